This design comes from an exercise in tuning for small area on the open sky130 flow, not from production work. The RTL was checked by simulation tests, not by an equivalence proof against the original design. Runs are listed by start time; runs that overlapped did not see each other's results, and the first one shown may already differ from the original design. Some runs may be left out. An edit can pass the tests and still lose a function that they never use.

==> design/flow/design.v <==
package datapath_pkg;
	typedef enum logic [5-1:0] {
		opAdd   = 5'd0,
		opSub   = 5'd1,
		opAnd   = 5'd2,
		opOr    = 5'd3,
		opShr   = 5'd4,
		opShra  = 5'd5,
		opShl   = 5'd6,
		opRor   = 5'd7,
		opRol   = 5'd8,
		opMul   = 5'd9,
		opDiv   = 5'd10,
		opNeg   = 5'd11,
		opNot   = 5'd12,
		opIncPc = 5'd13
	} aluOp_e;
endpackage
module busMux (
	output logic [32-1:0] bus,
	input  logic                 regSel,
	input  logic [7:0]           outStrobe,
	input  logic [32-1:0] regRdData,
	input  logic [32-1:0] hi,
	input  logic [32-1:0] lo,
	input  logic [32-1:0] zHi,
	input  logic [32-1:0] zLo,
	input  logic [32-1:0] pc,
	input  logic [32-1:0] mdr,
	input  logic [32-1:0] inport,
	input  logic [32-1:0] cSignExt
);
	logic [7:0] sel;
	logic       blocked;
	always_comb begin
		blocked = regSel;
		for (int k = 7; k >= 0; k--) begin
			sel[k]  = outStrobe[k] & ~blocked;
			blocked = blocked | outStrobe[k];
		end
	end
	assign bus = regRdData
		| ({32{sel[7]}} & hi)
		| ({32{sel[6]}} & lo)
		| ({32{sel[5]}} & zHi)
		| ({32{sel[4]}} & zLo)
		| ({32{sel[3]}} & pc)
		| ({32{sel[2]}} & mdr)
		| ({32{sel[1]}} & inport)
		| ({32{sel[0]}} & cSignExt);
endmodule
module registerFile (
	input  logic                 clock,
	input  logic                 rstN,
	input  logic [16-1:0] wrEn,
	input  logic [16-1:0] rdSel,
	input  logic [32-1:0] bus,
	output logic [32-1:0] rdData
);
	logic [32-1:0] regs [16];
	genvar i;
	generate
		for (i = 0; i < 16; i++) begin : gReg
			logic ld, hd;
			assign ld = wrEn[i] & rstN;
			assign hd = ~wrEn[i] & rstN;
			always_ff @(posedge clock) begin
				regs[i] <= ({32{ld}} & bus) | ({32{hd}} & regs[i]);
			end
		end
	endgenerate
	always_comb begin
		rdData = '0;
		for (int k = 0; k < 16; k++)
			rdData = rdData | ({32{rdSel[k]}} & regs[k]);
	end
endmodule
module selectEncode (
	input  logic [31:0]          ir,
	input  logic                 gra,
	input  logic                 grb,
	input  logic                 grc,
	input  logic                 rIn,
	input  logic                 rdValid,
	input  logic                 baOut,
	output logic [16-1:0] wrEn,
	output logic [16-1:0] rdSel,
	output logic [32-1:0] cSignExt
);
	logic [3:0] field;
	always_comb begin
		if (gra)      field = ir[26:23];
		else if (grb) field = ir[22:19];
		else if (grc) field = ir[18:15];
		else          field = 4'd0;
	end
	always_comb begin
		for (int k = 0; k < 16; k++) begin
			wrEn[k]  = rIn && (field == k);
			rdSel[k] = rdValid && (field == k);
		end
		if (baOut) rdSel[0] = 1'b0;
	end
	assign cSignExt = {{13{ir[18]}}, ir[18:0]};
endmodule
module alu (
	input  logic [32-1:0]   a,
	input  logic [32-1:0]   b,
	input  logic [4:0]             op,
	input  logic                   incPc,
	output logic [2*32-1:0] result
);
	logic [4:0]  shamt, rotAmt;
	logic [31:0] rot, maskHi, maskLo, shiftRes;
	logic [31:0] addX, addY, sum;
	logic        addC;
	logic [63:0] mulDiv;
	logic signed [63:0] product;
	logic signed [31:0] quotient, remainder;
	always_comb begin
		addX = a;
		addY = b;
		addC = 1'b0;
		if (incPc || op == 5'd13) begin
			addX = '0;
			addC = 1'b1;
		end else if (op == 5'd11) begin
			addX = '0;
			addY = ~b;
			addC = 1'b1;
		end else if (op == 5'd1) begin
			addY = ~b;
			addC = 1'b1;
		end
	end
	assign sum = addX + addY + {31'b0, addC};
	assign shamt  = b[4:0];
	assign rotAmt = (op == 5'd6 || op == 5'd8) ? (5'd0 - shamt) : shamt;
	assign rot    = ({a, a} >> rotAmt);
	always_comb begin
		for (int j = 0; j < 32; j++) begin
			maskLo[j] = (j < shamt);           
			maskHi[j] = ((31 - j) < shamt);    
		end
	end
	always_comb begin
		case (op)
			5'd4:    shiftRes = rot & ~maskHi;
			5'd5:    shiftRes = (rot & ~maskHi) | ({32{a[31]}} & maskHi);
			5'd6:    shiftRes = rot & ~maskLo;
			default: shiftRes = rot;
		endcase
	end
	assign product = $signed(a) * $signed(b);
	always_comb begin
		if (b == '0) begin
			quotient  = '1;
			remainder = a;
		end else if (a == {1'b1, {(32-1){1'b0}}} && b == '1) begin
			quotient  = {1'b1, {(32-1){1'b0}}};
			remainder = '0;
		end else begin
			quotient  = $signed(a) / $signed(b);
			remainder = $signed(a) % $signed(b);
		end
	end
	assign mulDiv = (op == 5'd9) ? product : {remainder, quotient};
	always_comb begin
		result = '0;
		if (incPc) begin
			result[31:0] = sum;
		end else begin
			case (op)
				5'd0, 5'd1, 5'd11, 5'd13: result[31:0] = sum;
				5'd2:                     result[31:0] = a & b;
				5'd3:                     result[31:0] = a | b;
				5'd4, 5'd5, 5'd6, 5'd7, 5'd8: result[31:0] = shiftRes;
				5'd9, 5'd10:              result = mulDiv;
				5'd12:                    result[31:0] = ~b;
				default:                  result = '0;
			endcase
		end
	end
endmodule
module ldReg #(parameter int W = 32) (
	input  logic         clock,
	input  logic         rstN,
	input  logic         load,
	input  logic [W-1:0] d,
	output logic [W-1:0] q
);
	logic ld, hd;
	assign ld = load & rstN;
	assign hd = ~load & rstN;
	always_ff @(posedge clock) begin
		q <= ({W{ld}} & d) | ({W{hd}} & q);
	end
endmodule
module specialRegs (
	input  logic                   clock,
	input  logic                   rstN,
	input  logic [9:0]             load,
	input  logic                   memRead,
	input  logic [32-1:0]   bus,
	input  logic [32-1:0]   memData,
	input  logic [32-1:0]   inportData,
	input  logic [2*32-1:0] aluResult,
	output logic [32-1:0]   ir,
	output logic [32-1:0]   ry,
	output logic [32-1:0]   pc,
	output logic [32-1:0]   zHi,
	output logic [32-1:0]   zLo,
	output logic [32-1:0]   hi,
	output logic [32-1:0]   lo,
	output logic [32-1:0]   mdr,
	output logic [32-1:0]   inport,
	output logic [32-1:0]   marAddr,
	output logic [32-1:0]   outportData
);
	logic [32-1:0] mdrNext;
	assign mdrNext = memRead ? memData : bus;
	ldReg uPc      (.clock(clock), .rstN(rstN), .load(load[9]), .d(bus),        .q(pc));
	ldReg uIr      (.clock(clock), .rstN(rstN), .load(load[8]), .d(bus),        .q(ir));
	ldReg uRy      (.clock(clock), .rstN(rstN), .load(load[7]), .d(bus),        .q(ry));
	ldReg uZHi     (.clock(clock), .rstN(rstN), .load(load[6]), .d(aluResult[2*32-1:32]), .q(zHi));
	ldReg uZLo     (.clock(clock), .rstN(rstN), .load(load[6]), .d(aluResult[32-1:0]), .q(zLo));
	ldReg uHi      (.clock(clock), .rstN(rstN), .load(load[5]), .d(bus),        .q(hi));
	ldReg uLo      (.clock(clock), .rstN(rstN), .load(load[4]), .d(bus),        .q(lo));
	ldReg uMar     (.clock(clock), .rstN(rstN), .load(load[3]), .d(bus),        .q(marAddr));
	ldReg uMdr     (.clock(clock), .rstN(rstN), .load(load[2]), .d(mdrNext),    .q(mdr));
	ldReg uInport  (.clock(clock), .rstN(rstN), .load(load[1]), .d(inportData), .q(inport));
	ldReg uOutport (.clock(clock), .rstN(rstN), .load(load[0]), .d(bus),        .q(outportData));
endmodule
module dataPath (
	input  logic                        clock,
	input  logic                        rstN,
	input  logic [30:0]                 ctrl,
	input  logic [32-1:0]        memData,
	input  logic [32-1:0]        inportData,
	output logic [32-1:0]        marAddr,
	output logic [32-1:0]        outportData,
	output logic [32-1:0]        busValue
);
	logic [16-1:0]   regWrEn;
	logic [16-1:0]   regRdSel;
	logic [32-1:0]   regRdData;
	logic [32-1:0]   cSignExt;
	logic [32-1:0]   ir, ry, pc, zHi, zLo, hi, lo, mdr, inport;
	logic [2*32-1:0] aluResult;
	logic                   regSel;
	assign regSel = ctrl[26] | ctrl[25];
	busMux uBusMux (
		.bus       (busValue),
		.regSel    (regSel),
		.outStrobe (ctrl[13:6]),
		.regRdData (regRdData),
		.hi        (hi),
		.lo        (lo),
		.zHi       (zHi),
		.zLo       (zLo),
		.pc        (pc),
		.mdr       (mdr),
		.inport    (inport),
		.cSignExt  (cSignExt)
	);
	selectEncode uSelectEncode (
		.ir       (ir),
		.gra      (ctrl[30]),
		.grb      (ctrl[29]),
		.grc      (ctrl[28]),
		.rIn      (ctrl[27]),
		.rdValid  (regSel),
		.baOut    (ctrl[25]),
		.wrEn     (regWrEn),
		.rdSel    (regRdSel),
		.cSignExt (cSignExt)
	);
	registerFile uRegisterFile (
		.clock  (clock),
		.rstN   (rstN),
		.wrEn   (regWrEn),
		.rdSel  (regRdSel),
		.bus    (busValue),
		.rdData (regRdData)
	);
	alu uAlu (
		.a      (ry),
		.b      (busValue),
		.op     (ctrl[4:0]),
		.incPc  (ctrl[14]),
		.result (aluResult)
	);
	specialRegs uSpecialRegs (
		.clock       (clock),
		.rstN        (rstN),
		.load        ({ctrl[24:17], ctrl[16], ctrl[15]}),
		.memRead     (ctrl[5]),
		.bus         (busValue),
		.memData     (memData),
		.inportData  (inportData),
		.aluResult   (aluResult),
		.ir          (ir),
		.ry          (ry),
		.pc          (pc),
		.zHi         (zHi),
		.zLo         (zLo),
		.hi          (hi),
		.lo          (lo),
		.mdr         (mdr),
		.inport      (inport),
		.marAddr     (marAddr),
		.outportData (outportData)
	);
endmodule
==> design/flow/run.sh <==
#!/bin/bash
# synth_recipe.tcl (not shown) runs the flow's synth.tcl, then flattens the netlist and writes it again
# the make line also repeats each setting of config.mk as NAME=value (left out here)
make -C /OpenROAD-flow-scripts/flow DESIGN_CONFIG=/design/flow/config.mk WORK_HOME=/design/flow/orfs CLKGATE_MAP_FILE= SYNTH_SCRIPT=/design/flow/synth_recipe.tcl finish
==> design/flow/config.mk <==
export PLATFORM = sky130hd
export DESIGN_NAME = dataPath
export DESIGN_NICKNAME = dataPath
export VERILOG_FILES = /design/flow/design.v
export SDC_FILE = /design/flow/constraint.sdc
export NUM_CORES = 4
export LEC_CHECK = 0
export CAP_MARGIN = 20
export CORE_MARGIN = 2
export CORE_UTILIZATION = 30
export PLACE_DENSITY = 0.4
export SLEW_MARGIN = 20
==> design/flow/constraint.sdc <==
create_clock -name core_clock -period 120.0 [get_ports {clock}]
set_input_delay 24.0000 -clock core_clock [delete_from_list [all_inputs] [get_ports {clock}]]
set_output_delay 24.0000 -clock core_clock [all_outputs]
set_load 0.01 [all_outputs]
==> flow_summary_export.csv, run 1 <==
group,metric,value,unit
outcome,status,"no timing/DRC/antenna violations",
floorplan,die_h,608,um
setup_path,worstPathRequired,120620,ps
setup_path,reg2reg_depth,459,
cts,htreeDepth,3,
sta,slew_headroom,19.1,%
setup_path,crit_top_cell,"o21a_1",
detailed_routing,wire_per_inst,29.7,um
flow_run,cap_violations,0,
sta,setup_viol,0,
synthesis,synth.distinct_cells,119,
setup_path,cp_max_fo,32,
global_routing,antenna_found_initial,43,
finish,utilization,37.5,%
synthesis,synthTopCellsByArea,"fa_1, dfxtp_1, ha_1",
sta,finClkSkew,73.7,ps
global_routing,grt_pass1_wl,862000,um
floorplan,rows,221,
place,io_buffers,192,
detailed_routing,vias,115294,
synthesis,syn_area,110000,um^2
synthesis,ys_dominant_reg_cell,"dfxtp_1",
synthesis,synth.yosys.seq_area_share,15.7,%
cts,clock_path_buffers,3,
setup_path,critPathMaxStageDelay,940,ps
setup_path,r2r_end,"uSpecialRegs.uZLo.q[15]$_DFF_P_",
synthesis,yosysWarnings,6,
finish,final_common_cell,"buf_4",
finish,area_delta_synth_final,24.2,%
cts,cts_sinks,859,
global_routing,grt_pass1_vias,115210,
sta,finalHoldViolCount,0,
cts,cts_root_buf,"clkbuf_16",
place,gp_congestion,0.984,
floorplan,fp.dieArea,370000,um^2
synthesis,synth_top_cell_by_area,"fa_1",
finish,nets,17628,
synthesis,syn_inst,14108,
synthesis,synth_area_per_cell,7.77,um^2
setup_path,slowest_stage,"a2111oi_0",
floorplan,io_pins,193,
detailed_routing,firstDrtPassIters,8,
setup_path,cp.arrival,115370,ps
sta,worst_slew_pin_slew,1180,ps
detailed_routing,totalWireLength,612000,um
detailed_routing,initialDrtViolationCount,11710,
sta,fmax,0.00871,GHz
finish,final_cell_mix,"buf_4, nand2_1, inv_1",
global_routing,grt_usage,32.1,%
synthesis,synth_edf_count,0,
finish,drive_gt1_share,18.7,%
cts,clk-insertion-delay-late,760,ps
global_routing,grt_start_max_net_pins,97,
floorplan,coreArea,363000,um^2
setup_path,cp-end-kind,"flip-flop",
cts,path_clk_slew,60,ps
synthesis,synthArstFlopShare,0,%
setup_path,rrSetupSlack,28850,ps
sta,fin_hold_ws,451,ps
sta,period_needed,114750,ps
cts,cts-buffers-inserted,103,
setup_path,start_kind,"input port",
hold_path,min_path_cells,2,
place,place_hpwl,471000,um
hold_path,min_to,"uRegisterFile.regs[9][11]$_DFF_P_",
cts,tritoncts,"built",
sta,drv_slew,0,
hold_path,hp-class,"reg2reg",
floorplan,die_w,608,um
sta,period_share,95.6,%
setup_path,crit_type,"in2reg",
synthesis,syn-num-nets,16045,
synthesis,synth_top_cell_area_share,19.8,%
floorplan,start_util,30.2,%
synthesis,ys_ff_latch,859,
detailed_routing,drcViolationCount,0,
detailed_routing,via_per_inst,5.60,
global_routing,overflow,0,
detailed_routing,antenna_left,0,
hold_path,min_from,"uRegisterFile.regs[9][11]$_DFF_P_",
setup_path,r2r-start,"uSpecialRegs.uIr.q[18]$_DFF_P_",
-- cell usage after synthesis (38+ instances only) --
library cell / n
mux2_2: 42
or2_2: 60
a211oi_1: 290
xor2_1: 181
dfxtp_1: 859
mux2i_1: 230
o21ai_0: 1036
nand4_1: 137
nor2_1: 1102
buf_1: 110
nor2b_1: 159
buf_2: 79
a2111oi_0: 44
nand2_1: 2138
o2111ai_1: 38
o21a_1: 155
a21oi_1: 629
inv_1: 1315
and2_1: 216
o31ai_1: 61
a31oi_1: 126
a21o_1: 193
clkbuf_1: 734
a22oi_1: 171
nor3_1: 255
o21bai_1: 49
ha_1: 755
fa_1: 1085
a221o_1: 42
nor4_1: 127
o211ai_1: 139
and3_1: 63
xnor2_1: 382
nand3b_1: 45
or3_1: 86
nand3_1: 196
nand2b_1: 101
a221oi_1: 70
-- worst max-delay path by stage --
stage | start | end | slack (ps) | depth (start not counted)
6_report | ctrl[12] | uSpecialRegs.uZLo.q[15]$_DFF_P_ | 5250 | 458
5_1_grt | ctrl[28] | uSpecialRegs.uZHi.q[30]$_DFF_P_ | -210 | 470
4_1_cts | ctrl[29] | uSpecialRegs.uZHi.q[31]$_DFF_P_ | 80 | 465
3_5_place_dp | ctrl[30] | uSpecialRegs.uZHi.q[31]$_DFF_P_ | -2120 | 449
3_3_place_gp | ctrl[29] | uSpecialRegs.uZHi.q[29]$_DFF_P_ | -950 | 450
2_1_floorplan | ctrl[29] | uSpecialRegs.uZHi.q[30]$_DFF_P_ | 30 | 484
-- layer usage --
metal  share of wire (%)  routed length [um]  vias to the layer above  GRT usage, %
li1                    -                   -                    51335             -
met1                  42              258000                    58161          41.7
met2                  45              278000                     4748          52.2
met3                 7.0               42600                     1042          4.91
met4                 5.5               33600                        8          15.0
met5              0.0095                  58                        -             0
-- cells by family after synthesis --
logic type                 count (synthesis)  synth area share, %
xor gates and xnor gates                 564                 4.53
buffers and inverters                   2296                 8.11
muxes                                    273                 2.55
AOI/OAI and AO/OA                       3466                 20.7
adders and majority gates               1841                 28.5
and+or+nand+nor                         4809                 20.0
DFF                                      859                 15.7
-- critical path, delay by kind of cell --
kind | cells | cell delay [ps]
AOI/OAI and AO/OA | 244 | 48350
xor gates and xnor gates | 1 | 220
adders and majority gates | 31 | 8940
buffers and inverters | 57 | 10200
muxes | 5 | 1120
and+or+nand+nor | 120 | 22370
-- per-stage QoR --
stage,worst slack (ps),area [um^2],TNS [ps],cells
CTS,77.2,135000,0,20523
global route,-212,136000,-938,20570
detailed placement,-2120,131000,-94120,20321
finish,5250,136000,0,20588
global placement,-954,131000,-24560,20320
floorplan,32.4,110000,0,14108
-- area by class of cell --
class / instances / area, um^2
repair buffers: 2434 / 19100
diodes: 21 / 52.6
clock inverters: 27 / 385
well taps: 4794 / 6000
multi-input cells: 10954 / 85200
inverters: 1339 / 5040
flip-flops and latches: 859 / 17200
fillers: 37897 / 227000
clock buffers: 160 / 3060
-- registers in the layout (all words and copies together) (netlist names) --
signal,flops
uRegisterFile.regs,512
uSpecialRegs.uHi.q,32
uSpecialRegs.uInport.q,32
uSpecialRegs.uLo.q,32
uSpecialRegs.uMar.q,32
uSpecialRegs.uMdr.q,32
uSpecialRegs.uOutport.q,32
uSpecialRegs.uPc.q,32
uSpecialRegs.uRy.q,32
uSpecialRegs.uZHi.q,32
uSpecialRegs.uZLo.q,32
uSpecialRegs.uIr.q,27
-- timing repair --
item | CTS | global route
setup buffers | 15 | 43
endpoints found under the setup margin | 64 | 64
pin swaps | 9 | 33
hold buffers | 0 | 0
gates cloned | 0 | 1
gates resized for setup | 23 | 191
Power of run 1 is left out: the tool's default activity adds up to more than one toggle a clock period on the data nets, which glitch-free logic cannot reach.
==> run 2, diff against run 1 <==
--- a/design/flow/design.v
+++ b/design/flow/design.v
@@ -103,6 +103,178 @@
 	end
 	assign cSignExt = {{13{ir[18]}}, ir[18:0]};
 endmodule
+module mulDivArray (
+	input  logic [31:0] a,
+	input  logic [31:0] b,
+	input  logic        mul,
+	output logic [63:0] result
+);
+	localparam int NC = 66;
+	localparam logic [63:0] KMUL = 64'h5555_5556_0000_0000;
+	logic        sA, sB, bZero, div;
+	logic [31:0] absA, absB, absAg;
+	logic [31:0] n0, n1, n2, n3, n4, dN;
+	logic [4:0]  k;
+	logic [63:0] xInit;
+	assign div   = ~mul;
+	assign sA    = a[31];
+	assign sB    = b[31];
+	assign bZero = (b == 32'd0);
+	assign absA  = sA ? (~a + 32'd1) : a;
+	assign absB  = sB ? (~b + 32'd1) : b;
+	assign absAg = div ? absA : 32'd0;
+	assign k[4] = ~|absB[31:16];
+	assign n0   = k[4] ? {absB[15:0], 16'd0} : absB;
+	assign k[3] = ~|n0[31:24];
+	assign n1   = k[3] ? {n0[23:0], 8'd0} : n0;
+	assign k[2] = ~|n1[31:28];
+	assign n2   = k[2] ? {n1[27:0], 4'd0} : n1;
+	assign k[1] = ~|n2[31:30];
+	assign n3   = k[1] ? {n2[29:0], 2'd0} : n2;
+	assign k[0] = ~n3[31];
+	assign n4   = k[0] ? {n3[30:0], 1'b0} : n3;
+	assign dN   = n4;
+	assign xInit = {32'd0, absAg} << k;
+	logic [33:0]   xc;           
+	logic [NC-1:0] sv [17];      
+	logic [NC-1:0] cv [17];      
+	logic [NC-1:0] c2;           
+	logic [31:0]   qPos, qNeg;   
+	assign xc = mul ? {a[31], a[31], a} : {2'b00, dN};
+	always_comb begin
+		sv[16] = '0;
+		cv[16] = '0;
+		sv[16][63:0] = xInit;
+		cv[16][63:0] = mul ? KMUL : 64'd0;
+	end
+	genvar r, c;
+	generate
+		for (r = 15; r >= 0; r--) begin : gRow
+			logic [6:0] s7, c7;
+			logic signed [6:0] e;
+			logic [2:0] dHat;
+			logic signed [6:0] m2, m1, m0, mn1;
+			logic ge2, ge1, ge0, gen1;
+			logic qOne, qTwo, qNegD;       
+			logic bOne, bTwo, bNeg;        
+			logic one, two, neg;
+			logic [34:0] op;
+			assign s7   = sv[r+1][2*r+34:2*r+28];
+			assign c7   = cv[r+1][2*r+34:2*r+28];
+			assign e    = s7 + c7;
+			assign dHat = dN[30:28];
+			always_comb begin
+				case (dHat)
+					3'd0: begin m2 = 7'sd12; m1 = 7'sd4; m0 = -7'sd5; mn1 = -7'sd13; end
+					3'd1: begin m2 = 7'sd14; m1 = 7'sd4; m0 = -7'sd5; mn1 = -7'sd15; end
+					3'd2: begin m2 = 7'sd15; m1 = 7'sd5; m0 = -7'sd6; mn1 = -7'sd16; end
+					3'd3: begin m2 = 7'sd17; m1 = 7'sd5; m0 = -7'sd6; mn1 = -7'sd18; end
+					3'd4: begin m2 = 7'sd18; m1 = 7'sd6; m0 = -7'sd7; mn1 = -7'sd19; end
+					3'd5: begin m2 = 7'sd20; m1 = 7'sd6; m0 = -7'sd7; mn1 = -7'sd21; end
+					3'd6: begin m2 = 7'sd21; m1 = 7'sd7; m0 = -7'sd8; mn1 = -7'sd22; end
+					default: begin m2 = 7'sd23; m1 = 7'sd7; m0 = -7'sd8; mn1 = -7'sd24; end
+				endcase
+			end
+			assign ge2  = (e >= m2);
+			assign ge1  = (e >= m1);
+			assign ge0  = (e >= m0);
+			assign gen1 = (e >= mn1);
+			assign qNegD = ge1;                        
+			assign qTwo  = ge2 | ~gen1;
+			assign qOne  = (ge1 & ~ge2) | (gen1 & ~ge0);
+			assign qPos[2*r+1:2*r] = {ge2, ge1 & ~ge2};
+			assign qNeg[2*r+1:2*r] = {~gen1, gen1 & ~ge0};
+			if (r == 0) begin : gB
+				assign bOne = b[0];
+				assign bTwo = b[1] & ~b[0];
+				assign bNeg = b[1];
+			end else begin : gB
+				assign bOne = b[2*r] ^ b[2*r-1];
+				assign bTwo = (b[2*r+1] & ~b[2*r] & ~b[2*r-1]) | (~b[2*r+1] & b[2*r] & b[2*r-1]);
+				assign bNeg = b[2*r+1] & ~(b[2*r] & b[2*r-1]);
+			end
+			assign one = mul ? bOne : qOne;
+			assign two = mul ? bTwo : qTwo;
+			assign neg = mul ? bNeg : qNegD;
+			for (c = 0; c < 35; c++) begin : gOp
+				if (c == 0)
+					assign op[c] = (one & xc[0]) ^ neg;
+				else if (c < 33)
+					assign op[c] = ((one & xc[c]) | (two & xc[c-1])) ^ neg;
+				else if (c == 33)
+					assign op[c] = ((one & xc[33]) | (two & xc[32])) ^ neg ^ mul;
+				else
+					assign op[c] = div & neg;
+			end
+			for (c = 0; c < NC; c++) begin : gCol
+				if (c >= 2*r && c <= 2*r + 34) begin : gFa
+					logic x, y, z;
+					assign x = sv[r+1][c];
+					assign y = (c == 2*r) ? neg : cv[r+1][c];
+					assign z = op[c-2*r];
+					assign sv[r][c] = x ^ y ^ z;
+					if (c < 2*r + 34) begin : gC
+						assign cv[r][c+1] = (x & y) | (x & z) | (y & z);
+					end else begin : gC
+						assign c2[c+1] = (x & y) | (x & z) | (y & z);
+					end
+				end else begin : gPass
+					assign sv[r][c] = sv[r+1][c];
+				end
+				if (c == 2*r) begin : gC0
+					assign cv[r][c] = 1'b0;
+				end else if (c < 2*r || c >= 2*r + 35) begin : gCp
+					assign cv[r][c] = cv[r+1][c];
+				end
+			end
+		end
+	endgenerate
+	generate
+		for (c = 0; c < NC; c++) begin : gC2z
+			if (c < 35 || (c % 2) == 0) begin : gZ
+				assign c2[c] = 1'b0;
+			end
+		end
+	endgenerate
+	logic [63:0] fs, fc, fsum;
+	assign fc[35] = 1'b0;
+	generate
+		for (c = 0; c < 64; c++) begin : gFold
+			if (c < 35) begin : gLo
+				assign fs[c] = sv[0][c];
+				assign fc[c] = cv[0][c];
+			end else if ((c % 2) == 0) begin : gEven
+				logic x, y;
+				assign x = sv[0][c];
+				assign y = cv[0][c];
+				assign fs[c] = x ^ y;
+				if (c < 63) begin : gCy
+					assign fc[c+1] = x & y;
+				end
+			end else begin : gOdd
+				logic x, y, z;
+				assign x = sv[0][c];
+				assign y = cv[0][c];
+				assign z = c2[c];
+				assign fs[c] = x ^ y ^ z;
+				if (c < 63) begin : gCy
+					assign fc[c+1] = (x & y) | (x & z) | (y & z);
+				end
+			end
+		end
+	endgenerate
+	assign fsum = fs + fc;
+	logic        rNeg, negQ;
+	logic [31:0] rc, remMag, quoMag, quo, rem;
+	assign rNeg   = fsum[34];
+	assign rc     = fsum[31:0] + (rNeg ? dN : 32'd0);
+	assign remMag = rc >> k;
+	assign quoMag = qPos + ~qNeg + {31'd0, ~rNeg};
+	assign negQ   = (sA ^ sB) & ~bZero;
+	assign quo    = bZero ? 32'hFFFF_FFFF : (negQ ? (~quoMag + 32'd1) : quoMag);
+	assign rem    = bZero ? a : (sA ? (~remMag + 32'd1) : remMag);
+	assign result = mul ? fsum : {rem, quo};
+endmodule
 module alu (
 	input  logic [32-1:0]   a,
 	input  logic [32-1:0]   b,
@@ -115,8 +287,6 @@
 	logic [31:0] addX, addY, sum;
 	logic        addC;
 	logic [63:0] mulDiv;
-	logic signed [63:0] product;
-	logic signed [31:0] quotient, remainder;
 	always_comb begin
 		addX = a;
 		addY = b;
@@ -151,20 +321,12 @@
 			default: shiftRes = rot;
 		endcase
 	end
-	assign product = $signed(a) * $signed(b);
-	always_comb begin
-		if (b == '0) begin
-			quotient  = '1;
-			remainder = a;
-		end else if (a == {1'b1, {(32-1){1'b0}}} && b == '1) begin
-			quotient  = {1'b1, {(32-1){1'b0}}};
-			remainder = '0;
-		end else begin
-			quotient  = $signed(a) / $signed(b);
-			remainder = $signed(a) % $signed(b);
-		end
-	end
-	assign mulDiv = (op == 5'd9) ? product : {remainder, quotient};
+	mulDivArray uMulDiv (
+		.a      (a),
+		.b      (b),
+		.mul    (op == 5'd9),
+		.result (mulDiv)
+	);
 	always_comb begin
 		result = '0;
 		if (incPc) begin
==> run 2 against run 1 <==
Worst setup slack better by 7100 ps. Non-clock buffer count is 1826 lower. Worst hold slack worse by 5.9 ps. Clock-buffer cell count is 21 lower. Critical path type unchanged. Highest routed layer unchanged.
==> flow_summary_export.csv, run 2 <==
group,metric,value,unit
outcome,status,"no timing/DRC/antenna violations",
cts,clock_path_buffers,3,
synthesis,yosys.area_share.xor_xnor,9.00,%
sta,finalHoldViolCount,0,
place,pre_cts_slack,12630,ps
detailed_routing,via_per_inst,5.95,
synthesis,synth_area_per_cell,8.01,um^2
synthesis,synthArstFlopShare,0,%
synthesis,ys_ff_latch,859,
synthesis,synthAdderAreaFrac,20.9,%
finish,final_cell_mix,"nand2_1, o21ai_0, dfxtp_1",
sta,rsz0062_at_grt,"false",
synthesis,synth.distinct_cells,121,
place,gp_congestion,0.977,
synthesis,synth-compound-area-share,24.8,%
synthesis,yosysWarnings,2121,
global_routing,overflow,0,
sta,tns,0,ps
flow_run,cap_violations,0,
setup_path,slowest_stage,"a311oi_1",
detailed_routing,wire_per_inst,34.1,um
cts,post-cts-setup-buffer-count,0,
sta,drv_slew,0,
sta,setup_viol,0,
cts,clk-insertion-delay-late,760,ps
synthesis,syn_inst,10875,
sta,worst_slack,12370,ps
floorplan,die_w,543,um
cts,htreeDepth,3,
synthesis,synth.top_cells.by_count,"nand2_1, o21ai_0, dfxtp_1, clkbuf_1, nor2_1",
place,place_hpwl,370000,um
synthesis,ys_dominant_reg_cell,"dfxtp_1",
sta,finClkSkew,72.1,ps
global_routing,grt_start_max_net_pins,82,
sta,period_share,89.7,%
floorplan,coreArea,288000,um^2
cts,cts_sinks,859,
finish,nets,11856,
detailed_routing,antenna_left,0,
synthesis,synthMuxAreaShare,4.58,%
sta,slew_headroom,13.2,%
cts,ctsHoldBuffers,0,
setup_path,crit_type,"in2reg",
place,placed_area,94300,um^2
cts,path_clk_slew,60,ps
setup_path,endpoint,"uSpecialRegs.uZHi.q[29]$_DFF_P_",
cts,tritoncts,"built",
floorplan,rows,197,
synthesis,syn_area,87100,um^2
synthesis,synth.yosys.seq_area_share,19.7,%
sta,period_needed,107630,ps
setup_path,cp_max_fo,41,
synthesis,synth_top_cell_by_area,"dfxtp_1",
cts,cts-buffers-inserted,92,
finish,utilization,33.8,%
detailed_routing,vias,86166,
finish,final_common_cell,"nand2_1",
cts,cts_root_buf,"clkbuf_16",
detailed_routing,initialDrtViolationCount,9850,
finish,fill_cells,30377,
detailed_routing,totalWireLength,494000,um
finish,largest_reg_flops,512,
finish,final_area,97600,um^2
global_routing,grt_pass1_vias,83161,
global_routing,grt_usage,32.5,%
setup_path,start_kind,"input port",
synthesis,synth_comb_area_leader,"compound AO/OA/AOI/OAI gates",
floorplan,io_pins,193,
setup_path,worstPathRequired,120600,ps
floorplan,die_h,543,um
global_routing,grt_pass1_wl,683000,um
cts,postCtsResizedCells,0,
place,io_buffers,192,
setup_path,r2r_end,"uSpecialRegs.uZHi.q[29]$_DFF_P_",
floorplan,fp.dieArea,295000,um^2
synthesis,synth_top_cell_area_share,19.7,%
setup_path,crit_top_cell,"ha_1",
detailed_routing,drcViolationCount,0,
detailed_routing,firstDrtPassIters,9,
synthesis,synth_edf_count,0,
sta,worst_slew_pin_slew,1290,ps
setup_path,cp-startpoint,"ctrl[29]",
floorplan,start_util,30.2,%
global_routing,antenna_found_initial,36,
finish,drive_gt1_share,8.04,%
setup_path,critPathMaxStageDelay,970,ps
setup_path,r2r-start,"uSpecialRegs.uIr.q[18]$_DFF_P_",
hold_path,hp-class,"reg2reg",
finish,area_delta_synth_final,12.0,%
synthesis,synth-simple-area-share,14.0,%
finish,top_register,"uRegisterFile.regs",
sta,fmax,0.00929,GHz
setup_path,cp.arrival,108230,ps
synthesis,syn-num-nets,12105,
setup_path,reg2reg_depth,354,
synthesis,synthTopCellsByArea,"dfxtp_1, fa_1, ha_1",
synthesis,yosysMostFrequentCell,"nand2_1",
setup_path,cp-end-kind,"flip-flop",
setup_path,rrSetupSlack,35620,ps
run 2: worst max-delay path, delay by kind of cell:
kind | cells | cell delay [ps]
fa+ha+maj | 79 | 27550
xor+xnor | 32 | 5920
simple gates | 86 | 15080
buf+inv | 59 | 9310
compound gates | 100 | 25240
mux | 3 | 640
run 2: final cells by class:
class | count | area, um^2 | share of cell area [%]
multi-input combinational | 8474 | 65200 | 66.8
tap | 3781 | 4730 | 4.85
timing repair buffer | 608 | 5060 | 5.18
clock buffer | 139 | 2680 | 2.75
clock inverter | 26 | 465 | 0.477
sequential | 859 | 17200 | 17.6
antenna | 13 | 32.5 | 0.0333
inverter | 591 | 2230 | 2.29
run 2: worst min-delay path by stage:
stage / startpoint / cells past startpoint / end / slack [ps]
5_1_grt: uRegisterFile.regs[6][17]$_DFF_P_ / 2 / uRegisterFile.regs[6][17]$_DFF_P_ / 470
6_report: uRegisterFile.regs[7][29]$_DFF_P_ / 2 / uRegisterFile.regs[7][29]$_DFF_P_ / 450
2_1_floorplan: uSpecialRegs.uZLo.q[27]$_DFF_P_ / 2 / uSpecialRegs.uZLo.q[27]$_DFF_P_ / 420
3_5_place_dp: uRegisterFile.regs[7][29]$_DFF_P_ / 2 / uRegisterFile.regs[7][29]$_DFF_P_ / 440
4_1_cts: uRegisterFile.regs[7][29]$_DFF_P_ / 2 / uRegisterFile.regs[7][29]$_DFF_P_ / 450
3_3_place_gp: uRegisterFile.regs[7][29]$_DFF_P_ / 2 / uRegisterFile.regs[7][29]$_DFF_P_ / 430
run 2: routing by layer:
layer	up-vias	part of all wire [%]	global-route usage [%]
li1	38134	-	-
met1	43419	43	43.8
met2	3830	44	51.0
met3	775	7.5	5.35
met4	8	5.0	14.0
met5	-	0.010	0
run 2: logic make-up after synthesis:
family                     Yosys count
DFF                                859
adders and majority gates         1138
xor gates and xnor gates           894
and+or+nand+nor                   2708
AOI/OAI and AO/OA                 3343
buffers and inverters             1542
muxes                              390
other                                1
run 2: per-stage QoR:
stage | cells | hold slack (ps)
final | 14491 | 445
after global routing | 14479 | 474
after CTS | 14477 | 451
after detailed placement | 14312 | 436
after global placement | 14307 | 430
after floorplan | 10875 | 416
Power of run 2 is left out for the same reason.
==> run 3, diff against run 2 <==
--- a/design/flow/design.v
+++ b/design/flow/design.v
@@ -103,87 +103,149 @@
 	end
 	assign cSignExt = {{13{ir[18]}}, ir[18:0]};
 endmodule
+module skAdd #(parameter int W = 32) (
+	input  logic [W-1:0] a,
+	input  logic [W-1:0] b,
+	input  logic         ci,
+	output logic [W-1:0] s
+);
+	localparam int LV = $clog2(W);
+	logic [W-1:0] g [LV+1];
+	logic [W-1:0] p [LV+1];
+	logic [W-1:0] h;
+	assign h = a ^ b;
+	always_comb begin
+		g[0] = a & b;
+		p[0] = h;
+		g[0][0] = (a[0] & b[0]) | (h[0] & ci);
+	end
+	genvar l, i;
+	generate
+		for (l = 0; l < LV; l++) begin : gLv
+			for (i = 0; i < W; i++) begin : gBit
+				if ((i >> l) & 1) begin : gOp
+					assign g[l+1][i] = g[l][i] | (p[l][i] & g[l][((i >> l) << l) - 1]);
+					assign p[l+1][i] = p[l][i] & p[l][((i >> l) << l) - 1];
+				end else begin : gPass
+					assign g[l+1][i] = g[l][i];
+					assign p[l+1][i] = p[l][i];
+				end
+			end
+		end
+	endgenerate
+	assign s = h ^ {g[LV][W-2:0], ci};
+endmodule
+module condNeg #(parameter int W = 32) (
+	input  logic [W-1:0] x,
+	input  logic         neg,
+	output logic [W-1:0] y
+);
+	localparam int LV = $clog2(W);
+	logic [W-1:0] o [LV+1];
+	assign o[0] = x;
+	genvar l, i;
+	generate
+		for (l = 0; l < LV; l++) begin : gLv
+			for (i = 0; i < W; i++) begin : gBit
+				if ((i >> l) & 1) begin : gOp
+					assign o[l+1][i] = o[l][i] | o[l][((i >> l) << l) - 1];
+				end else begin : gPass
+					assign o[l+1][i] = o[l][i];
+				end
+			end
+		end
+	endgenerate
+	assign y = x ^ ({o[LV][W-2:0], 1'b0} & {W{neg}});
+endmodule
+module rcAdd #(parameter int W = 32) (
+	input  logic [W-1:0] a,
+	input  logic [W-1:0] b,
+	input  logic         ci,
+	output logic [W-1:0] s
+);
+	logic [W:0] c;
+	assign c[0] = ci;
+	genvar i;
+	generate
+		for (i = 0; i < W; i++) begin : gBit
+			assign s[i]   = a[i] ^ b[i] ^ c[i];
+			assign c[i+1] = (a[i] & b[i]) | (a[i] & c[i]) | (b[i] & c[i]);
+		end
+	endgenerate
+endmodule
+module srtSelect (
+	input  logic [6:0] s7,
+	input  logic [6:0] c7,
+	input  logic [2:0] dHat,
+	output logic       one,
+	output logic       two,
+	output logic       neg
+);
+	logic signed [6:0] e, m2, m1, m0, mn1;
+	logic ge2, ge1, ge0, gen1;
+	assign e = s7 + c7;
+	always_comb begin
+		case (dHat)
+			3'd0:    begin m2 = 7'sd12; m1 = 7'sd4; m0 = -7'sd5; mn1 = -7'sd13; end
+			3'd1:    begin m2 = 7'sd14; m1 = 7'sd4; m0 = -7'sd5; mn1 = -7'sd15; end
+			3'd2:    begin m2 = 7'sd15; m1 = 7'sd5; m0 = -7'sd6; mn1 = -7'sd16; end
+			3'd3:    begin m2 = 7'sd17; m1 = 7'sd5; m0 = -7'sd6; mn1 = -7'sd18; end
+			3'd4:    begin m2 = 7'sd18; m1 = 7'sd6; m0 = -7'sd7; mn1 = -7'sd19; end
+			3'd5:    begin m2 = 7'sd20; m1 = 7'sd6; m0 = -7'sd7; mn1 = -7'sd21; end
+			3'd6:    begin m2 = 7'sd21; m1 = 7'sd7; m0 = -7'sd8; mn1 = -7'sd22; end
+			default: begin m2 = 7'sd23; m1 = 7'sd7; m0 = -7'sd8; mn1 = -7'sd24; end
+		endcase
+	end
+	assign ge2  = (e >= m2);
+	assign ge1  = (e >= m1);
+	assign ge0  = (e >= m0);
+	assign gen1 = (e >= mn1);
+	assign neg = ge1;
+	assign two = ge2 | ~gen1;
+	assign one = (ge1 & ~ge2) | (gen1 & ~ge0);
+endmodule
 module mulDivArray (
 	input  logic [31:0] a,
 	input  logic [31:0] b,
 	input  logic        mul,
-	output logic [63:0] result
+	input  logic [63:0] xInit,     
+	input  logic [31:0] dN,        
+	output logic [31:0] qPos,
+	output logic [31:0] qNeg,
+	output logic [63:0] fsum
 );
 	localparam int NC = 66;
 	localparam logic [63:0] KMUL = 64'h5555_5556_0000_0000;
-	logic        sA, sB, bZero, div;
-	logic [31:0] absA, absB, absAg;
-	logic [31:0] n0, n1, n2, n3, n4, dN;
-	logic [4:0]  k;
-	logic [63:0] xInit;
-	assign div   = ~mul;
-	assign sA    = a[31];
-	assign sB    = b[31];
-	assign bZero = (b == 32'd0);
-	assign absA  = sA ? (~a + 32'd1) : a;
-	assign absB  = sB ? (~b + 32'd1) : b;
-	assign absAg = div ? absA : 32'd0;
-	assign k[4] = ~|absB[31:16];
-	assign n0   = k[4] ? {absB[15:0], 16'd0} : absB;
-	assign k[3] = ~|n0[31:24];
-	assign n1   = k[3] ? {n0[23:0], 8'd0} : n0;
-	assign k[2] = ~|n1[31:28];
-	assign n2   = k[2] ? {n1[27:0], 4'd0} : n1;
-	assign k[1] = ~|n2[31:30];
-	assign n3   = k[1] ? {n2[29:0], 2'd0} : n2;
-	assign k[0] = ~n3[31];
-	assign n4   = k[0] ? {n3[30:0], 1'b0} : n3;
-	assign dN   = n4;
-	assign xInit = {32'd0, absAg} << k;
+	logic          div;
 	logic [33:0]   xc;           
 	logic [NC-1:0] sv [17];      
 	logic [NC-1:0] cv [17];      
 	logic [NC-1:0] c2;           
-	logic [31:0]   qPos, qNeg;   
-	assign xc = mul ? {a[31], a[31], a} : {2'b00, dN};
+	assign div = ~mul;
+	assign xc  = mul ? {a[31], a[31], a} : {2'b00, dN};
 	always_comb begin
 		sv[16] = '0;
 		cv[16] = '0;
-		sv[16][63:0] = xInit;
+		sv[16][63:0] = mul ? 64'd0 : xInit;
 		cv[16][63:0] = mul ? KMUL : 64'd0;
 	end
 	genvar r, c;
 	generate
 		for (r = 15; r >= 0; r--) begin : gRow
-			logic [6:0] s7, c7;
-			logic signed [6:0] e;
-			logic [2:0] dHat;
-			logic signed [6:0] m2, m1, m0, mn1;
-			logic ge2, ge1, ge0, gen1;
 			logic qOne, qTwo, qNegD;       
 			logic bOne, bTwo, bNeg;        
 			logic one, two, neg;
 			logic [34:0] op;
-			assign s7   = sv[r+1][2*r+34:2*r+28];
-			assign c7   = cv[r+1][2*r+34:2*r+28];
-			assign e    = s7 + c7;
-			assign dHat = dN[30:28];
-			always_comb begin
-				case (dHat)
-					3'd0: begin m2 = 7'sd12; m1 = 7'sd4; m0 = -7'sd5; mn1 = -7'sd13; end
-					3'd1: begin m2 = 7'sd14; m1 = 7'sd4; m0 = -7'sd5; mn1 = -7'sd15; end
-					3'd2: begin m2 = 7'sd15; m1 = 7'sd5; m0 = -7'sd6; mn1 = -7'sd16; end
-					3'd3: begin m2 = 7'sd17; m1 = 7'sd5; m0 = -7'sd6; mn1 = -7'sd18; end
-					3'd4: begin m2 = 7'sd18; m1 = 7'sd6; m0 = -7'sd7; mn1 = -7'sd19; end
-					3'd5: begin m2 = 7'sd20; m1 = 7'sd6; m0 = -7'sd7; mn1 = -7'sd21; end
-					3'd6: begin m2 = 7'sd21; m1 = 7'sd7; m0 = -7'sd8; mn1 = -7'sd22; end
-					default: begin m2 = 7'sd23; m1 = 7'sd7; m0 = -7'sd8; mn1 = -7'sd24; end
-				endcase
-			end
-			assign ge2  = (e >= m2);
-			assign ge1  = (e >= m1);
-			assign ge0  = (e >= m0);
-			assign gen1 = (e >= mn1);
-			assign qNegD = ge1;                        
-			assign qTwo  = ge2 | ~gen1;
-			assign qOne  = (ge1 & ~ge2) | (gen1 & ~ge0);
-			assign qPos[2*r+1:2*r] = {ge2, ge1 & ~ge2};
-			assign qNeg[2*r+1:2*r] = {~gen1, gen1 & ~ge0};
+			srtSelect uSel (
+				.s7   (sv[r+1][2*r+34:2*r+28]),
+				.c7   (cv[r+1][2*r+34:2*r+28]),
+				.dHat (dN[30:28]),
+				.one  (qOne),
+				.two  (qTwo),
+				.neg  (qNegD)
+			);
+			assign qPos[2*r+1:2*r] = {qTwo & qNegD, qOne & qNegD};
+			assign qNeg[2*r+1:2*r] = {qTwo & ~qNegD, qOne & ~qNegD};
 			if (r == 0) begin : gB
 				assign bOne = b[0];
 				assign bTwo = b[1] & ~b[0];
@@ -236,7 +298,7 @@
 			end
 		end
 	endgenerate
-	logic [63:0] fs, fc, fsum;
+	logic [63:0] fs, fc;
 	assign fc[35] = 1'b0;
 	generate
 		for (c = 0; c < 64; c++) begin : gFold
@@ -263,17 +325,7 @@
 			end
 		end
 	endgenerate
-	assign fsum = fs + fc;
-	logic        rNeg, negQ;
-	logic [31:0] rc, remMag, quoMag, quo, rem;
-	assign rNeg   = fsum[34];
-	assign rc     = fsum[31:0] + (rNeg ? dN : 32'd0);
-	assign remMag = rc >> k;
-	assign quoMag = qPos + ~qNeg + {31'd0, ~rNeg};
-	assign negQ   = (sA ^ sB) & ~bZero;
-	assign quo    = bZero ? 32'hFFFF_FFFF : (negQ ? (~quoMag + 32'd1) : quoMag);
-	assign rem    = bZero ? a : (sA ? (~remMag + 32'd1) : remMag);
-	assign result = mul ? fsum : {rem, quo};
+	skAdd #(.W(64)) uFinal (.a(fs), .b(fc), .ci(1'b0), .s(fsum));
 endmodule
 module alu (
 	input  logic [32-1:0]   a,
@@ -282,11 +334,11 @@
 	input  logic                   incPc,
 	output logic [2*32-1:0] result
 );
-	logic [4:0]  shamt, rotAmt;
-	logic [31:0] rot, maskHi, maskLo, shiftRes;
+	logic        isMul, isDiv, rightShift;
 	logic [31:0] addX, addY, sum;
 	logic        addC;
-	logic [63:0] mulDiv;
+	assign isMul = (op == 5'd9);
+	assign isDiv = (op == 5'd10);
 	always_comb begin
 		addX = a;
 		addY = b;
@@ -303,30 +355,71 @@
 			addC = 1'b1;
 		end
 	end
-	assign sum = addX + addY + {31'b0, addC};
-	assign shamt  = b[4:0];
-	assign rotAmt = (op == 5'd6 || op == 5'd8) ? (5'd0 - shamt) : shamt;
-	assign rot    = ({a, a} >> rotAmt);
-	always_comb begin
-		for (int j = 0; j < 32; j++) begin
-			maskLo[j] = (j < shamt);           
-			maskHi[j] = ((31 - j) < shamt);    
-		end
+	rcAdd #(.W(32)) uAdd (.a(addX), .b(addY), .ci(addC), .s(sum));
+	logic        sA, sB, bZero;
+	logic [31:0] absA, absB;
+	logic [31:0] n0, n1, n2, n3, dN;
+	logic [4:0]  k;
+	assign sA    = a[31];
+	assign sB    = b[31];
+	assign bZero = (b == 32'd0);
+	condNeg #(.W(32)) uAbsA (.x(a), .neg(sA), .y(absA));
+	condNeg #(.W(32)) uAbsB (.x(b), .neg(sB), .y(absB));
+	assign k[4] = ~|absB[31:16];
+	assign n0   = k[4] ? {absB[15:0], 16'd0} : absB;
+	assign k[3] = ~|n0[31:24];
+	assign n1   = k[3] ? {n0[23:0], 8'd0} : n0;
+	assign k[2] = ~|n1[31:28];
+	assign n2   = k[2] ? {n1[27:0], 4'd0} : n1;
+	assign k[1] = ~|n2[31:30];
+	assign n3   = k[1] ? {n2[29:0], 2'd0} : n2;
+	assign k[0] = ~n3[31];
+	assign dN   = k[0] ? {n3[30:0], 1'b0} : n3;
+	logic [4:0]  shamt, shAmt;
+	logic [31:0] shIn, shHi, shLo, signFill, shiftRes;
+	logic [63:0] shOut;
+	assign shamt      = b[4:0];
+	assign rightShift = (op == 5'd4) || (op == 5'd5) || (op == 5'd7);
+	assign shIn       = isDiv ? absA : a;
+	assign shAmt      = isDiv ? k : (rightShift ? (5'd0 - shamt) : shamt);
+	assign shOut      = {32'd0, shIn} << shAmt;
+	assign shHi       = shOut[63:32];
+	assign shLo       = shOut[31:0];
+	always_comb begin
+		for (int j = 0; j < 32; j++)
+			signFill[j] = a[31] & ((31 - j) < shamt);    
 	end
 	always_comb begin
 		case (op)
-			5'd4:    shiftRes = rot & ~maskHi;
-			5'd5:    shiftRes = (rot & ~maskHi) | ({32{a[31]}} & maskHi);
-			5'd6:    shiftRes = rot & ~maskLo;
-			default: shiftRes = rot;
+			5'd4:    shiftRes = shHi | (shamt == 5'd0 ? shLo : 32'd0);
+			5'd5:    shiftRes = shHi | (shamt == 5'd0 ? shLo : 32'd0) | signFill;
+			5'd6:    shiftRes = shLo;
+			default: shiftRes = shHi | shLo;
 		endcase
 	end
+	logic [31:0] qPos, qNeg;
+	logic [63:0] fsum;
 	mulDivArray uMulDiv (
-		.a      (a),
-		.b      (b),
-		.mul    (op == 5'd9),
-		.result (mulDiv)
+		.a     (a),
+		.b     (b),
+		.mul   (isMul),
+		.xInit (shOut),
+		.dN    (dN),
+		.qPos  (qPos),
+		.qNeg  (qNeg),
+		.fsum  (fsum)
 	);
+	logic        rNeg, negQ;
+	logic [31:0] rc, remMag, quoMag, quoS, remS, quo, rem;
+	assign rNeg = fsum[34];
+	skAdd #(.W(32)) uRc  (.a(fsum[31:0]), .b(dN & {32{rNeg}}), .ci(1'b0), .s(rc));
+	assign remMag = rc >> k;
+	skAdd #(.W(32)) uQuo (.a(qPos), .b(~qNeg), .ci(~rNeg), .s(quoMag));
+	assign negQ = (sA ^ sB) & ~bZero;
+	condNeg #(.W(32)) uNegQ (.x(quoMag), .neg(negQ), .y(quoS));
+	condNeg #(.W(32)) uNegR (.x(remMag), .neg(sA), .y(remS));
+	assign quo = bZero ? 32'hFFFF_FFFF : quoS;
+	assign rem = bZero ? a : remS;
 	always_comb begin
 		result = '0;
 		if (incPc) begin
@@ -337,7 +430,8 @@
 				5'd2:                     result[31:0] = a & b;
 				5'd3:                     result[31:0] = a | b;
 				5'd4, 5'd5, 5'd6, 5'd7, 5'd8: result[31:0] = shiftRes;
-				5'd9, 5'd10:              result = mulDiv;
+				5'd9:                     result = fsum;
+				5'd10:                    result = {rem, quo};
 				5'd12:                    result[31:0] = ~b;
 				default:                  result = '0;
 			endcase
==> run 3 against run 2 <==
Critical path depth is 42 lower. Clock skew rose by 10 ps. Critical endpoint is now uSpecialRegs.uZHi.q[21]$_DFF_P_. Utilization grew 0.34 points.
==> flow_summary_export.csv, run 3 <==
group,metric,value,unit
outcome,status,"no timing/DRC/antenna violations",
setup_path,crit_top_cell,"ha_1",
place,place_hpwl,392000,um
cts,clk-insertion-delay-late,750,ps
sta,period_needed,108750,ps
sta,setup_viol,0,
setup_path,worstPathRequired,120630,ps
global_routing,overflow,0,
synthesis,synthTopCellsByArea,"dfxtp_1, fa_1, ha_1",
cts,cts-buffers-inserted,90,
floorplan,rows,195,
synthesis,synth_edf_count,0,
global_routing,grt_start_max_net_pins,95,
cts,htreeDepth,3,
sta,finClkSkew,82.2,ps
setup_path,slowest_stage,"a2111oi_0",
global_routing,grt_pass1_vias,82708,
finish,area_delta_synth_final,13.3,%
synthesis,synth.top_cells.by_count,"nand2_1, o21ai_0, dfxtp_1, clkbuf_1, nor2_1",
detailed_routing,antenna_left,0,
cts,tritoncts,"built",
sta,drv_slew,0,
floorplan,io_pins,193,
sta,rsz0062_at_grt,"false",
cts,path_clk_slew,80,ps
sta,worst_slew_pin_slew,1350,ps
sta,fmax,0.00920,GHz
floorplan,fp.dieArea,288000,um^2
synthesis,ys_ff_latch,859,
sta,tns,0,ps
detailed_routing,via_per_inst,6.03,
detailed_routing,vias,86054,
sta,slew_headroom,9.49,%
cts,post-cts-setup-buffer-count,0,
synthesis,syn_inst,10602,
detailed_routing,drcViolationCount,0,
sta,finalHoldViolCount,0,
setup_path,start_kind,"input port",
synthesis,ys_dominant_reg_cell,"dfxtp_1",
place,io_buffers,192,
cts,clock_path_buffers,3,
setup_path,cp.arrival,109390,ps
floorplan,die_h,537,um
setup_path,cp-end-kind,"flip-flop",
synthesis,syn_area,85200,um^2
finish,fill_cells,29641,
cts,cts_sinks,859,
synthesis,synth_top_cell_area_share,20.2,%
synthesis,yosysWarnings,5332,
cts,postCtsResizedCells,0,
finish,final_common_cell,"nand2_1",
floorplan,die_w,537,um
detailed_routing,firstDrtPassIters,8,
finish,drive_gt1_share,9.52,%
finish,final_cell_mix,"nand2_1, o21ai_0, dfxtp_1",
global_routing,grt_usage,35.2,%
cts,ctsHoldBuffers,0,
hold_path,hp-class,"reg2reg",
finish,multi_input_area,63700,um^2
synthesis,yosysMostFrequentCell,"nand2_1",
setup_path,critPathMaxStageDelay,850,ps
sta,period_share,90.6,%
synthesis,syn-num-nets,11750,
detailed_routing,initialDrtViolationCount,9564,
setup_path,cp_max_fo,48,
setup_path,crit_type,"in2reg",
flow_run,cap_violations,0,
detailed_routing,totalWireLength,520000,um
synthesis,synth.distinct_cells,117,
synthesis,synth_top_cell_by_area,"dfxtp_1",
synthesis,synth.yosys.seq_area_share,20.2,%
synthesis,synth_area_per_cell,8.03,um^2
finish,nets,11559,
floorplan,start_util,30.2,%
cts,cts_root_buf,"clkbuf_16",
finish,largest_reg_flops,512,
floorplan,coreArea,282000,um^2
synthesis,synthArstFlopShare,0,%
detailed_routing,wire_per_inst,36.4,um
global_routing,antenna_found_initial,80,
finish,seq_area,17200,um^2
finish,top_register,"uRegisterFile.regs",
global_routing,grt_pass1_wl,711000,um
place,gp_congestion,1.03,
[run 3: layout make-up]
type	count	share of cell area, %
Multi-Input combinational cell	8227	66.0
Clock inverter	45	0.628
Antenna cell	47	0.122
Inverter	581	2.27
Timing Repair Buffer	652	5.61
Clock buffer	123	2.66
Sequential cell	859	17.8
Tap cell	3743	4.86
[run 3: worst paths after layout]
kind	slack (ps)	endpoint	startpoint	depth (start not counted)
setup reg to reg	34810	uSpecialRegs.uZHi.q[21]$_DFF_P_	uSpecialRegs.uIr.q[15]$_DFF_P_	316
hold / removal	450	uRegisterFile.regs[4][23]$_DFF_P_	uRegisterFile.regs[4][23]$_DFF_P_	2
hold reg to reg	450	uRegisterFile.regs[4][23]$_DFF_P_	uRegisterFile.regs[4][23]$_DFF_P_	2
setup / recovery	11250	uSpecialRegs.uZHi.q[21]$_DFF_P_	ctrl[29]	317
[run 3: kinds of logic (layout without fill, tap and decap cells)]
kind of cell	Yosys count	in the layout	synth area share, %
AOI/OAI and AO/OA	3286	3286	25.4
xor gates and xnor gates	833	833	8.60
adders and majority gates	1051	1051	20.3
buffers and inverters	1516	1401	6.93
DFF	859	859	20.2
muxes	298	298	3.61
other	0	47	0
and+or+nand+nor	2759	2759	15.0
[run 3: critical path: cells and delay by family]
| kind | cells | cell delay, ps |
|---|---|---|
| and+or+nand+nor | 73 | 14300 |
| AOI/OAI and AO/OA | 109 | 28370 |
| adders and majority gates | 61 | 23280 |
| buffers and inverters | 39 | 8980 |
| xor gates and xnor gates | 26 | 5930 |
| muxes | 9 | 3910 |
[run 3: stage by stage]
step / instance area, um^2 / instances / hold WS, ps / setup slack (ps) / utilization [%]
6_report: 96500 / 14277 / 447 / 11250 / 34.2
5_1_grt: 96400 / 14251 / 471 / 5660 / 34.1
4_1_cts: 96200 / 14226 / 450 / 11800 / 34.1
3_5_place_dp: 93000 / 14058 / 435 / 11300 / 33.0
3_3_place_gp: 92900 / 14051 / 428 / 11570 / 32.9
2_1_floorplan: 85200 / 10602 / 418 / 21900 / -
[run 3: per-layer routing]
metal / up-vias / share of wire (%) / track usage (%)
li1: 37400 / - / -
met1: 43304 / 40 / 43.8
met2: 4227 / 45 / 55.6
met3: 1085 / 7.1 / 6.11
met4: 38 / 7.6 / 23.2
met5: - / 0.062 / 0.132
Power of run 3 is left out for the same reason.
==> run 4, diff against run 3 <==
==> design/flow/config.mk (replaced) <==
export PLATFORM = sky130hd
export DESIGN_NAME = dataPath
export DESIGN_NICKNAME = dataPath
export VERILOG_FILES = /design/flow/design.v
export SDC_FILE = /design/flow/constraint.sdc
export NUM_CORES = 4
export LEC_CHECK = 0
export ABC_AREA = 1
export CAP_MARGIN = 5
export CORE_MARGIN = 2
export CORE_UTILIZATION = 50
export CTS_BUF_LIST = sky130_fd_sc_hd__clkbuf_4 sky130_fd_sc_hd__clkbuf_8
export PLACE_DENSITY = 0.6
export SLEW_MARGIN = 5
==> run 4 against run 3 <==
The layout now fails its checks (capacitance limit, slew limit). Sequential share of layout area up 0.76 points. First-iteration DRC count up 41%. Maximum frequency down 2.5%. Worst hold slack better by 7.0 ps. Die area down 39%. Sequential cell count unchanged. Register-to-register slack worse by 2900 ps. Synthesized cell count up 15%. Worst setup slack worse by 2800 ps. Area after synthesis up 0.57%. Global-route usage up 15 points. Critical endpoint is now uSpecialRegs.uZHi.q[6]$_DFF_P_. Largest cell class unchanged. Highest routed layer unchanged.
==> flow_summary_export.csv, run 4 <==
group,metric,value,unit
sta,worst_slew_pin_slew,1540,ps
synthesis,synthArstFlopShare,0,%
synthesis,synth_top_cell_by_area,"dfxtp_1",
setup_path,slowest_stage,"inv_1",
finish,largest_reg_flops,512,
sta,drv_slew,4,
hold_path,hp-class,"reg2reg",
setup_path,crit_type,"in2reg",
finish,top_register,"uRegisterFile.regs",
sta,fmax,0.00896,GHz
outcome,violatedChecks,"capacitance limit, slew limit",
finish,drive_gt1_share,6.84,%
floorplan,die_h,418,um
place,dp.cells,14085,
global_routing,grt_start_max_net_pins,148,
sta,finalHoldViolCount,0,
detailed_routing,wire_per_inst,31.5,um
setup_path,crit_top_cell,"nand2_1",
sta,setup_viol,0,
setup_path,cp-end-kind,"flip-flop",
finish,nets,13139,
outcome,status,"complete, but fails checks",
cts,post-cts-setup-buffer-count,0,
setup_path,worstPathRequired,120730,ps
synthesis,yosysMostFrequentCell,"nand2_1",
global_routing,antenna_found_initial,48,
cts,clock_path_buffers,3,
floorplan,fp.dieArea,175000,um^2
synthesis,syn-num-nets,13371,
floorplan,die_w,418,um
synthesis,synth.top_cells.by_count,"nand2_1, inv_1, nand3_1, o21ai_0, o22ai_1",
sta,finClkSkew,78.4,ps
place,place_hpwl,337000,um
global_routing,grt_pass1_wl,638000,um
place,gp_congestion,1.15,
synthesis,synth_top_cell_area_share,20.1,%
synthesis,synth.yosys.seq_area_share,20.1,%
sta,period_needed,111570,ps
finish,final_cells,14345,
synthesis,syn_inst,12223,
flow_run,cap_violations,1,
finish,area_delta_synth_final,8.04,%
synthesis,synth.distinct_cells,74,
setup_path,cp.arrival,112300,ps
cts,cts_root_buf,"clkbuf_8",
finish,final_cell_mix,"nand2_1, inv_1, nand3_1",
global_routing,grt_usage,50.4,%
floorplan,rows,151,
detailed_routing,totalWireLength,452000,um
sta,rsz0062_at_grt,"false",
setup_path,critPathMaxStageDelay,1020,ps
floorplan,start_util,50.4,%
setup_path,rrSetupSlack,31930,ps
synthesis,synth_edf_count,0,
detailed_routing,antenna_left,0,
cts,ctsHoldBuffers,0,
synthesis,ys_dominant_reg_cell,"dfxtp_1",
floorplan,coreArea,170000,um^2
synthesis,ys_ff_latch,859,
cts,path_clk_slew,70,ps
detailed_routing,vias,93537,
detailed_routing,drcViolationCount,0,
sta,period_share,93.0,%
cts,cts_sinks,859,
synthesis,synthTopCellsByArea,"dfxtp_1, fa_1, nand2_1",
floorplan,io_pins,193,
synthesis,syn_area,85600,um^2
setup_path,start_kind,"input port",
finish,final_common_cell,"nand2_1",
detailed_routing,firstDrtPassIters,12,
cts,htreeDepth,3,
synthesis,yosysWarnings,5332,
sta,tns,0,ps
global_routing,grt_pass1_vias,87935,
detailed_routing,via_per_inst,6.52,
sta,slew_headroom,-2.92,%
cts,tritoncts,"built",
cts,clk-insertion-delay-late,900,ps
place,io_buffers,192,
setup_path,cp_max_fo,49,
synthesis,synth_area_per_cell,7.01,um^2
global_routing,overflow,0,
detailed_routing,initialDrtViolationCount,13513,
cts,postCtsResizedCells,0,
cts,cts-buffers-inserted,121,
## run 4: changes by cell type in the layout (fill, tap and decap cells not counted), sizes merged, moves of 124 or more
cell,before,now
nand2b,124,0
o22ai,517,902
xnor2,598,167
nand3,158,1241
mux2i,227,21
nand2,1079,2129
a22oi,161,12
buf,474,312
o21ai,913,1127
a211oi,268,9
xor2,233,581
inv,583,1507
## run 4: cell families after synthesis
group	after synthesis	share of synthesized area [%]
muxes	21	0.245
xor gates and xnor gates	749	7.69
AOI/OAI and AO/OA	2677	18.0
DFF	859	20.1
buffers and inverters	2374	10.9
adders and majority gates	1051	20.2
and+or+nand+nor	4492	22.9
## run 4: stage by stage
stage / instance area [um^2] / hold WS, ps / setup slack, ps / utilization (%)
after global routing: 92500 / 471 / 1800 / 54.4
after floorplan: 85600 / 421 / 21960 / -
after detailed placement: 89600 / 440 / 9570 / 52.8
after CTS: 92400 / 454 / 10250 / 54.4
final: 92500 / 454 / 8430 / 54.5
after global placement: 89600 / 439 / 11390 / 52.8
## run 4: critical path: cells and delay by family
| kind | cells | cell delay (ps) |
|---|---|---|
| AOI/OAI and AO/OA | 97 | 18740 |
| and+or+nand+nor | 177 | 26620 |
| buffers and inverters | 92 | 16870 |
| adders and majority gates | 49 | 18950 |
| xor gates and xnor gates | 32 | 6640 |
## run 4: routing by layer
layer,up-vias,GRT usage (%),wire length [um]
li1,40305,-,-
met1,44214,57.1,155000
met2,6960,74.5,188000
met3,2042,15.8,55500
met4,16,48.7,53800
met5,-,0.167,129
## run 4: area by class of cell
class                      instances  area (um^2)
clock buffer                     189         2400
tap                             2218         2780
fill                           16906        77300
antenna                           38         95.1
sequential                       859        17200
inverter                        1516         5700
multi-input combinational       8990        59700
timing repair buffer             503         4310
clock inverter                    32          367
## run 4: worst paths after layout
path	cells after the start	start	to
worst max-delay path	447	ctrl[25]	uSpecialRegs.uZHi.q[6]$_DFF_P_
worst min-delay path	2	uSpecialRegs.uZLo.q[27]$_DFF_P_	uSpecialRegs.uZLo.q[27]$_DFF_P_
worst max register to register	448	uSpecialRegs.uIr.q[16]$_DFF_P_	uSpecialRegs.uZHi.q[6]$_DFF_P_
worst min register to register	2	uSpecialRegs.uZLo.q[27]$_DFF_P_	uSpecialRegs.uZLo.q[27]$_DFF_P_
Power of run 4 is left out for the same reason.
==> run 5, diff against run 4 <==
--- a/design/flow/design.v
+++ b/design/flow/design.v
@@ -53,7 +53,8 @@
 	input  logic                 clock,
 	input  logic                 rstN,
 	input  logic [16-1:0] wrEn,
-	input  logic [16-1:0] rdSel,
+	input  logic [3:0]           rdField,
+	input  logic                 rdEn,
 	input  logic [32-1:0] bus,
 	output logic [32-1:0] rdData
 );
@@ -69,11 +70,7 @@
 			end
 		end
 	endgenerate
-	always_comb begin
-		rdData = '0;
-		for (int k = 0; k < 16; k++)
-			rdData = rdData | ({32{rdSel[k]}} & regs[k]);
-	end
+	assign rdData = rdEn ? regs[rdField] : '0;
 endmodule
 module selectEncode (
 	input  logic [31:0]          ir,
@@ -84,7 +81,8 @@
 	input  logic                 rdValid,
 	input  logic                 baOut,
 	output logic [16-1:0] wrEn,
-	output logic [16-1:0] rdSel,
+	output logic [3:0]           rdField,
+	output logic                 rdEn,
 	output logic [32-1:0] cSignExt
 );
 	logic [3:0] field;
@@ -95,12 +93,11 @@
 		else          field = 4'd0;
 	end
 	always_comb begin
-		for (int k = 0; k < 16; k++) begin
-			wrEn[k]  = rIn && (field == k);
-			rdSel[k] = rdValid && (field == k);
-		end
-		if (baOut) rdSel[0] = 1'b0;
+		for (int k = 0; k < 16; k++)
+			wrEn[k] = rIn && (field == k);
 	end
+	assign rdField = field;
+	assign rdEn    = rdValid && !(baOut && field == 4'd0);
 	assign cSignExt = {{13{ir[18]}}, ir[18:0]};
 endmodule
 module skAdd #(parameter int W = 32) (
@@ -176,33 +173,31 @@
 module srtSelect (
 	input  logic [6:0] s7,
 	input  logic [6:0] c7,
-	input  logic [2:0] dHat,
+	input  logic [3:0] hOne,    
+	input  logic [4:0] t2,      
 	output logic       one,
 	output logic       two,
 	output logic       neg
 );
-	logic signed [6:0] e, m2, m1, m0, mn1;
-	logic ge2, ge1, ge0, gen1;
-	assign e = s7 + c7;
+	logic [6:0] e;
+	logic       sg, lowP, lowN, ge1, ge2, gt, eq;
+	logic [5:0] f;
+	assign e  = s7 + c7;
+	assign sg = e[6];
+	assign f  = e[5:0] ^ {6{sg}};
+	assign lowP = hOne[0] | (hOne[1] & (f[1] | f[0])) | (hOne[2] & f[1]) | (hOne[3] & f[1] & f[0]);
+	assign lowN = (hOne[0] & (f[1] | f[0])) | (hOne[1] & f[1]) | (hOne[2] & f[1] & f[0]);
+	assign ge1  = f[5] | f[4] | f[3] | (f[2] & (sg ? lowN : lowP));
 	always_comb begin
-		case (dHat)
-			3'd0:    begin m2 = 7'sd12; m1 = 7'sd4; m0 = -7'sd5; mn1 = -7'sd13; end
-			3'd1:    begin m2 = 7'sd14; m1 = 7'sd4; m0 = -7'sd5; mn1 = -7'sd15; end
-			3'd2:    begin m2 = 7'sd15; m1 = 7'sd5; m0 = -7'sd6; mn1 = -7'sd16; end
-			3'd3:    begin m2 = 7'sd17; m1 = 7'sd5; m0 = -7'sd6; mn1 = -7'sd18; end
-			3'd4:    begin m2 = 7'sd18; m1 = 7'sd6; m0 = -7'sd7; mn1 = -7'sd19; end
-			3'd5:    begin m2 = 7'sd20; m1 = 7'sd6; m0 = -7'sd7; mn1 = -7'sd21; end
-			3'd6:    begin m2 = 7'sd21; m1 = 7'sd7; m0 = -7'sd8; mn1 = -7'sd22; end
-			default: begin m2 = 7'sd23; m1 = 7'sd7; m0 = -7'sd8; mn1 = -7'sd24; end
-		endcase
-	end
-	assign ge2  = (e >= m2);
-	assign ge1  = (e >= m1);
-	assign ge0  = (e >= m0);
-	assign gen1 = (e >= mn1);
-	assign neg = ge1;
-	assign two = ge2 | ~gen1;
-	assign one = (ge1 & ~ge2) | (gen1 & ~ge0);
+		gt = 1'b0;
+		for (int i = 0; i < 5; i++)
+			gt = (f[i] & ~t2[i]) | (~(f[i] ^ t2[i]) & gt);
+	end
+	assign eq  = (f[4:0] == t2);
+	assign ge2 = f[5] | gt | (eq & ~sg);
+	assign two = ge2;
+	assign one = ge1 & ~ge2;
+	assign neg = ge1 & ~sg;
 endmodule
 module mulDivArray (
 	input  logic [31:0] a,
@@ -222,11 +217,27 @@
 	logic [NC-1:0] cv [17];      
 	logic [NC-1:0] c2;           
 	assign div = ~mul;
+	logic [3:0] hOne;
+	logic [4:0] t2;
+	always_comb begin
+		hOne = 4'd0;
+		hOne[dN[30:29]] = 1'b1;
+		case (dN[30:28])
+			3'd0:    t2 = 5'd12;
+			3'd1:    t2 = 5'd14;
+			3'd2:    t2 = 5'd15;
+			3'd3:    t2 = 5'd17;
+			3'd4:    t2 = 5'd18;
+			3'd5:    t2 = 5'd20;
+			3'd6:    t2 = 5'd21;
+			default: t2 = 5'd23;
+		endcase
+	end
 	assign xc  = mul ? {a[31], a[31], a} : {2'b00, dN};
 	always_comb begin
 		sv[16] = '0;
 		cv[16] = '0;
-		sv[16][63:0] = mul ? 64'd0 : xInit;
+		sv[16][63:0] = xInit;
 		cv[16][63:0] = mul ? KMUL : 64'd0;
 	end
 	genvar r, c;
@@ -239,7 +250,8 @@
 			srtSelect uSel (
 				.s7   (sv[r+1][2*r+34:2*r+28]),
 				.c7   (cv[r+1][2*r+34:2*r+28]),
-				.dHat (dN[30:28]),
+				.hOne (hOne),
+				.t2   (t2),
 				.one  (qOne),
 				.two  (qTwo),
 				.neg  (qNegD)
@@ -380,9 +392,14 @@
 	logic [63:0] shOut;
 	assign shamt      = b[4:0];
 	assign rightShift = (op == 5'd4) || (op == 5'd5) || (op == 5'd7);
-	assign shIn       = isDiv ? absA : a;
+	assign shIn       = isDiv ? absA : (isMul ? 32'd0 : a);
 	assign shAmt      = isDiv ? k : (rightShift ? (5'd0 - shamt) : shamt);
-	assign shOut      = {32'd0, shIn} << shAmt;
+	logic [63:0] sh4, sh3, sh2, sh1;
+	assign sh4   = shAmt[4] ? {16'd0, shIn, 16'd0} : {32'd0, shIn};
+	assign sh3   = shAmt[3] ? {sh4[55:0], 8'd0} : sh4;
+	assign sh2   = shAmt[2] ? {sh3[59:0], 4'd0} : sh3;
+	assign sh1   = shAmt[1] ? {sh2[61:0], 2'd0} : sh2;
+	assign shOut = shAmt[0] ? {sh1[62:0], 1'b0} : sh1;
 	assign shHi       = shOut[63:32];
 	assign shLo       = shOut[31:0];
 	always_comb begin
@@ -498,7 +515,8 @@
 	output logic [32-1:0]        busValue
 );
 	logic [16-1:0]   regWrEn;
-	logic [16-1:0]   regRdSel;
+	logic [3:0]             regRdField;
+	logic                   regRdEn;
 	logic [32-1:0]   regRdData;
 	logic [32-1:0]   cSignExt;
 	logic [32-1:0]   ir, ry, pc, zHi, zLo, hi, lo, mdr, inport;
@@ -528,14 +546,16 @@
 		.rdValid  (regSel),
 		.baOut    (ctrl[25]),
 		.wrEn     (regWrEn),
-		.rdSel    (regRdSel),
+		.rdField  (regRdField),
+		.rdEn     (regRdEn),
 		.cSignExt (cSignExt)
 	);
 	registerFile uRegisterFile (
 		.clock  (clock),
 		.rstN   (rstN),
 		.wrEn   (regWrEn),
-		.rdSel  (regRdSel),
+		.rdField (regRdField),
+		.rdEn    (regRdEn),
 		.bus    (busValue),
 		.rdData (regRdData)
 	);
==> design/flow/config.mk (replaced) <==
export PLATFORM = sky130hd
export DESIGN_NAME = dataPath
export DESIGN_NICKNAME = dataPath
export VERILOG_FILES = /design/flow/design.v
export SDC_FILE = /design/flow/constraint.sdc
export NUM_CORES = 4
export LEC_CHECK = 0
export ABC_AREA = 1
export CAP_MARGIN = 20
export CORE_MARGIN = 2
export CORE_UTILIZATION = 35
export PLACE_DENSITY = 0.45
export SLEW_MARGIN = 20
==> run 5 against run 4 <==
The run now finishes clean. Critical path depth grew 64. First-iteration DRC count fell by 26%. Clock skew decreased by 26 ps.
==> flow_summary_export.csv, run 5 <==
group,metric,value,unit
outcome,status,"no timing/DRC/antenna violations",
setup_path,r2r-start,"uSpecialRegs.uIr.q[18]$_DFF_P_",
global_routing,grt_start_max_net_pins,95,
finish,final_cell_mix,"nand2_1, inv_1, nand3_1",
synthesis,syn_inst,11944,
floorplan,die_w,493,um
cts,cts_root_buf,"clkbuf_16",
global_routing,grt_pass1_wl,645000,um
cts,clk-insertion-delay-late,750,ps
sta,rsz0062_at_grt,"false",
detailed_routing,antenna_left,0,
finish,top_register,"uRegisterFile.regs",
detailed_routing,firstDrtPassIters,7,
floorplan,fp.dieArea,243000,um^2
sta,period_share,93.8,%
setup_path,cp-end-kind,"flip-flop",
floorplan,coreArea,238000,um^2
cts,path_clk_slew,60,ps
setup_path,path_delay_family,"simple AND/OR/NAND/NOR gates",
setup_path,endpoint,"uSpecialRegs.uZHi.q[5]$_DFF_P_",
synthesis,synthTopCellsByArea,"dfxtp_1, fa_1, nand2_1",
global_routing,overflow,0,
place,io_buffers,192,
flow_run,cap_violations,0,
cts,clock_path_buffers,3,
sta,tns,0,ps
setup_path,crit_type,"in2reg",
synthesis,ys_ff_latch,859,
global_routing,grt_usage,37.0,%
synthesis,synth_top_cell_area_share,20.6,%
sta,setup_viol,0,
setup_path,start_kind,"input port",
floorplan,io_pins,193,
detailed_routing,vias,87213,
setup_path,reg2reg_depth,510,
hold_path,min_from,"uSpecialRegs.uZLo.q[15]$_DFF_P_",
synthesis,syn-num-nets,12975,
sta,period_needed,112580,ps
synthesis,synthArstFlopShare,0,%
cts,cts-buffers-inserted,96,
sta,drv_slew,0,
finish,final_common_cell,"nand2_1",
synthesis,synth.top_cells.by_count,"nand2_1, inv_1, nand3_1, o21ai_0, o22ai_1",
setup_path,r2r_end,"uSpecialRegs.uZHi.q[5]$_DFF_P_",
sta,worst_slew_pin_slew,1260,ps
finish,nets,12760,
cts,htreeDepth,3,
setup_path,cp.arrival,113180,ps
cts,cts_sinks,859,
synthesis,synth_edf_count,0,
sta,slew_headroom,15.0,%
setup_path,path_buf_inv,77,
global_routing,antenna_found_initial,38,
hold_path,min_path_cells,2,
setup_path,cp_max_fo,45,
synthesis,synth.distinct_cells,70,
setup_path,rrSetupSlack,30860,ps
detailed_routing,wire_per_inst,31.0,um
sta,finClkSkew,52.7,ps
detailed_routing,via_per_inst,5.82,
setup_path,crit_top_cell,"nand2_1",
global_routing,grt_pass1_vias,83785,
synthesis,synth_area_per_cell,7.00,um^2
sta,fmax,0.00888,GHz
finish,area_delta_synth_final,11.0,%
place,gp_congestion,1.05,
setup_path,slowest_stage,"clkdlybuf4s50_1",
finish,fill_cells,25448,
synthesis,yosysMostFrequentCell,"nand2_1",
sta,finalHoldViolCount,0,
synthesis,syn_area,83700,um^2
cts,tritoncts,"built",
detailed_routing,initialDrtViolationCount,9990,
setup_path,cp-startpoint,"ctrl[28]",
synthesis,synth.yosys.seq_area_share,20.6,%
hold_path,hp-class,"reg2reg",
floorplan,die_h,493,um
finish,drive_gt1_share,6.82,%
synthesis,ys_dominant_reg_cell,"dfxtp_1",
floorplan,rows,179,
floorplan,start_util,35.2,%
place,place_hpwl,347000,um
setup_path,worstPathRequired,120600,ps
setup_path,critPathMaxStageDelay,640,ps
finish,largest_reg_flops,512,
hold_path,min_to,"uSpecialRegs.uZLo.q[15]$_DFF_P_",
synthesis,synth_top_cell_by_area,"dfxtp_1",
setup_path,worst-path-stages,511,
detailed_routing,totalWireLength,465000,um
synthesis,yosysWarnings,5332,
detailed_routing,drcViolationCount,0,
run 5: cell types whose count changed after synthesis, sizes merged, moves of 48 or more:
| cell | change |
|---|---|
| nand2 | -153 |
| ha | -133 |
| nand3 | -123 |
| nand4 | -117 |
| xor2 | +108 |
| o22ai | +75 |
| xnor2 | -65 |
| inv | +57 |
| o21ai | +48 |
run 5: cell families after synthesis:
logic type / synth area share [%]
AND/OR/NAND/NOR: 21.4
AO/OA/AOI/OAI: 18.9
buffers and inverters: 11.3
adder cells (fa/ha/maj): 19.0
flip-flops: 20.6
XOR/XNOR: 8.28
multiplexers: 0.443
run 5: worst max-delay path by stage:
| stage | from | end | slack [ps] | cells after the start |
|---|---|---|---|---|
| floorplan | ctrl[28] | uSpecialRegs.uZHi.q[17]$_DFF_P_ | 15340 | 516 |
| global placement | ctrl[30] | uSpecialRegs.uZHi.q[29]$_DFF_P_ | 4150 | 511 |
run 5: through the flow:
stage | setup WS, ps | instance area, um^2 | hold slack (ps) | utilization, % | std cells
global placement | 4150 | 89100 | 438 | 37.5 | 14782
finish | 7420 | 92900 | 455 | 39.0 | 14989
CTS | 4300 | 92400 | 454 | 38.9 | 14963
global route | 38.2 | 92800 | 473 | 39.0 | 14978
detailed placement | 3780 | 89200 | 442 | 37.5 | 14784
floorplan | 15340 | 83700 | 426 | - | 11944
run 5: area by class of cell:
cell class              instances  area, um^2  share of cell area, %
multi-input cells            8663       57800                   62.3
flip-flops and latches        859       17200                   18.5
inverters                    1576        5940                   6.39
repair buffers                532        4610                   4.97
well taps                    3167        3960                   4.27
clock buffers                 150        2890                   3.11
clock inverters                29         375                  0.404
diodes                         12        30.0                 0.0323
repair inverters                1        5.00                0.00539
run 5: repair_timing:
item,4_1_cts,5_1_grt
resized for setup,0,61
hold buffers,0,0
endpoints found under the setup margin,0,33
setup buffers,0,12
run 5: per-layer routing:
metal	vias to the layer above	wire length (um)	track usage (%)
met5	-	57	0
met4	10	36700	24.5
met1	42753	182000	45.1
li1	39121	-	-
met3	1035	39700	8.20
met2	4294	207000	58.6
Power of run 5 is not shown: the default activity estimate is doubtful for this run.
==> run 6, diff against run 5 <==
--- a/design/flow/config.mk
+++ b/design/flow/config.mk
@@ -9,5 +9,7 @@
 export CAP_MARGIN = 20
 export CORE_MARGIN = 2
 export CORE_UTILIZATION = 35
+export CTS_CLUSTER_DIAMETER = 90
+export CTS_CLUSTER_SIZE = 25
 export PLACE_DENSITY = 0.45
 export SLEW_MARGIN = 20
==> run 6 against run 5 <==
Sequential cell count unchanged. First-iteration DRC count down 1.9%. Design area down 2.0%. Worst setup slack worse by 210 ps. Worst hold slack better by 11 ps. Global-route usage down 0.15 points.
==> flow_summary_export.csv, run 6 <==
group,metric,value,unit
synthesis,yosysWarnings,5332,
setup_path,r2r-start,"uSpecialRegs.uIr.q[18]$_DFF_P_",
finish,fill_cells,25542,
sta,finalHoldViolCount,0,
sta,worst_slew_pin_slew,1370,ps
finish,final_cell_mix,"nand2_1, inv_1, nand3_1",
floorplan,die_h,493,um
sta,fmax,0.00887,GHz
hold_path,min_to,"uSpecialRegs.uZLo.q[15]$_DFF_P_",
setup_path,start_kind,"input port",
floorplan,coreArea,238000,um^2
global_routing,antenna_found_initial,43,
cts,cts-buffers-inserted,47,
floorplan,rows,179,
place,placed_area,89200,um^2
setup_path,cp_max_fo,45,
sta,finClkSkew,55.8,ps
setup_path,slowest_stage,"clkdlybuf4s50_1",
global_routing,grt_pass1_vias,83214,
hold_path,hp-class,"reg2reg",
setup_path,critPathMaxStageDelay,630,ps
setup_path,cp-end-kind,"flip-flop",
detailed_routing,totalWireLength,464000,um
flow_run,cap_violations,0,
sta,setup_viol,0,
finish,top_register,"uRegisterFile.regs",
synthesis,synth.distinct_cells,70,
finish,drive_gt1_share,6.15,%
detailed_routing,firstDrtPassIters,8,
finish,utilization,38.3,%
place,place_hpwl,347000,um
sta,period_share,94.0,%
synthesis,ys_dominant_reg_cell,"dfxtp_1",
setup_path,rrSetupSlack,30680,ps
synthesis,synth_edf_count,0,
synthesis,synthArstFlopShare,0,%
setup_path,crit_top_cell,"nand2_1",
cts,path_clk_slew,110,ps
cts,clk-insertion-delay-late,720,ps
global_routing,grt_pass1_wl,643000,um
place,gp_congestion,1.05,
synthesis,synth_top_cell_area_share,20.6,%
synthesis,synthTopCellsByArea,"dfxtp_1, fa_1, nand2_1",
cts,htreeDepth,2,
setup_path,path_buf_inv,77,
hold_path,min_from,"uSpecialRegs.uZLo.q[15]$_DFF_P_",
setup_path,r2r_end,"uSpecialRegs.uZHi.q[4]$_DFF_P_",
floorplan,start_util,35.2,%
hold_path,min_path_cells,2,
synthesis,ys_ff_latch,859,
synthesis,syn_area,83700,um^2
detailed_routing,via_per_inst,5.82,
finish,nets,12711,
floorplan,die_w,493,um
finish,final_area,91000,um^2
synthesis,syn_inst,11944,
detailed_routing,drcViolationCount,0,
setup_path,worstPathRequired,120650,ps
synthesis,syn-num-nets,12975,
setup_path,worst-path-stages,510,
setup_path,reg2reg_depth,509,
global_routing,grt_usage,36.8,%
setup_path,endpoint,"uSpecialRegs.uZHi.q[4]$_DFF_P_",
synthesis,synth_top_cell_by_area,"dfxtp_1",
finish,final_common_cell,"nand2_1",
finish,area_delta_synth_final,8.81,%
detailed_routing,antenna_left,0,
setup_path,crit_type,"in2reg",
outcome,status,"no timing/DRC/antenna violations",
synthesis,synth.top_cells.by_count,"nand2_1, inv_1, nand3_1, o21ai_0, o22ai_1",
detailed_routing,initialDrtViolationCount,9805,
detailed_routing,vias,86616,
detailed_routing,wire_per_inst,31.2,um
floorplan,io_pins,193,
setup_path,path_delay_family,"simple AND/OR/NAND/NOR gates",
cts,tritoncts,"built",
synthesis,yosysMostFrequentCell,"nand2_1",
synthesis,synth_area_per_cell,7.00,um^2
setup_path,cp-startpoint,"ctrl[28]",
global_routing,grt_start_max_net_pins,95,
cts,cts_sinks,859,
finish,largest_reg_flops,512,
sta,slew_headroom,7.99,%
global_routing,overflow,0,
setup_path,cp.arrival,113440,ps
cts,clock_path_buffers,3,
floorplan,fp.dieArea,243000,um^2
sta,drv_slew,0,
synthesis,synth.yosys.seq_area_share,20.6,%
sta,period_needed,112790,ps
place,io_buffers,192,
cts,cts_root_buf,"clkbuf_16",
==> run 6: area by class of cell <==
| cell class | instances | area, um^2 | share of cell area [%] |
|---|---|---|---|
| flip-flops and latches | 859 | 17200 | 18.9 |
| diodes | 10 | 25.0 | 0.0275 |
| repair inverters | 1 | 5.00 | 0.00550 |
| clock buffers | 49 | 1190 | 1.31 |
| clock inverters | 18 | 263 | 0.289 |
| multi-input cells | 8663 | 57800 | 63.5 |
| repair buffers | 532 | 4600 | 5.05 |
| inverters | 1576 | 5940 | 6.52 |
| well taps | 3167 | 3960 | 4.35 |
==> run 6: cells by family after synthesis <==
family | share of synthesized area [%]
compound gates | 18.9
mux | 0.443
simple gates | 21.4
fa+ha+maj | 19.0
buf+inv | 11.3
flops | 20.6
xor+xnor | 8.28
==> run 6: metal layers <==
metal  global-route usage [%]  wire length (um)
met5                        0                80
met1                     45.3            181000
met3                     7.40             39500
met2                     58.7            206000
met4                     23.9             37000
==> run 6: worst max path at each step <==
stage	startpoint	slack, ps	cells past startpoint	endpoint
after global placement	ctrl[30]	4150	511	uSpecialRegs.uZHi.q[29]$_DFF_P_
after floorplan	ctrl[28]	15340	516	uSpecialRegs.uZHi.q[17]$_DFF_P_
==> run 6: through the flow <==
step           worst slack (ps)  hold WS (ps)  instances  setup TNS, ps
2_1_floorplan             15340           426      11944              0
3_3_place_gp               4150           438      14782              0
3_5_place_dp               3780           442      14784              0
4_1_cts                    4280           462      14851              0
5_1_grt                   -14.1           480      14867          -14.1
6_report                   7210           465      14875              0
==> run 6: what timing repair did <==
item,CTS,global route
hold buffers,0,0
setup buffers,0,12
endpoints found under the setup margin,0,33
resized for setup,0,58
Power of run 6 is not shown: the default activity estimate is doubtful for this run.
==> run 7, diff against run 6 <==
==> design/flow/config.mk (replaced) <==
export PLATFORM = sky130hd
export DESIGN_NAME = dataPath
export DESIGN_NICKNAME = dataPath
export VERILOG_FILES = /design/flow/design.v
export SDC_FILE = /design/flow/constraint.sdc
export NUM_CORES = 4
export LEC_CHECK = 0
export ABC_AREA = 1
export CAP_MARGIN = 15
export CORE_MARGIN = 2
export CORE_UTILIZATION = 35
export CTS_CLUSTER_DIAMETER = 80
export CTS_CLUSTER_SIZE = 20
export PLACE_DENSITY = 0.45
export SLEW_MARGIN = 15
==> run 7 against run 6 <==
Critical path depth unchanged. Largest cell class unchanged. Still clean on timing, DRC and antenna. Final cell count grew 0.19%. Clock skew up 3.5 ps. Utilization grew 0.16 points. Maximum frequency rose by 0.28%. Synthesized cell count unchanged. Worst hold slack worse by 0.70 ps.
==> flow_summary_export.csv, run 7 <==
group,metric,value,unit
sta,period_needed,112470,ps
synthesis,syn_inst,11944,
setup_path,worst-path-stages,510,
sta,period_share,93.7,%
synthesis,synth.yosys.seq_area_share,20.6,%
synthesis,syn_area,83700,um^2
setup_path,rrSetupSlack,30990,ps
floorplan,rows,179,
setup_path,cp-end-kind,"flip-flop",
sta,drv_slew,0,
place,io_buffers,192,
setup_path,crit_top_cell,"nand2_1",
outcome,status,"no timing/DRC/antenna violations",
finish,utilization,38.4,%
detailed_routing,firstDrtPassIters,6,
setup_path,crit_type,"in2reg",
cts,htreeDepth,2,
synthesis,synth_top_cell_by_area,"dfxtp_1",
floorplan,die_w,493,um
global_routing,overflow,0,
hold_path,min_to,"uSpecialRegs.uZLo.q[21]$_DFF_P_",
synthesis,yosysMostFrequentCell,"nand2_1",
cts,clock_path_buffers,3,
cts,clk-insertion-delay-late,740,ps
setup_path,critPathMaxStageDelay,820,ps
finish,final_cell_mix,"nand2_1, inv_1, nand3_1",
cts,cts_root_buf,"clkbuf_16",
synthesis,synth_area_per_cell,7.00,um^2
synthesis,ys_ff_latch,859,
finish,drive_gt1_share,6.31,%
setup_path,r2r-start,"uSpecialRegs.uIr.q[18]$_DFF_P_",
setup_path,worstPathRequired,120640,ps
setup_path,cp_max_fo,45,
setup_path,r2r_end,"uSpecialRegs.uZHi.q[5]$_DFF_P_",
synthesis,synthTopCellsByArea,"dfxtp_1, fa_1, nand2_1",
hold_path,min_from,"uSpecialRegs.uZLo.q[21]$_DFF_P_",
synthesis,synth_top_cell_area_share,20.6,%
detailed_routing,drcViolationCount,0,
setup_path,reg2reg_depth,509,
cts,path_clk_slew,90,ps
cts,cts_sinks,859,
synthesis,synth.distinct_cells,70,
detailed_routing,initialDrtViolationCount,10149,
finish,area_delta_synth_final,9.26,%
synthesis,synthArstFlopShare,0,%
place,gp_congestion,1.05,
global_routing,antenna_found_initial,56,
finish,fill_cells,25552,
synthesis,synth_edf_count,0,
detailed_routing,via_per_inst,5.83,
flow_run,cap_violations,0,
global_routing,grt_usage,36.7,%
floorplan,fp.dieArea,243000,um^2
detailed_routing,totalWireLength,464000,um
synthesis,syn-num-nets,12975,
sta,worst_slew_pin_slew,1360,ps
hold_path,min_path_cells,2,
finish,nets,12727,
hold_path,hp-class,"reg2reg",
setup_path,path_delay_family,"simple AND/OR/NAND/NOR gates",
floorplan,die_h,493,um
place,place_hpwl,347000,um
sta,slew_headroom,8.98,%
floorplan,coreArea,238000,um^2
finish,largest_reg_flops,512,
setup_path,endpoint,"uSpecialRegs.uZHi.q[5]$_DFF_P_",
synthesis,yosysWarnings,5332,
synthesis,ys_dominant_reg_cell,"dfxtp_1",
setup_path,path_buf_inv,76,
synthesis,synth.top_cells.by_count,"nand2_1, inv_1, nand3_1, o21ai_0, o22ai_1",
finish,final_common_cell,"nand2_1",
detailed_routing,wire_per_inst,31.1,um
sta,finClkSkew,59.4,ps
global_routing,grt_pass1_wl,641000,um
sta,finalHoldViolCount,0,
setup_path,cp.arrival,113110,ps
setup_path,slowest_stage,"a21oi_4",
global_routing,grt_pass1_vias,82566,
setup_path,start_kind,"input port",
finish,top_register,"uRegisterFile.regs",
global_routing,grt_start_max_net_pins,95,
cts,ctsHoldBuffers,0,
sta,fmax,0.00889,GHz
sta,setup_viol,0,
cts,tritoncts,"built",
detailed_routing,vias,86902,
detailed_routing,antenna_left,0,
floorplan,start_util,35.2,%
floorplan,io_pins,193,
cts,cts-buffers-inserted,59,
setup_path,cp-startpoint,"ctrl[28]",
-- run 7: cell counts after synthesis --
No cell type changed its count.
-- run 7: worst max-delay path by stage --
stage	start	to	slack, ps	cells past startpoint
global placement	ctrl[30]	uSpecialRegs.uZHi.q[29]$_DFF_P_	4150	511
floorplan	ctrl[28]	uSpecialRegs.uZHi.q[17]$_DFF_P_	15340	516
-- run 7: final cells by class --
type                       count  area [um^2]  share of cell area, %
multi-input combinational   8664        57800                   63.2
sequential                   859        17200                   18.8
inverter                    1576         5940                   6.50
timing repair buffer         535         4600                   5.04
tap                         3167         3960                   4.34
clock buffer                  63         1510                   1.65
clock inverter                28          353                  0.386
antenna                       11         27.5                 0.0301
timing repair inverter         1         5.00                0.00548
-- run 7: cell families after synthesis --
kind of cell | Yosys count | share of synthesized area [%]
AO/OA/AOI/OAI | 2754 | 18.9
buffers and inverters | 2422 | 11.3
flip-flops | 859 | 20.6
XOR/XNOR | 791 | 8.28
multiplexers | 37 | 0.443
adder cells (fa/ha/maj) | 934 | 19.0
AND/OR/NAND/NOR | 4147 | 21.4
-- run 7: layer usage --
layer,up-vias,routed length [um],track usage [%]
met5,-,85,0
met4,14,36500,23.7
met3,985,38600,6.77
met2,4393,207000,58.7
met1,42489,181000,45.5
li1,39021,-,-
-- run 7: what timing repair did --
item,CTS,global route
setup buffers,0,14
setup endpoints to repair,0,32
gates resized for setup,0,50
endpoints found under the hold margin,0,0
-- run 7: per-stage QoR --
stage	setup slack, ps	hold WS, ps	area, um^2	TNS, ps	instances
after floorplan	15340	426	83700	0	11944
after global placement	4150	438	89100	0	14782
after detailed placement	3980	442	89200	0	14785
after CTS	4490	459	91000	0	14876
after global routing	-18.6	476	91400	-20.9	14894
final	7530	464	91400	0	14904
Power of run 7 is not shown: the default activity estimate is doubtful for this run.

-- what the ideal ports hide --
Ports are ideal in the flow. The routed layouts listed here were re-timed in OpenROAD.
Step 1 assumes that a clkbuf_16 drives the clock port and a buf_2 every other input.
Step 2 moves the port delays by t, midway between the first and last clock arrival at a register: inputs arrive t later, outputs are due t later. That takes back most of the time a late clock gives input paths.
a / b / c = no drivers / after step 1 / after step 2; a / b = the first two.
| run | shift t [ns] | setup WS [ns] | worst slew at a driven data input, ns | pins driven straight from the clock port |
|---|---|---|---|---|
| run 1 | 0.807 | 5.254 / 5.310 / 4.503 | 0.20 | 1 |
| run 2 | 0.810 | 12.371 / 12.429 / 11.618 | 0.10 | 1 |
| run 3 | 0.808 | 11.246 / 11.253 / 10.445 | 0.20 | 1 |
| run 4 | 0.945 | 8.427 / 8.485 / 7.540 | 0.20 | 1 |
| run 5 | 0.816 | 7.419 / 7.474 / 6.659 | 0.12 | 1 |
| run 6 | 0.779 | 7.211 / 7.269 / 6.490 | 0.11 | 1 |
| run 7 | 0.802 | 7.531 / 7.593 / 6.791 | 0.12 | 1 |
For run 4, which loses most, drivers alone change the setup slack by +0.058 ns; drivers and shift together by -0.887 ns.
